This is an optimization exercise on Yosys and OpenROAD, whose aim is small area, a short achievable clock period and few clock cycles per item, not a production implementation.
In this exercise RTL edits were held to simulation tests only and were not proved equivalent to the original.
Runs are listed by start time; runs that overlapped did not see each other's results, and the first one shown may already differ from the original design.
Some runs may be left out. An edit can pass the tests and still lose a function that they never use.
No activity file was given, so power comes from the tool's default toggle rates.

--- config.mk ---
export PLATFORM = sky130hd
export DESIGN_NAME = sorted_deadline_queue
export DESIGN_NICKNAME = sorted_deadline_queue
export VERILOG_FILES = /design/flow/design.v
export SDC_FILE = /design/flow/constraint.sdc
export NUM_CORES = 4
export LEC_CHECK = 0
export CAP_MARGIN = 20
export CORE_MARGIN = 2
export CORE_UTILIZATION = 25
export PLACE_DENSITY = 0.5
export SLEW_MARGIN = 20
--- constraint.sdc ---
create_clock -name core_clock -period 12.0 [get_ports {clk_i}]
set_input_delay 2.4000 -clock core_clock [delete_from_list [all_inputs] [get_ports {clk_i}]]
set_output_delay 2.4000 -clock core_clock [all_outputs]
set_load 0.01 [all_outputs]
--- design.v ---
`default_nettype none
package sdq_pkg;
  localparam int unsigned TickW = 32;
  typedef enum logic [1:0] {
    OP_REQUEST = 2'd0,
    OP_QUERY   = 2'd1,
    OP_POP     = 2'd2,
    OP_IDLE    = 2'd3
  } opcode_e;
endpackage
`default_nettype wire
`default_nettype none
module sdq_tick_calc (
  input  logic [31:0] delay_i,
  input  logic [31:0] now_i,
  output logic [31:0] next_o
);
  logic [31:0] q1, q2, q3, q4, q;
  logic [4:0]  r;
  logic [1:0]  c;
  always_comb begin
    q1 = (delay_i >> 1) + (delay_i >> 2);
    q2 = q1 + (q1 >> 4);
    q3 = q2 + (q2 >> 8);
    q4 = q3 + (q3 >> 16);
    q  = q4 >> 3;
    r  = delay_i[4:0] - {q[1:0], 3'b000} - {q[3:0], 1'b0};
    c  = {1'b0, (r >= 5'd10)} + {1'b0, (r != 5'd0) && (r != 5'd10)};
    next_o = now_i + q + {30'd0, c};
  end
endmodule
`default_nettype wire
`default_nettype none
module sorted_deadline_queue #(
  parameter int unsigned DEPTH          = 16,
  parameter int unsigned TICK_PERIOD_MS = 10
) (
  input  logic                       clk_i,
  input  logic                       rst_ni,
  input  logic                       cfg_we_i,
  input  logic [31:0]                cfg_wdata_i,
  input  logic                       in_valid_i,
  output logic                       in_ready_o,
  input  logic [1:0]                 opcode_i,
  input  logic [31:0]                now_tick_i,
  input  logic [31:0]                delay_ms_i,
  output logic                       out_valid_o,
  input  logic                       out_ready_i,
  output logic [31:0]                wait_ticks_o,
  output logic signed [31:0]         last_span_o,
  output logic [4:0]                 entry_count_o,
  output logic                       inserted_o,
  output logic                       overflow_o
);
  localparam int unsigned N = 16;
  function automatic logic [N-1:0] cinc(input logic [N-1:0] f, input logic [N-1:0] mge);
    logic [N-1:0] fm, pa, pb, r;
    fm    = f & mge;
    pa[0] = fm[0];
    pb[0] = f[0];
    for (int i = 1; i < N; i++) begin
      pa[i] = pa[i-1] | fm[i];
      pb[i] = pb[i-1] | f[i];
    end
    for (int i = 0; i < N; i++) begin
      r[i] = mge[i] ? pa[i] : (pa[N-1] | pb[i]);
    end
    cinc = r;
  endfunction
  function automatic logic [N-1:0] rot1(input logic [N-1:0] x);
    rot1 = {x[N-2:0], x[N-1]};
  endfunction
  function automatic logic [3:0] enc16(input logic [N-1:0] oh);
    logic [3:0] r;
    r = '0;
    for (int i = 0; i < N; i++) begin
      if (oh[i]) r = r | 4'(i);
    end
    enc16 = r;
  endfunction
  logic              stall;
  logic              s1_done;
  logic              m_v, k_v;
  logic [1:0]        m_op, k_op;
  logic [31:0]       m_now, k_now, m_dly, k_dly;
  logic              m_free;
  logic              v1;
  logic [1:0]        op1;
  logic [31:0]       now1, x1;
  logic              s1_load;
  logic [31:0]       calc_next;
  logic [N-1:0][31:0] ent;
  logic [3:0]        head, tail;
  logic              full;
  logic              v2;
  logic [1:0]        op2;
  logic [31:0]       now2;
  logic              ins2, ovf2, pw2, pr2;
  logic              v3;
  logic [31:0]       val3;
  logic              isq3, isp3, ins3, ovf3;
  logic [4:0]        cnt3;
  logic [31:0]       empty_wait_q;
  assign stall = v3 && !out_ready_i;
  always_ff @(posedge clk_i or negedge rst_ni) begin
    if (!rst_ni) begin
      empty_wait_q <= 32'd100;
    end else if (cfg_we_i) begin
      empty_wait_q <= cfg_wdata_i;
    end
  end
  assign in_ready_o = !k_v;
  assign m_free     = !m_v || s1_load;
  always_ff @(posedge clk_i or negedge rst_ni) begin
    if (!rst_ni) begin
      m_v <= 1'b0;
      k_v <= 1'b0;
    end else if (m_free) begin
      m_v <= k_v || in_valid_i;
      k_v <= 1'b0;
    end else if (in_valid_i) begin
      k_v <= 1'b1;
    end
  end
  always_ff @(posedge clk_i) begin
    if (m_free) begin
      if (k_v) begin
        m_op  <= k_op;
        m_now <= k_now;
        m_dly <= k_dly;
      end else begin
        m_op  <= opcode_i;
        m_now <= now_tick_i;
        m_dly <= delay_ms_i;
      end
    end else if (!k_v) begin
      k_op  <= opcode_i;
      k_now <= now_tick_i;
      k_dly <= delay_ms_i;
    end
  end
  sdq_tick_calc u_tick_calc (
    .delay_i (m_dly),
    .now_i   (m_now),
    .next_o  (calc_next)
  );
  assign s1_load = !stall && (!v1 || s1_done);
  always_ff @(posedge clk_i or negedge rst_ni) begin
    if (!rst_ni) begin
      v1 <= 1'b0;
    end else if (s1_load) begin
      v1 <= m_v;
    end
  end
  always_ff @(posedge clk_i) begin
    if (s1_load) begin
      op1  <= m_op;
      now1 <= m_now;
      x1   <= (m_op == sdq_pkg::OP_POP) ? m_now : calc_next;
    end
  end
  logic [N-1:0] mge, hd, tl, vld;
  logic [N-1:0] ca, cb, ce;
  logic [3:0]   nlo;
  logic         is_req, is_pop, exec;
  logic [N-1:0] vx, stop, g, stop_i, lead, vx_i, stop_p, first_stop, fnl;
  logic         any_stop, any_lead, any_fnl, fallback, dup, ins, ovf;
  logic [N-1:0] take_next, take_left;
  logic [3:0]   head_fast, tail_ins;
  logic         was_empty, ran_empty;
  always_comb begin
    nlo = tail - head;
    for (int j = 0; j < N; j++) begin
      logic [3:0]  pos;
      logic [31:0] da, db;
      pos    = 4'(j) - head;
      mge[j] = (4'(j) >= head);
      hd[j]  = (4'(j) == head);
      tl[j]  = (4'(j) == tail);
      vld[j] = full || (pos < nlo);
      da     = ent[j] - now1;
      db     = ent[j] - x1;
      ca[j]  = da[31];
      cb[j]  = db[31];
      ce[j]  = (ent[j] == x1);
    end
    is_req = (op1 == sdq_pkg::OP_REQUEST);
    is_pop = (op1 == sdq_pkg::OP_POP);
    exec   = v1 && !stall;
    vx     = vld & ca;
    stop   = vld & ~ca & ~cb;
    g      = vld & (ca | ({N{is_pop}} & ce));
    stop_i = cinc(stop, mge);
    lead   = ~cinc(~g, mge);
    vx_i   = cinc(vx, mge);
    stop_p     = rot1(stop_i) & ~hd;
    first_stop = stop & ~stop_p;
    any_stop   = |stop;
    fnl        = ~lead & (rot1(lead) | hd);
    any_fnl    = |fnl;
    any_lead   = |lead;
    fallback = |(vx & ~lead & ~stop_i);
    dup      = |(first_stop & ce);
    ins      = is_req && !fallback && !dup && (!full || any_lead);
    ovf      = is_req && !fallback && !dup && full && !any_lead;
    take_next = {N{exec && ins}} & (any_stop ? first_stop : tl);
    take_left = ({N{exec && ins}} & rot1(vld & stop_i))
              | ({N{exec && is_req && fallback}} & rot1(~vx_i) & ~hd);
    head_fast = any_fnl ? enc16(fnl) : head;
    tail_ins  = tail + {3'd0, ins};
    was_empty = !full && (head == tail);
    ran_empty = !was_empty && !(|(vld & ~lead));
  end
  assign s1_done = !(is_req && fallback);
  always_ff @(posedge clk_i or negedge rst_ni) begin
    if (!rst_ni) begin
      head <= '0;
      tail <= '0;
      full <= 1'b0;
    end else if (exec) begin
      if (is_req && fallback) begin
        head <= head + 4'd1;
        full <= 1'b0;
      end else if (is_req) begin
        head <= head_fast;
        tail <= tail_ins;
        full <= (head_fast == tail_ins) && (ins || (full && !any_lead));
      end else if (is_pop) begin
        head <= head_fast;
        full <= full && !any_lead;
      end
    end
  end
  always_ff @(posedge clk_i) begin
    for (int j = 0; j < N; j++) begin
      if (take_next[j]) begin
        ent[j] <= x1;
      end else if (take_left[j]) begin
        ent[j] <= ent[(j + N - 1) % N];
      end
    end
  end
  always_ff @(posedge clk_i or negedge rst_ni) begin
    if (!rst_ni) begin
      v2 <= 1'b0;
    end else if (!stall) begin
      v2 <= v1 && s1_done;
    end
  end
  always_ff @(posedge clk_i) begin
    if (!stall) begin
      op2  <= op1;
      now2 <= now1;
      ins2 <= ins;
      ovf2 <= ovf;
      pw2  <= was_empty;
      pr2  <= is_pop && ran_empty;
    end
  end
  logic [3:0]  rd_idx;
  logic [31:0] rd_ent, rd_diff, val_d;
  logic [4:0]  n_now;
  always_comb begin
    rd_idx  = head - {3'd0, pr2};
    rd_ent  = ent[rd_idx];
    rd_diff = rd_ent - now2;
    n_now   = full ? 5'd16 : {1'b0, tail - head};
    if (op2 == sdq_pkg::OP_QUERY) begin
      val_d = (n_now == 5'd0) ? empty_wait_q : (rd_diff[31] ? 32'd0 : rd_diff);
    end else begin
      val_d = pw2 ? empty_wait_q : rd_diff;
    end
  end
  always_ff @(posedge clk_i or negedge rst_ni) begin
    if (!rst_ni) begin
      v3 <= 1'b0;
    end else if (!stall) begin
      v3 <= v2;
    end
  end
  always_ff @(posedge clk_i) begin
    if (!stall) begin
      val3 <= val_d;
      isq3 <= (op2 == sdq_pkg::OP_QUERY);
      isp3 <= (op2 == sdq_pkg::OP_POP);
      ins3 <= ins2;
      ovf3 <= ovf2;
      cnt3 <= n_now;
    end
  end
  assign out_valid_o   = v3;
  assign wait_ticks_o  = isq3 ? val3 : 32'd0;
  assign last_span_o   = isp3 ? signed'(val3) : 32'sd0;
  assign entry_count_o = cnt3;
  assign inserted_o    = ins3;
  assign overflow_o    = ovf3;
endmodule
`default_nettype wire
--- run.sh ---
#!/bin/bash
# synth_recipe.tcl (not shown) runs the flow's synth.tcl, then flattens the netlist and writes it again
# the make line also repeats each setting of config.mk as NAME=value (left out here)
make -C /OpenROAD-flow-scripts/flow DESIGN_CONFIG=/design/flow/config.mk WORK_HOME=/design/flow/orfs CLKGATE_MAP_FILE= SYNTH_SCRIPT=/design/flow/synth_recipe.tcl finish
==> run summary, run 1 <==
outcome finished with violations; Failing Checks setup timing; dpl hpwl 269000 um; CP Max Fanout 4; # setup viols final 15; crit start category register; main combinational cell family by area after synthesis adder cells; CP peak stage delay 520 ps; Worst Skew 63.6 ps; io pins 176; Post-CTS Hold Fix Bufs 0; commonest non-fill, non-tap cell in the layout ha_1; first-pass GRT wire length 481000 um; fmax 77.7 MHz; post-route DRC violation count 0; clock latency (worst-skew pair) 800 ps; DIE HEIGHT 549 um; Min Clock Period, post-route 12870 ps; DRT iter0 DRCs 6848; Max H-tree Level 3; first drt pass iteration count 6; total CTS buffers 104; worst slack, placed -1510 ps; Vias 63200; Placer Congestion 0.985; Filler cells 30200; antenna violations before repair 29; area delta synth->final 21.9%; IO buf count 175; CP required 12630 ps; synthesized instance count 6767; Setup CP Type reg -> reg; CP most frequent cell buf_4; via/cell ratio 5.47; RSZ-0062 raised after global routing yes; Mapped Nets 8085; final worst setup slack -873 ps; Slew HR 18.6%; Root Driver clkbuf_16; Worst Path Buf+Inv 19; Synth warnings 2; Async SR Flop Fraction 5.51%; Avg WL per Cell 29.8 um; Final Hold Viols 0; site row count 200; sequential cell area fraction in the yosys report 33.5%; Die W 549 um; Worst-path clk slew 60 ps; fraction of layout cells with a size suffix above 1 22.4%; Critical Path AT 13510 ps; fin crit share 107%; top cell type's share of synthesized area 31.9%; Mapped Avg Cell Area 11.0 um^2; core footprint 296000 um^2; TritonCTS clock tree built; clock tree buffer depth 3; Final ANT Viol Nets 0; count of different cell masters after synthesis 114; die area 301000 um^2; Post-Syn Area 74200 um^2; vias in the first global route 61900; Slowest-stage cell, CP fa_1; CTS Sinks 835; Hold Crit Class reg -> reg; Synth area leader edfxtp_1; Worst path top cell family by delay compound AO/OA/AOI/OAI gates; Post-synth EDFFs 789; Synth area leaders edfxtp_1 32%, ha_1 20%, mux2_2 6.6%; Simple-Gate Fraction of Synth Area 11.4%; commonest non-fill, non-tap cells in the layout 1196 x ha_1, 789 x edfxtp_1, 622 x buf_4; grt ovf 0; pin count of the biggest net entering global routing 67; Initial Util 25.1%; post-synthesis register bit count 835; multiplexer area fraction after synthesis 14.5%; compound-cell area share of the yosys netlist 14.8%; max-cap violations 0; Post-synth top flop edfxtp_1; total track usage 22.3%; Slew @ Worst Pin 1220 ps; xor and xnor area share after synthesis 2.83%; Worst setup EP type register; # nets final 8840; DRT Wirelength 345000 um; max-slew violations 0; post-synthesis adder-cell area fraction 20.6%
-- metrics by stage --
step	cells	TNS [ps]	area (um^2)	util [%]	hold WS, ps
final	11600	-7160	90500	30.6	418
after global routing	11600	-19830	90500	30.6	428
after CTS	11500	-11350	90100	30.4	422
after detailed placement	11300	-16850	85900	29.0	408
after global placement	11300	-15750	85800	29.0	403
after floorplan	6767	-1200	74400	-	400
-- synth_stat cells (all sizes together) (103+ instances only) --
| library cell | instances |
|---|---|
| mux4 | 160 |
| nand4 | 199 |
| inv | 252 |
| o21ai | 277 |
| edfxtp | 789 |
| mux2 | 614 |
| nand2 | 291 |
| nand3 | 137 |
| nor2b | 103 |
| ha | 1206 |
| a21o | 430 |
| and2 | 108 |
| xnor2 | 140 |
| a21oi | 380 |
| clkbuf | 136 |
| nor2 | 329 |
-- final timing paths --
kind | start | end | slack (ps) | cells after the start
max | m_dly[2] | x1[10] | -870 | 75
min | ovf2 | ovf3 | 420 | 0
max reg2reg | m_dly[2] | x1[10] | -870 | 75
min reg2reg | ovf2 | ovf3 | 420 | 0
max in group asynchronous | rst_ni | k_v | 9320 | 2
min in group asynchronous | rst_ni | empty_wait_q[5] | 1580 | 1
-- area by class of cell --
class | count | area, um^2 | area share [%]
multi-input cells | 5477 | 48800 | 53.9
flip-flops and latches | 835 | 24900 | 27.5
repair buffers | 852 | 7440 | 8.22
well taps | 3939 | 4930 | 5.44
clock buffers | 129 | 2760 | 3.05
inverters | 252 | 947 | 1.05
clock inverters | 64 | 752 | 0.831
diodes | 10 | 25.0 | 0.0276
-- cell families (layout without fill, tap and decap cells) --
kind of cell,count (synthesis),after routing
flops,835,835
buf+inv,455,1297
other cells,0,10
fa+ha+maj,1220,1220
mux,796,796
simple gates,1605,1605
compound gates,1625,1625
xor+xnor,231,231
-- layer usage --
| metal | global-route usage [%] | vias up | share of wire, % |
|---|---|---|---|
| met5 | 0 | - | 0.024 |
| met4 | 11.8 | 14 | 6.4 |
| met3 | 3.88 | 635 | 7.5 |
| met2 | 34.6 | 2684 | 44 |
| met1 | 29.5 | 31900 | 43 |
| li1 | - | 28000 | - |
-- flip-flops by register name, indices dropped and copies added (netlist names), 2 cells and up --
name	cells
tail	4
op1	2
val3	32
ent	512
head	4
x1	32
k_dly	32
now1	32
k_op	2
empty_wait_q	32
m_now	32
m_op	2
m_dly	32
op2	2
now2	32
cnt3	5
k_now	32
-- timing repair --
| action | in CTS | in global routing |
|---|---|---|
| setup buffers | 53 | 11 |
| cloned | 0 | 0 |
| pin swaps | 70 | 77 |
| setup endpoints to repair | 20 | 24 |
| resized for setup | 54 | 65 |
Testbench counts, summed over its fixed seeds: cycles 4,844, items 4,812.
Power of run 1 is left out: the tool's default activity adds up to more than one toggle a clock period on the data nets, which glitch-free logic cannot reach.
==> run 2, diff against run 1 <==
--- a/design.v
+++ b/design.v
@@ -12,20 +12,181 @@
 `default_nettype none
 module sdq_tick_calc (
-  input  logic [31:0] delay_i,
-  input  logic [31:0] now_i,
-  output logic [31:0] next_o
+  input  logic [3:0]  r_i,       
+  input  logic [11:0] d_i,       
+  output logic [11:0] q_o,       
+  output logic [3:0]  r_o        
 );
-  logic [31:0] q1, q2, q3, q4, q;
-  logic [4:0]  r;
-  logic [1:0]  c;
+  function automatic logic [7:0] nib_div10(input logic [7:0] v);
+    case (v)
+      8'd0: nib_div10 = {4'd0, 4'd0};
+      8'd1: nib_div10 = {4'd0, 4'd1};
+      8'd2: nib_div10 = {4'd0, 4'd2};
+      8'd3: nib_div10 = {4'd0, 4'd3};
+      8'd4: nib_div10 = {4'd0, 4'd4};
+      8'd5: nib_div10 = {4'd0, 4'd5};
+      8'd6: nib_div10 = {4'd0, 4'd6};
+      8'd7: nib_div10 = {4'd0, 4'd7};
+      8'd8: nib_div10 = {4'd0, 4'd8};
+      8'd9: nib_div10 = {4'd0, 4'd9};
+      8'd10: nib_div10 = {4'd1, 4'd0};
+      8'd11: nib_div10 = {4'd1, 4'd1};
+      8'd12: nib_div10 = {4'd1, 4'd2};
+      8'd13: nib_div10 = {4'd1, 4'd3};
+      8'd14: nib_div10 = {4'd1, 4'd4};
+      8'd15: nib_div10 = {4'd1, 4'd5};
+      8'd16: nib_div10 = {4'd1, 4'd6};
+      8'd17: nib_div10 = {4'd1, 4'd7};
+      8'd18: nib_div10 = {4'd1, 4'd8};
+      8'd19: nib_div10 = {4'd1, 4'd9};
+      8'd20: nib_div10 = {4'd2, 4'd0};
+      8'd21: nib_div10 = {4'd2, 4'd1};
+      8'd22: nib_div10 = {4'd2, 4'd2};
+      8'd23: nib_div10 = {4'd2, 4'd3};
+      8'd24: nib_div10 = {4'd2, 4'd4};
+      8'd25: nib_div10 = {4'd2, 4'd5};
+      8'd26: nib_div10 = {4'd2, 4'd6};
+      8'd27: nib_div10 = {4'd2, 4'd7};
+      8'd28: nib_div10 = {4'd2, 4'd8};
+      8'd29: nib_div10 = {4'd2, 4'd9};
+      8'd30: nib_div10 = {4'd3, 4'd0};
+      8'd31: nib_div10 = {4'd3, 4'd1};
+      8'd32: nib_div10 = {4'd3, 4'd2};
+      8'd33: nib_div10 = {4'd3, 4'd3};
+      8'd34: nib_div10 = {4'd3, 4'd4};
+      8'd35: nib_div10 = {4'd3, 4'd5};
+      8'd36: nib_div10 = {4'd3, 4'd6};
+      8'd37: nib_div10 = {4'd3, 4'd7};
+      8'd38: nib_div10 = {4'd3, 4'd8};
+      8'd39: nib_div10 = {4'd3, 4'd9};
+      8'd40: nib_div10 = {4'd4, 4'd0};
+      8'd41: nib_div10 = {4'd4, 4'd1};
+      8'd42: nib_div10 = {4'd4, 4'd2};
+      8'd43: nib_div10 = {4'd4, 4'd3};
+      8'd44: nib_div10 = {4'd4, 4'd4};
+      8'd45: nib_div10 = {4'd4, 4'd5};
+      8'd46: nib_div10 = {4'd4, 4'd6};
+      8'd47: nib_div10 = {4'd4, 4'd7};
+      8'd48: nib_div10 = {4'd4, 4'd8};
+      8'd49: nib_div10 = {4'd4, 4'd9};
+      8'd50: nib_div10 = {4'd5, 4'd0};
+      8'd51: nib_div10 = {4'd5, 4'd1};
+      8'd52: nib_div10 = {4'd5, 4'd2};
+      8'd53: nib_div10 = {4'd5, 4'd3};
+      8'd54: nib_div10 = {4'd5, 4'd4};
+      8'd55: nib_div10 = {4'd5, 4'd5};
+      8'd56: nib_div10 = {4'd5, 4'd6};
+      8'd57: nib_div10 = {4'd5, 4'd7};
+      8'd58: nib_div10 = {4'd5, 4'd8};
+      8'd59: nib_div10 = {4'd5, 4'd9};
+      8'd60: nib_div10 = {4'd6, 4'd0};
+      8'd61: nib_div10 = {4'd6, 4'd1};
+      8'd62: nib_div10 = {4'd6, 4'd2};
+      8'd63: nib_div10 = {4'd6, 4'd3};
+      8'd64: nib_div10 = {4'd6, 4'd4};
+      8'd65: nib_div10 = {4'd6, 4'd5};
+      8'd66: nib_div10 = {4'd6, 4'd6};
+      8'd67: nib_div10 = {4'd6, 4'd7};
+      8'd68: nib_div10 = {4'd6, 4'd8};
+      8'd69: nib_div10 = {4'd6, 4'd9};
+      8'd70: nib_div10 = {4'd7, 4'd0};
+      8'd71: nib_div10 = {4'd7, 4'd1};
+      8'd72: nib_div10 = {4'd7, 4'd2};
+      8'd73: nib_div10 = {4'd7, 4'd3};
+      8'd74: nib_div10 = {4'd7, 4'd4};
+      8'd75: nib_div10 = {4'd7, 4'd5};
+      8'd76: nib_div10 = {4'd7, 4'd6};
+      8'd77: nib_div10 = {4'd7, 4'd7};
+      8'd78: nib_div10 = {4'd7, 4'd8};
+      8'd79: nib_div10 = {4'd7, 4'd9};
+      8'd80: nib_div10 = {4'd8, 4'd0};
+      8'd81: nib_div10 = {4'd8, 4'd1};
+      8'd82: nib_div10 = {4'd8, 4'd2};
+      8'd83: nib_div10 = {4'd8, 4'd3};
+      8'd84: nib_div10 = {4'd8, 4'd4};
+      8'd85: nib_div10 = {4'd8, 4'd5};
+      8'd86: nib_div10 = {4'd8, 4'd6};
+      8'd87: nib_div10 = {4'd8, 4'd7};
+      8'd88: nib_div10 = {4'd8, 4'd8};
+      8'd89: nib_div10 = {4'd8, 4'd9};
+      8'd90: nib_div10 = {4'd9, 4'd0};
+      8'd91: nib_div10 = {4'd9, 4'd1};
+      8'd92: nib_div10 = {4'd9, 4'd2};
+      8'd93: nib_div10 = {4'd9, 4'd3};
+      8'd94: nib_div10 = {4'd9, 4'd4};
+      8'd95: nib_div10 = {4'd9, 4'd5};
+      8'd96: nib_div10 = {4'd9, 4'd6};
+      8'd97: nib_div10 = {4'd9, 4'd7};
+      8'd98: nib_div10 = {4'd9, 4'd8};
+      8'd99: nib_div10 = {4'd9, 4'd9};
+      8'd100: nib_div10 = {4'd10, 4'd0};
+      8'd101: nib_div10 = {4'd10, 4'd1};
+      8'd102: nib_div10 = {4'd10, 4'd2};
+      8'd103: nib_div10 = {4'd10, 4'd3};
+      8'd104: nib_div10 = {4'd10, 4'd4};
+      8'd105: nib_div10 = {4'd10, 4'd5};
+      8'd106: nib_div10 = {4'd10, 4'd6};
+      8'd107: nib_div10 = {4'd10, 4'd7};
+      8'd108: nib_div10 = {4'd10, 4'd8};
+      8'd109: nib_div10 = {4'd10, 4'd9};
+      8'd110: nib_div10 = {4'd11, 4'd0};
+      8'd111: nib_div10 = {4'd11, 4'd1};
+      8'd112: nib_div10 = {4'd11, 4'd2};
+      8'd113: nib_div10 = {4'd11, 4'd3};
+      8'd114: nib_div10 = {4'd11, 4'd4};
+      8'd115: nib_div10 = {4'd11, 4'd5};
+      8'd116: nib_div10 = {4'd11, 4'd6};
+      8'd117: nib_div10 = {4'd11, 4'd7};
+      8'd118: nib_div10 = {4'd11, 4'd8};
+      8'd119: nib_div10 = {4'd11, 4'd9};
+      8'd120: nib_div10 = {4'd12, 4'd0};
+      8'd121: nib_div10 = {4'd12, 4'd1};
+      8'd122: nib_div10 = {4'd12, 4'd2};
+      8'd123: nib_div10 = {4'd12, 4'd3};
+      8'd124: nib_div10 = {4'd12, 4'd4};
+      8'd125: nib_div10 = {4'd12, 4'd5};
+      8'd126: nib_div10 = {4'd12, 4'd6};
+      8'd127: nib_div10 = {4'd12, 4'd7};
+      8'd128: nib_div10 = {4'd12, 4'd8};
+      8'd129: nib_div10 = {4'd12, 4'd9};
+      8'd130: nib_div10 = {4'd13, 4'd0};
+      8'd131: nib_div10 = {4'd13, 4'd1};
+      8'd132: nib_div10 = {4'd13, 4'd2};
+      8'd133: nib_div10 = {4'd13, 4'd3};
+      8'd134: nib_div10 = {4'd13, 4'd4};
+      8'd135: nib_div10 = {4'd13, 4'd5};
+      8'd136: nib_div10 = {4'd13, 4'd6};
+      8'd137: nib_div10 = {4'd13, 4'd7};
+      8'd138: nib_div10 = {4'd13, 4'd8};
+      8'd139: nib_div10 = {4'd13, 4'd9};
+      8'd140: nib_div10 = {4'd14, 4'd0};
+      8'd141: nib_div10 = {4'd14, 4'd1};
+      8'd142: nib_div10 = {4'd14, 4'd2};
+      8'd143: nib_div10 = {4'd14, 4'd3};
+      8'd144: nib_div10 = {4'd14, 4'd4};
+      8'd145: nib_div10 = {4'd14, 4'd5};
+      8'd146: nib_div10 = {4'd14, 4'd6};
+      8'd147: nib_div10 = {4'd14, 4'd7};
+      8'd148: nib_div10 = {4'd14, 4'd8};
+      8'd149: nib_div10 = {4'd14, 4'd9};
+      8'd150: nib_div10 = {4'd15, 4'd0};
+      8'd151: nib_div10 = {4'd15, 4'd1};
+      8'd152: nib_div10 = {4'd15, 4'd2};
+      8'd153: nib_div10 = {4'd15, 4'd3};
+      8'd154: nib_div10 = {4'd15, 4'd4};
+      8'd155: nib_div10 = {4'd15, 4'd5};
+      8'd156: nib_div10 = {4'd15, 4'd6};
+      8'd157: nib_div10 = {4'd15, 4'd7};
+      8'd158: nib_div10 = {4'd15, 4'd8};
+      8'd159: nib_div10 = {4'd15, 4'd9};
+      default: nib_div10 = 8'd0;
+    endcase
+  endfunction
+  logic [7:0] s2, s1, s0;
   always_comb begin
-    q1 = (delay_i >> 1) + (delay_i >> 2);
-    q2 = q1 + (q1 >> 4);
-    q3 = q2 + (q2 >> 8);
-    q4 = q3 + (q3 >> 16);
-    q  = q4 >> 3;
-    r  = delay_i[4:0] - {q[1:0], 3'b000} - {q[3:0], 1'b0};
-    c  = {1'b0, (r >= 5'd10)} + {1'b0, (r != 5'd0) && (r != 5'd10)};
-    next_o = now_i + q + {30'd0, c};
+    s2  = nib_div10({r_i,     d_i[11:8]});
+    s1  = nib_div10({s2[3:0], d_i[7:4]});
+    s0  = nib_div10({s1[3:0], d_i[3:0]});
+    q_o = {s2[7:4], s1[7:4], s0[7:4]};
+    r_o = s0[3:0];
   end
 endmodule
@@ -68,4 +229,37 @@
     cinc = r;
   endfunction
+  function automatic logic [1:0] mcmp(input logic [31:0] a, input logic [31:0] b);
+    logic [31:0] l0, g0;
+    logic [15:0] l1, g1;
+    logic [7:0]  l2, g2;
+    logic [3:0]  l3, g3;
+    logic [1:0]  l4, g4;
+    logic        l5, g5;
+    for (int i = 0; i < 31; i++) begin
+      l0[i] = ~a[i] & b[i];
+      g0[i] = a[i] & ~b[i];
+    end
+    l0[31] = 1'b0;
+    g0[31] = 1'b0;
+    for (int i = 0; i < 16; i++) begin
+      l1[i] = l0[2*i+1] | (~g0[2*i+1] & l0[2*i]);
+      g1[i] = g0[2*i+1] | (~l0[2*i+1] & g0[2*i]);
+    end
+    for (int i = 0; i < 8; i++) begin
+      l2[i] = l1[2*i+1] | (~g1[2*i+1] & l1[2*i]);
+      g2[i] = g1[2*i+1] | (~l1[2*i+1] & g1[2*i]);
+    end
+    for (int i = 0; i < 4; i++) begin
+      l3[i] = l2[2*i+1] | (~g2[2*i+1] & l2[2*i]);
+      g3[i] = g2[2*i+1] | (~l2[2*i+1] & g2[2*i]);
+    end
+    for (int i = 0; i < 2; i++) begin
+      l4[i] = l3[2*i+1] | (~g3[2*i+1] & l3[2*i]);
+      g4[i] = g3[2*i+1] | (~l3[2*i+1] & g3[2*i]);
+    end
+    l5 = l4[1] | (~g4[1] & l4[0]);
+    g5 = g4[1] | (~l4[1] & g4[0]);
+    mcmp = {a[31] ^ b[31] ^ l5, ~(a[31] ^ b[31]) & ~l5 & ~g5};
+  endfunction
   function automatic logic [N-1:0] rot1(input logic [N-1:0] x);
     rot1 = {x[N-2:0], x[N-1]};
@@ -79,16 +273,26 @@
     enc16 = r;
   endfunction
-  logic              stall;
-  logic              s1_done;
+  logic              stall;       
+  logic              adv;         
   logic              m_v, k_v;
   logic [1:0]        m_op, k_op;
-  logic [31:0]       m_now, k_now, m_dly, k_dly;
-  logic              m_free;
+  logic [31:0]       m_now, k_now;
+  logic [32:0]       m_d, k_d, in_d;
+  logic              m_big, k_big, in_big;
+  logic [1:0]        m_ph;
+  logic [3:0]        m_rr;
+  logic              m_it, m_rdy, m_free;
+  logic [3:0]        cr_i, cr_o;
+  logic [11:0]       cd_i, cq_o;
+  logic [31:0]       calc_next;
   logic              v1;
   logic [1:0]        op1;
   logic [31:0]       now1, x1;
-  logic              s1_load;
-  logic [31:0]       calc_next;
+  logic              ve;
+  logic [1:0]        ope;
+  logic [31:0]       nowe, xe;
+  logic              fb_q;        
   logic [N-1:0][31:0] ent;
+  logic [N-1:0]      fa, fb, fe;  
   logic [3:0]        head, tail;
   logic              full;
@@ -111,5 +315,8 @@
   end
   assign in_ready_o = !k_v;
-  assign m_free     = !m_v || s1_load;
+  assign in_d       = {1'b0, delay_ms_i} + 33'd9;
+  assign in_big     = |in_d[32:12];
+  assign m_rdy      = !m_it;
+  assign m_free     = !m_v || (adv && m_rdy);
   always_ff @(posedge clk_i or negedge rst_ni) begin
     if (!rst_ni) begin
@@ -128,31 +335,96 @@
         m_op  <= k_op;
         m_now <= k_now;
-        m_dly <= k_dly;
+        m_d   <= k_d;
+        m_big <= k_big;
       end else begin
         m_op  <= opcode_i;
         m_now <= now_tick_i;
-        m_dly <= delay_ms_i;
+        m_d   <= in_d;
+        m_big <= in_big;
+      end
+    end else if (m_it) begin
+      if (m_ph == 2'd0) begin
+        m_d[31:24] <= cq_o[7:0];
+      end else begin
+        m_d[23:12] <= cq_o;
       end
-    end else if (!k_v) begin
+    end
+  end
+  always_ff @(posedge clk_i) begin
+    if (!m_free && !k_v) begin
       k_op  <= opcode_i;
       k_now <= now_tick_i;
-      k_dly <= delay_ms_i;
+      k_d   <= in_d;
+      k_big <= in_big;
+    end
+  end
+  logic [1:0] m_ph_d;
+  logic       m_it_d;
+  logic       nx_v, nx_big;
+  logic [1:0] nx_op;
+  always_comb begin
+    if (m_free) begin
+      m_ph_d = 2'd0;
+      nx_v   = k_v || in_valid_i;
+      nx_op  = k_v ? k_op : opcode_i;
+      nx_big = k_v ? k_big : in_big;
+    end else begin
+      m_ph_d = m_it ? (m_ph + 2'd1) : m_ph;
+      nx_v   = m_v;
+      nx_op  = m_op;
+      nx_big = m_big;
+    end
+    m_it_d = nx_v && (nx_op == sdq_pkg::OP_REQUEST)
+          && ((m_ph_d == 2'd1) || ((m_ph_d == 2'd0) && nx_big));
+  end
+  always_ff @(posedge clk_i or negedge rst_ni) begin
+    if (!rst_ni) begin
+      m_ph <= 2'd0;
+      m_it <= 1'b0;
+    end else begin
+      m_ph <= m_ph_d;
+      m_it <= m_it_d;
+    end
+  end
+  always_ff @(posedge clk_i) begin
+    if (m_it) begin
+      m_rr <= cr_o;
+    end
+  end
+  always_comb begin
+    if (!m_it) begin
+      cr_i = (m_ph == 2'd2) ? m_rr : 4'd0;
+      cd_i = m_d[11:0];
+    end else if (m_ph == 2'd0) begin
+      cr_i = 4'd0;
+      cd_i = {3'd0, m_d[32:24]};
+    end else begin
+      cr_i = m_rr;
+      cd_i = m_d[23:12];
     end
   end
   sdq_tick_calc u_tick_calc (
-    .delay_i (m_dly),
-    .now_i   (m_now),
-    .next_o  (calc_next)
+    .r_i (cr_i),
+    .d_i (cd_i),
+    .q_o (cq_o),
+    .r_o (cr_o)
   );
-  assign s1_load = !stall && (!v1 || s1_done);
+  logic [12:0] nx_lo;
+  logic [19:0] nx_hi0, nx_hi1;
+  always_comb begin
+    nx_lo     = {1'b0, m_now[11:0]} + {1'b0, cq_o};
+    nx_hi0    = m_now[31:12] + m_d[31:12];
+    nx_hi1    = nx_hi0 + 20'd1;
+    calc_next = {nx_lo[12] ? nx_hi1 : nx_hi0, nx_lo[11:0]};
+  end
   always_ff @(posedge clk_i or negedge rst_ni) begin
     if (!rst_ni) begin
       v1 <= 1'b0;
-    end else if (s1_load) begin
-      v1 <= m_v;
+    end else if (adv) begin
+      v1 <= m_v && m_rdy;
     end
   end
   always_ff @(posedge clk_i) begin
-    if (s1_load) begin
+    if (adv) begin
       op1  <= m_op;
       now1 <= m_now;
@@ -160,35 +432,27 @@
     end
   end
-  logic [N-1:0] mge, hd, tl, vld;
-  logic [N-1:0] ca, cb, ce;
-  logic [3:0]   nlo;
+  logic [N-1:0] mge, mlt, hd, tl, vld;
+  logic         wrap;
   logic         is_req, is_pop, exec;
   logic [N-1:0] vx, stop, g, stop_i, lead, vx_i, stop_p, first_stop, fnl;
   logic         any_stop, any_lead, any_fnl, fallback, dup, ins, ovf;
-  logic [N-1:0] take_next, take_left;
+  logic [N-1:0] take_next, take_left, take_hold;
   logic [3:0]   head_fast, tail_ins;
-  logic         was_empty, ran_empty;
+  logic         was_empty, ran_empty, step;
   always_comb begin
-    nlo = tail - head;
+    wrap = (tail < head);
     for (int j = 0; j < N; j++) begin
-      logic [3:0]  pos;
-      logic [31:0] da, db;
-      pos    = 4'(j) - head;
       mge[j] = (4'(j) >= head);
+      mlt[j] = (4'(j) < tail);
       hd[j]  = (4'(j) == head);
       tl[j]  = (4'(j) == tail);
-      vld[j] = full || (pos < nlo);
-      da     = ent[j] - now1;
-      db     = ent[j] - x1;
-      ca[j]  = da[31];
-      cb[j]  = db[31];
-      ce[j]  = (ent[j] == x1);
-    end
-    is_req = (op1 == sdq_pkg::OP_REQUEST);
-    is_pop = (op1 == sdq_pkg::OP_POP);
-    exec   = v1 && !stall;
-    vx     = vld & ca;
-    stop   = vld & ~ca & ~cb;
-    g      = vld & (ca | ({N{is_pop}} & ce));
+      vld[j] = full || (wrap ? (mge[j] || mlt[j]) : (mge[j] && mlt[j]));
+    end
+    is_req = (ope == sdq_pkg::OP_REQUEST);
+    is_pop = (ope == sdq_pkg::OP_POP);
+    exec   = ve && !fb_q && !stall;
+    vx     = vld & fa;
+    stop   = vld & ~fa & ~fb;
+    g      = vld & (fa | ({N{is_pop}} & fe));
     stop_i = cinc(stop, mge);
     lead   = ~cinc(~g, mge);
@@ -201,10 +465,12 @@
     any_lead   = |lead;
     fallback = |(vx & ~lead & ~stop_i);
-    dup      = |(first_stop & ce);
+    dup      = |(first_stop & fe);
     ins      = is_req && !fallback && !dup && (!full || any_lead);
     ovf      = is_req && !fallback && !dup && full && !any_lead;
+    step     = is_req && fallback;
     take_next = {N{exec && ins}} & (any_stop ? first_stop : tl);
     take_left = ({N{exec && ins}} & rot1(vld & stop_i))
-              | ({N{exec && is_req && fallback}} & rot1(~vx_i) & ~hd);
+              | ({N{exec && step}} & rot1(~vx_i) & ~hd);
+    take_hold = ~take_next & ~take_left;
     head_fast = any_fnl ? enc16(fnl) : head;
     tail_ins  = tail + {3'd0, ins};
@@ -212,5 +478,5 @@
     ran_empty = !was_empty && !(|(vld & ~lead));
   end
-  assign s1_done = !(is_req && fallback);
+  assign adv = !stall && !fb_q && !(ve && step);
   always_ff @(posedge clk_i or negedge rst_ni) begin
     if (!rst_ni) begin
@@ -218,25 +484,74 @@
       tail <= '0;
       full <= 1'b0;
-    end else if (exec) begin
-      if (is_req && fallback) begin
-        head <= head + 4'd1;
-        full <= 1'b0;
-      end else if (is_req) begin
-        head <= head_fast;
-        tail <= tail_ins;
-        full <= (head_fast == tail_ins) && (ins || (full && !any_lead));
-      end else if (is_pop) begin
-        head <= head_fast;
-        full <= full && !any_lead;
+      fb_q <= 1'b0;
+      ve   <= 1'b0;
+    end else begin
+      if (!stall) begin
+        fb_q <= exec && step;
+      end
+      if (adv) begin
+        ve <= v1;
+      end
+      if (exec) begin
+        if (step) begin
+          head <= head + 4'd1;
+          full <= 1'b0;
+        end else if (is_req) begin
+          head <= head_fast;
+          tail <= tail_ins;
+          full <= (head_fast == tail_ins) && (ins || (full && !any_lead));
+        end else if (is_pop) begin
+          head <= head_fast;
+          full <= full && !any_lead;
+        end
       end
     end
   end
   always_ff @(posedge clk_i) begin
+    if (adv) begin
+      ope  <= op1;
+      nowe <= now1;
+      xe   <= x1;
+    end
+  end
+  logic [N-1:0][31:0] ent_d;
+  always_comb begin
     for (int j = 0; j < N; j++) begin
-      if (take_next[j]) begin
-        ent[j] <= x1;
-      end else if (take_left[j]) begin
-        ent[j] <= ent[(j + N - 1) % N];
-      end
+      ent_d[j] = ({32{take_next[j]}} & xe)
+               | ({32{take_left[j] & ~take_next[j]}} & ent[(j + N - 1) % N])
+               | ({32{take_hold[j]}} & ent[j]);
+    end
+  end
+  always_ff @(posedge clk_i) begin
+    ent <= ent_d;
+  end
+  logic [31:0]  cmp_now, cmp_x;
+  logic [N-1:0] ca, cb, ce;
+  logic         xa, xb, xq;
+  always_comb begin
+    cmp_now = fb_q ? nowe : now1;
+    cmp_x   = fb_q ? xe : x1;
+    for (int j = 0; j < N; j++) begin
+      logic [1:0] ra, rb;
+      ra    = mcmp(ent[j], cmp_now);
+      rb    = mcmp(ent[j], cmp_x);
+      ca[j] = ra[1];
+      cb[j] = rb[1];
+      ce[j] = rb[0];
+    end
+    begin
+      logic [1:0] ra, rb;
+      ra = mcmp(xe, cmp_now);
+      rb = mcmp(xe, cmp_x);
+      xa = ra[1];
+      xb = rb[1];
+      xq = rb[0];
+    end
+  end
+  always_ff @(posedge clk_i) begin
+    if (!stall) begin
+      fa <= ({N{xa}} & take_next) | (rot1(ca) & take_left & ~take_next) | (ca & take_hold);
+      fb <= ({N{xb}} & take_next) | (rot1(cb) & take_left & ~take_next) | (cb & take_hold);
+      fe <= ({N{xq}} & take_next) | (rot1(ce) & take_left & ~take_next) | (ce & take_hold);
     end
   end
@@ -245,11 +560,11 @@
       v2 <= 1'b0;
     end else if (!stall) begin
-      v2 <= v1 && s1_done;
+      v2 <= exec && !step;
     end
   end
   always_ff @(posedge clk_i) begin
     if (!stall) begin
-      op2  <= op1;
-      now2 <= now1;
+      op2  <= ope;
+      now2 <= nowe;
       ins2 <= ins;
       ovf2 <= ovf;
@@ -258,10 +573,13 @@
     end
   end
-  logic [3:0]  rd_idx;
-  logic [31:0] rd_ent, rd_diff, val_d;
-  logic [4:0]  n_now;
+  logic [N-1:0] rd_sel;
+  logic [31:0]  rd_ent, rd_diff, val_d;
+  logic [4:0]   n_now;
   always_comb begin
-    rd_idx  = head - {3'd0, pr2};
-    rd_ent  = ent[rd_idx];
+    rd_sel  = pr2 ? {hd[0], hd[N-1:1]} : hd;
+    rd_ent  = '0;
+    for (int j = 0; j < N; j++) begin
+      rd_ent = rd_ent | ({32{rd_sel[j]}} & ent[j]);
+    end
     rd_diff = rd_ent - now2;
     n_now   = full ? 5'd16 : {1'b0, tail - head};
--- a/config.mk
+++ b/config.mk
@@ -8,5 +8,5 @@
 export CAP_MARGIN = 20
 export CORE_MARGIN = 2
-export CORE_UTILIZATION = 25
-export PLACE_DENSITY = 0.5
+export CORE_UTILIZATION = 45
+export PLACE_DENSITY = 0.6
 export SLEW_MARGIN = 20
==> run 2 against run 1 <==
Effect of this change: first-iteration DRC count rose by 79%; the run now finishes clean; utilization rose by 20 points; sequential share of layout area rose by 1.3 points; largest cell class unchanged; die area fell by 44%; clock skew fell by 4.1 ps; final cell count fell by 3.3%; final area fell by 9.7%; worst hold slack improved by 7.4 ps.
==> run summary, run 2 <==
outcome finished clean; Vias 76500; Avg WL per Cell 33.1 um; Min Clock Period, post-route 9450 ps; CTS Sinks 962; biggest regs ent (512), k_d (33), m_d (33); Mapped Avg Cell Area 7.99 um^2; clock latency (worst-skew pair) 810 ps; main combinational cell family by area after synthesis compound AO/OA/AOI/OAI gates; TritonCTS clock tree built; most common cell in the netlist a21oi_1; Post-synth EDFFs 396; Synth warnings 2; Slew HR 11.7%; # nets final 9110; fin crit share 78.7%; fmax 106 MHz; CP required 12460 ps; Setup TNS 0 ps; Mapped Nets 9494; Hold Crit Class reg -> reg; site row count 148; xor and xnor area share after synthesis 1.93%; first-pass GRT wire length 519000 um; max-slew violations 0; CP Max Fanout 15; die area 168000 um^2; Critical Path AT 9910 ps; Post-CTS Hold Fix Bufs 0; synthesized instance count 9280; core footprint 163000 um^2; Synth area leaders edfxtp_1 16%, dfxtp_1 14%, mux2i_1 8.9%; vias in the first global route 68900; CP most frequent cell a21oi_1; Die W 410 um; IO buf count 175; Final ANT Viol Nets 0; top cell type's share of synthesized area 16.0%; total CTS buffers 115; antenna violations before repair 33; commonest non-fill, non-tap cell in the layout a21oi_1; max reg flops 512; Post-CTS Setup Bufs 0; Simple-Gate Fraction of Synth Area 14.6%; Filler cells 15600; Worst Skew 59.5 ps; total track usage 42.3%; Max H-tree Level 3; Cells on Worst Hold Path 0; dpl hpwl 270000 um; area delta synth->final 10.3%; sequential cell area fraction in the yosys report 31.7%; post-CTS sizing 0; Placer Congestion 1.04; multiplexer area fraction after synthesis 10.3%; commonest non-fill, non-tap cells in the layout 971 x a21oi_1, 943 x o21ai_0, 931 x nand2_1; Synth top cells by count 974 x a21oi_1, 951 x o21ai_0, 931 x nand2_1; most flop-heavy register ent; first drt pass iteration count 9; Final Hold Viols 0; compound-cell area share of the yosys netlist 27.4%; RSZ-0062 raised after global routing no; via/cell ratio 6.85; Async SR Flop Fraction 5.30%; DRT iter0 DRCs 12300; post-synthesis register bit count 962; CP peak stage delay 680 ps; Setup CP Type reg -> reg; max-cap violations 0; DIE HEIGHT 410 um; post-route DRC violation count 0; grt ovf 0; fraction of layout cells with a size suffix above 1 8.75%; Slowest-stage cell, CP nor2_1; io pins 176; Worst-path clk slew 60 ps; pin count of the biggest net entering global routing 71; Slew @ Worst Pin 1320 ps; Reg2Reg Depth 39; Root Driver clkbuf_16; Initial Util 45.4%; Worst setup EP type register; Synth area leader edfxtp_1; clock tree buffer depth 3; DRT Wirelength 370000 um; post-synthesis adder-cell area fraction 7.96%; crit start category register; # setup viols final 0; Post-Syn Area 74100 um^2; count of different cell masters after synthesis 119; Post-synth top flop dfxtp_1
==> run 2: cells by family (layout without fill, tap and decap cells) <==
group,Yosys count,count (layout)
AO/OA/AOI/OAI,3348,3348
adder cells (fa/ha/maj),559,559
other,0,4
AND/OR/NAND/NOR,2396,2396
multiplexers,753,753
flip-flops,962,962
buffers and inverters,1099,816
XOR/XNOR,163,163
==> run 2: final cells by class <==
class	instances	area, um^2	share of cell area [%]
Antenna cell	4	10.0	0.0122
Clock buffer	133	3030	3.70
Clock inverter	85	1120	1.37
Inverter	173	654	0.800
Multi-Input combinational cell	7219	47100	57.6
Sequential cell	962	23500	28.7
Tap cell	2175	2720	3.33
Timing Repair Buffer	425	3660	4.48
==> run 2: critical path: cells and delay by family (launching register included) <==
| kind | cells | cell delay, ps |
|---|---|---|
| AOI/OAI and AO/OA | 18 | 3850 |
| and+or+nand+nor | 10 | 2510 |
| adders and majority gates | 4 | 1200 |
| buffers and inverters | 6 | 1020 |
| DFF | 1 | 390 |
| xor gates and xnor gates | 1 | 140 |
==> run 2: final timing paths <==
path,startpoint,endpoint,slack (ps)
worst max-delay path,m_ph[0],x1[26],2550
worst min-delay path,ins2,ins3,430
worst max register to register,m_ph[0],x1[26],2550
worst min register to register,ins2,ins3,430
max in group asynchronous,rst_ni,k_v,9120
min in group asynchronous,rst_ni,tail[1],1660
==> run 2: per-stage QoR <==
stage	utilization, %	cell area [um^2]	instances	setup WS [ps]	hold slack, ps
2_1_floorplan	-	74100	9280	1400	400
4_1_cts	50.1	81700	11200	2580	428
3_3_place_gp	47.5	77500	11000	2460	408
3_5_place_dp	47.6	77600	11000	2640	414
6_report	50.1	81800	11200	2550	425
5_1_grt	50.1	81800	11200	1910	441
==> run 2: metal layers <==
layer | track usage [%] | up-vias | wire length [um]
met1 | 55.8 | 36800 | 145000
met5 | 0 | - | 213
met4 | 26.2 | 32 | 28300
met2 | 61.0 | 5145 | 151000
li1 | - | 33500 | -
met3 | 11.6 | 1041 | 45400
Testbench counts for the RTL of run 2, summed over its fixed seeds: cycles 4,912, items 4,812.
Power of run 2 is not shown: the default activity estimate is doubtful for this run.
==> run 3, diff against run 2 <==
--- a/design.v
+++ b/design.v
@@ -265,12 +265,4 @@
     rot1 = {x[N-2:0], x[N-1]};
   endfunction
-  function automatic logic [3:0] enc16(input logic [N-1:0] oh);
-    logic [3:0] r;
-    r = '0;
-    for (int i = 0; i < N; i++) begin
-      if (oh[i]) r = r | 4'(i);
-    end
-    enc16 = r;
-  endfunction
   logic              stall;       
   logic              adv;         
@@ -283,6 +275,6 @@
   logic [3:0]        m_rr;
   logic              m_it, m_rdy, m_free;
-  logic [3:0]        cr_i, cr_o;
-  logic [11:0]       cd_i, cq_o;
+  logic [3:0]        cr_i, cr_o, fr_o;
+  logic [11:0]       cd_i, cq_o, fq_o;
   logic [31:0]       calc_next;
   logic              v1;
@@ -295,6 +287,5 @@
   logic [N-1:0][31:0] ent;
   logic [N-1:0]      fa, fb, fe;  
-  logic [3:0]        head, tail;
-  logic              full;
+  logic [N-1:0]      hd, tl, vld, mge;
   logic              v2;
   logic [1:0]        op2;
@@ -388,13 +379,12 @@
   end
   always_ff @(posedge clk_i) begin
-    if (m_it) begin
+    if (m_free) begin
+      m_rr <= 4'd0;
+    end else if (m_it) begin
       m_rr <= cr_o;
     end
   end
   always_comb begin
-    if (!m_it) begin
-      cr_i = (m_ph == 2'd2) ? m_rr : 4'd0;
-      cd_i = m_d[11:0];
-    end else if (m_ph == 2'd0) begin
+    if (m_ph == 2'd0) begin
       cr_i = 4'd0;
       cd_i = {3'd0, m_d[32:24]};
@@ -404,5 +394,5 @@
     end
   end
-  sdq_tick_calc u_tick_calc (
+  sdq_tick_calc u_tick_top (
     .r_i (cr_i),
     .d_i (cd_i),
@@ -410,11 +400,22 @@
     .r_o (cr_o)
   );
-  logic [12:0] nx_lo;
-  logic [19:0] nx_hi0, nx_hi1;
+  sdq_tick_calc u_tick_low (
+    .r_i (m_rr),
+    .d_i (m_d[11:0]),
+    .q_o (fq_o),
+    .r_o (fr_o)
+  );
+  logic [7:0][4:0] nx_s0, nx_s1;
+  logic [31:0]     nx_q;
+  logic [8:0]      nx_c;
   always_comb begin
-    nx_lo     = {1'b0, m_now[11:0]} + {1'b0, cq_o};
-    nx_hi0    = m_now[31:12] + m_d[31:12];
-    nx_hi1    = nx_hi0 + 20'd1;
-    calc_next = {nx_lo[12] ? nx_hi1 : nx_hi0, nx_lo[11:0]};
+    nx_q    = {m_d[31:12], fq_o};
+    nx_c[0] = 1'b0;
+    for (int b = 0; b < 8; b++) begin
+      nx_s0[b] = {1'b0, m_now[4*b +: 4]} + {1'b0, nx_q[4*b +: 4]};
+      nx_s1[b] = {1'b0, m_now[4*b +: 4]} + {1'b0, nx_q[4*b +: 4]} + 5'd1;
+      calc_next[4*b +: 4] = nx_c[b] ? nx_s1[b][3:0] : nx_s0[b][3:0];
+      nx_c[b+1] = nx_c[b] ? nx_s1[b][4] : nx_s0[b][4];
+    end
   end
   always_ff @(posedge clk_i or negedge rst_ni) begin
@@ -432,21 +433,13 @@
     end
   end
-  logic [N-1:0] mge, mlt, hd, tl, vld;
-  logic         wrap;
+  logic         full;
   logic         is_req, is_pop, exec;
   logic [N-1:0] vx, stop, g, stop_i, lead, vx_i, stop_p, first_stop, fnl;
   logic         any_stop, any_lead, any_fnl, fallback, dup, ins, ovf;
   logic [N-1:0] take_next, take_left, take_hold;
-  logic [3:0]   head_fast, tail_ins;
+  logic [N-1:0] hd_d, tl_d, vld_d, mge_d;
   logic         was_empty, ran_empty, step;
   always_comb begin
-    wrap = (tail < head);
-    for (int j = 0; j < N; j++) begin
-      mge[j] = (4'(j) >= head);
-      mlt[j] = (4'(j) < tail);
-      hd[j]  = (4'(j) == head);
-      tl[j]  = (4'(j) == tail);
-      vld[j] = full || (wrap ? (mge[j] || mlt[j]) : (mge[j] && mlt[j]));
-    end
+    full = &vld;
     is_req = (ope == sdq_pkg::OP_REQUEST);
     is_pop = (ope == sdq_pkg::OP_POP);
@@ -473,15 +466,33 @@
               | ({N{exec && step}} & rot1(~vx_i) & ~hd);
     take_hold = ~take_next & ~take_left;
-    head_fast = any_fnl ? enc16(fnl) : head;
-    tail_ins  = tail + {3'd0, ins};
-    was_empty = !full && (head == tail);
+    was_empty = !(|vld);
     ran_empty = !was_empty && !(|(vld & ~lead));
   end
+  always_comb begin
+    if (step) begin
+      hd_d  = rot1(hd);
+      tl_d  = tl;
+      vld_d = vld & ~hd;
+    end else if (is_req || is_pop) begin
+      hd_d  = any_fnl ? fnl : hd;
+      tl_d  = ins ? rot1(tl) : tl;
+      vld_d = (vld & ~lead) | ({N{ins}} & tl);
+    end else begin
+      hd_d  = hd;
+      tl_d  = tl;
+      vld_d = vld;
+    end
+    mge_d[0] = hd_d[0];
+    for (int j = 1; j < N; j++) begin
+      mge_d[j] = mge_d[j-1] | hd_d[j];
+    end
+  end
   assign adv = !stall && !fb_q && !(ve && step);
   always_ff @(posedge clk_i or negedge rst_ni) begin
     if (!rst_ni) begin
-      head <= '0;
-      tail <= '0;
-      full <= 1'b0;
+      hd   <= {{(N-1){1'b0}}, 1'b1};
+      tl   <= {{(N-1){1'b0}}, 1'b1};
+      vld  <= '0;
+      mge  <= '1;
       fb_q <= 1'b0;
       ve   <= 1'b0;
@@ -494,15 +505,8 @@
       end
       if (exec) begin
-        if (step) begin
-          head <= head + 4'd1;
-          full <= 1'b0;
-        end else if (is_req) begin
-          head <= head_fast;
-          tail <= tail_ins;
-          full <= (head_fast == tail_ins) && (ins || (full && !any_lead));
-        end else if (is_pop) begin
-          head <= head_fast;
-          full <= full && !any_lead;
-        end
+        hd  <= hd_d;
+        tl  <= tl_d;
+        vld <= vld_d;
+        mge <= mge_d;
       end
     end
@@ -583,5 +587,8 @@
     end
     rd_diff = rd_ent - now2;
-    n_now   = full ? 5'd16 : {1'b0, tail - head};
+    n_now   = '0;
+    for (int j = 0; j < N; j++) begin
+      n_now = n_now + {4'd0, vld[j]};
+    end
     if (op2 == sdq_pkg::OP_QUERY) begin
       val_d = (n_now == 5'd0) ? empty_wait_q : (rd_diff[31] ? 32'd0 : rd_diff);
--- a/config.mk
+++ b/config.mk
@@ -10,3 +10,4 @@
 export CORE_UTILIZATION = 45
 export PLACE_DENSITY = 0.6
+export SETUP_SLACK_MARGIN = 5
 export SLEW_MARGIN = 20
==> run 3 against run 2 <==
Effect of this change: die area grew 5.3%; global-route usage shrank 1.5 points; via count grew 4.6%; clock skew shrank 19 ps; synthesized area grew 5.3%; register-to-register slack gained 2400 ps; worst hold slack gained 1.0 ps; critical path depth shrank 23; final cell count grew 4.4%; fmax grew 33%; first-iteration DRC count grew 1.4%; utilization grew 0.12 points; critical path type unchanged; highest routed layer unchanged.
==> run summary, run 3 <==
Initial Util 45.4%; FF-to-FF Start fb_q; Placer Congestion 1.00; Synth area leader edfxtp_1; io pins 176; Final ANT Viol Nets 0; first-pass GRT wire length 526000 um; Synth warnings 2; DRT Wirelength 373000 um; Mapped Nets 9913; CP Max Fanout 45; Root Driver clkbuf_16; DIE HEIGHT 421 um; Critical Path Stages 16; Max H-tree Level 4; Worst setup EP type register; max reg flops 512; post-synthesis register bit count 1014; CP required 12530 ps; CP Cell Sequence buf_4 > buf_4 > mux2i_4 > buf_4 > and2_1 > a21oi_1 > o31ai_1 > o21ai_0 > o211ai_1 > a211oi_1 > o22a_1 > nor4_1 > o311a_1 > xnor2_1 > mux2i_1 > o21ai_1; crit start category register; clock tree buffer depth 3; Avg WL per Cell 32.0 um; IO buf count 175; Slowest-stage cell, CP nor4_1; DRT iter0 DRCs 12500; die area 177000 um^2; post-route DRC violation count 0; placed cell count 11400; multi-input logic area 49700 um^2; Worst-path clk slew 60 ps; Slew @ Worst Pin 1280 ps; count of different cell masters after synthesis 112; Min Clock Period, post-route 7090 ps; max-slew violations 0; Async SR Flop Fraction 10.4%; TritonCTS clock tree built; Slew HR 14.5%; Hold Crit Class reg -> reg; fin crit share 59.1%; Synth top cells by count 1173 x a21oi_1, 926 x nor2_1, 837 x o21ai_0; Setup CP Type reg -> reg; commonest non-fill, non-tap cells in the layout 1171 x a21oi_1, 921 x nor2_1, 826 x o21ai_0; hold_ws 426 ps; fin cells 11700; vias in the first global route 72000; commonest non-fill, non-tap cell in the layout a21oi_1; RSZ-0062 raised after global routing yes; CP most frequent cell buf_4; CTS Sinks 1014; fmax 141 MHz; Critical Path AT 7620 ps; Worst path top cell family by delay compound AO/OA/AOI/OAI gates; via/cell ratio 6.86; worst slack, placed 3310 ps; pin count of the biggest net entering global routing 74; area delta synth->final 10.6%; antenna violations before repair 15; Reg2Reg Depth 16; reg2reg end fa[8]; top cell type's share of synthesized area 15.0%; Setup TNS 0 ps; Post-synth EDFFs 390; Mapped Avg Cell Area 8.07 um^2; total track usage 40.8%; Worst Path Buf+Inv 3; Vias 80000; first drt pass iteration count 10; synthesized instance count 9676; outcome finished clean; FF/Latch Area 24800 um^2; Post-synth top flop dfxtp_1; fraction of layout cells with a size suffix above 1 9.25%; Reg2Reg Setup Slack 4910 ps; sequential cell area fraction in the yosys report 31.7%; most flop-heavy register ent; most common cell in the netlist a21oi_1; grt ovf 0; # nets final 9484; total CTS buffers 132; # setup viols final 0; Die W 421 um; final worst setup slack 4910 ps; Final Hold Viols 0; Post-Syn Area 78100 um^2; dpl hpwl 257000 um; max-cap violations 0; Synth area leaders edfxtp_1 15%, dfxtp_1 13%, mux2i_1 8.9%; Worst Skew 40.7 ps; core footprint 172000 um^2; CP startpoint fb_q; Filler cells 16400; site row count 152; CP peak stage delay 1010 ps; end of the critical path fa[8]; clock latency (worst-skew pair) 840 ps
## run 3: what timing repair did
item,in CTS,in global routing
hold buffers,0,0
pin swaps,25,20
gates cloned,2,1
setup buffers,29,15
endpoints found under the setup margin,33,170
gates resized for setup,51,16
## run 3: kinds of logic after synthesis
| kind of cell | count (synthesis) | synth area share, % |
|---|---|---|
| AO/OA/AOI/OAI | 3452 | 27.1 |
| AND/OR/NAND/NOR | 2504 | 14.8 |
| buffers and inverters | 1195 | 6.43 |
| flip-flops | 1014 | 31.7 |
| multiplexers | 814 | 10.8 |
| adder cells (fa/ha/maj) | 547 | 7.62 |
| XOR/XNOR | 150 | 1.68 |
## run 3: worst register-to-register path, stage by stage, from the launching register on
cell	delay (ps)
dfrtp_4	700
buf_4	460
buf_4	650
mux2i_4	390
buf_4	450
and2_1	580
a21oi_1	160
o31ai_1	640
o21ai_0	240
o211ai_1	290
a211oi_1	90
o22a_1	230
nor4_1	1010
o311a_1	440
xnor2_1	210
mux2i_1	200
o21ai_1	80
## run 3: worst min-delay path by stage
stage | startpoint | to | slack, ps | cells after the start
final | ins2 | ins3 | 430 | 0
after global routing | ovf2 | ovf3 | 440 | 0
after CTS | ins2 | ins3 | 430 | 0
after detailed placement | ins2 | ins3 | 420 | 0
after global placement | ovf2 | ovf3 | 400 | 0
after floorplan | ins2 | ins3 | 400 | 0
## run 3: routing by layer
layer / track usage (%) / vias up / part of all wire, %
li1: - / 34900 / -
met5: 0 / - / 0.025
met3: 10.3 / 1463 / 11
met4: 30.0 / 12 / 9.2
met1: 51.2 / 38200 / 38
met2: 60.4 / 5485 / 42
## run 3: through the flow
step / instance area, um^2 / util (%)
finish: 86400 / 50.2
global route: 86400 / 50.2
detailed placement: 81100 / 47.2
floorplan: 78100 / -
global placement: 81100 / 47.1
CTS: 86100 / 50.1
## run 3: cell type report
cell class / instances / share of cell area (%)
sequential: 1014 / 28.7
multi-input combinational: 7469 / 57.5
antenna: 5 / 0.0145
tap: 2310 / 3.35
clock buffer: 182 / 4.46
inverter: 219 / 0.967
clock inverter: 59 / 0.808
timing repair inverter: 1 / 0.00579
timing repair buffer: 410 / 4.20
Testbench counts for the RTL of run 3, summed over its fixed seeds: cycles 4,912, items 4,812.
Power of run 3 is not shown: the default activity estimate is doubtful for this run.
==> run 4, diff against run 3 <==
--- a/design.v
+++ b/design.v
@@ -278,4 +278,7 @@
   logic [11:0]       cd_i, cq_o, fq_o;
   logic [31:0]       calc_next;
+  logic              vd;
+  logic [1:0]        opd;
+  logic [31:0]       nowd, qd;
   logic              v1;
   logic [1:0]        op1;
@@ -406,29 +409,31 @@
     .r_o (fr_o)
   );
-  logic [7:0][4:0] nx_s0, nx_s1;
-  logic [31:0]     nx_q;
-  logic [8:0]      nx_c;
-  always_comb begin
-    nx_q    = {m_d[31:12], fq_o};
-    nx_c[0] = 1'b0;
-    for (int b = 0; b < 8; b++) begin
-      nx_s0[b] = {1'b0, m_now[4*b +: 4]} + {1'b0, nx_q[4*b +: 4]};
-      nx_s1[b] = {1'b0, m_now[4*b +: 4]} + {1'b0, nx_q[4*b +: 4]} + 5'd1;
-      calc_next[4*b +: 4] = nx_c[b] ? nx_s1[b][3:0] : nx_s0[b][3:0];
-      nx_c[b+1] = nx_c[b] ? nx_s1[b][4] : nx_s0[b][4];
+  always_ff @(posedge clk_i or negedge rst_ni) begin
+    if (!rst_ni) begin
+      vd <= 1'b0;
+    end else if (adv) begin
+      vd <= m_v && m_rdy;
+    end
+  end
+  always_ff @(posedge clk_i) begin
+    if (adv) begin
+      opd  <= m_op;
+      nowd <= m_now;
+      qd   <= {m_d[31:12], fq_o};
     end
   end
+  assign calc_next = nowd + qd;
   always_ff @(posedge clk_i or negedge rst_ni) begin
     if (!rst_ni) begin
       v1 <= 1'b0;
     end else if (adv) begin
-      v1 <= m_v && m_rdy;
+      v1 <= vd;
     end
   end
   always_ff @(posedge clk_i) begin
     if (adv) begin
-      op1  <= m_op;
-      now1 <= m_now;
-      x1   <= (m_op == sdq_pkg::OP_POP) ? m_now : calc_next;
+      op1  <= opd;
+      now1 <= nowd;
+      x1   <= (opd == sdq_pkg::OP_POP) ? nowd : calc_next;
     end
   end
==> run 4 against run 3 <==
Effect of this change: first-iteration DRC count fell by 7.4%; count of clock-buffer cells in the layout fell by 3; largest cell class unchanged; worst setup slack improved by 64 ps; synthesized cell count fell by 0.64%.
==> run summary, run 4 <==
synthesized instance count 9614; first drt pass iteration count 9; max-cap violations 0; Filler cells 16300; CTS Sinks 1081; outcome finished clean; Post-CTS Hold Fix Bufs 0; multi-input logic area 48000 um^2; Worst Skew 37.2 ps; IO buf count 175; Final Hold Viols 0; area delta synth->final 11.2%; Slew HR 13.8%; Vias 78200; Setup CP Type reg -> reg; commonest non-fill, non-tap cells in the layout 1245 x o21ai_0, 1109 x nand2_1, 837 x a21oi_1; grt ovf 0; first-pass GRT wire length 516000 um; crit start category register; most flop-heavy register ent; Mapped Nets 9837; Die W 421 um; Post-synth EDFFs 456; DRT iter0 DRCs 11500; fmax 142 MHz; CP required 12650 ps; Synth area leaders edfxtp_1 18%, dfxtp_1 13%, mux2i_1 8.6%; Post-synth top flop dfxtp_1; post-route DRC violation count 0; Leakage 0.0316 uW; max-slew violations 0; Root Driver clkbuf_16; TritonCTS clock tree built; pwr/cell area 230 nW/um^2; Mapped Avg Cell Area 8.13 um^2; io pins 176; most common cell in the netlist o21ai_0; DRT Wirelength 368000 um; commonest non-fill, non-tap cell in the layout o21ai_0; Max H-tree Level 4; Reg2Reg Setup Slack 4970 ps; DIE HEIGHT 421 um; die area 177000 um^2; Synth area leader edfxtp_1; # setup viols final 0; Min Clock Period, post-route 7030 ps; Slew @ Worst Pin 1280 ps; dpl hpwl 257000 um; clock tree buffer depth 3; Critical Path AT 7670 ps; total track usage 40.3%; Initial Util 45.4%; VDD IR max 0.000172 V; FF/Latch Area 26800 um^2; core footprint 172000 um^2; max reg flops 512; Worst setup EP type register; Avg WL per Cell 31.7 um; Synth top cells by count 1253 x o21ai_0, 1113 x nand2_1, 851 x a21oi_1; fraction of layout cells with a size suffix above 1 8.68%; Final ANT Viol Nets 0; total CTS buffers 134; Setup TNS 0 ps; worst slack, placed 3960 ps; RSZ-0062 raised after global routing yes; sequential cell area fraction in the yosys report 34.3%; fin crit share 58.6%; top cell type's share of synthesized area 17.5%; via/cell ratio 6.72; post-synthesis register bit count 1081; antenna violations before repair 9; Placer Congestion 1.05; Hold Crit Class reg -> reg; clock latency (worst-skew pair) 840 ps; # nets final 9427; vias in the first global route 70500; Worst-path clk slew 60 ps; Synth warnings 2; Async SR Flop Fraction 9.81%; final worst setup slack 4970 ps; count of different cell masters after synthesis 102; site row count 152; pin count of the biggest net entering global routing 161; CP Max Fanout 15; Post-Syn Area 78100 um^2
-- run 4: changes by cell type after synthesis, sizes merged, moves of 38 or more --
cell	before	now
edfxtp	390	456
nand2	755	1113
o21ai	975	1374
nor2	927	626
buf	182	134
o31ai	174	136
a21oi	1173	854
a31oi	204	158
-- run 4: worst max-delay path: stages, from the launching register on --
cell and delay (ps):
edfxtp_1 620, nand3_1 690, a21oi_1 120, o21ai_0 220, maj3_1 220, maj3_1 230
a221oi_1 80, a2111oi_0 740, o221a_2 380, a2111oi_0 70, or3_1 540, a311oi_1 840
maj3_1 340, nor2_1 60, a2111oi_0 760, nor2_1 290, xnor2_1 310, mux2i_1 100
mux2i_1 210
-- run 4: logic make-up after synthesis --
family	count (synthesis)	share of synthesized area, %
AO/OA/AOI/OAI	3395	26.1
AND/OR/NAND/NOR	2488	14.3
buffers and inverters	1167	5.78
flip-flops	1081	34.3
multiplexers	796	10.5
adder cells (fa/ha/maj)	561	7.69
XOR/XNOR	126	1.41
-- run 4: repair_timing --
action / CTS / global route
setup endpoints to repair: 814 / 382
gates resized for setup: 35 / 51
pin swaps: 5 / 5
setup buffers: 9 / 14
gates cloned: 2 / 2
-- run 4: path summary, 6_finish.rpt --
kind,start,end,cells after the start
setup / recovery,nowe[1],fa[0],18
hold / removal,m_now[25],nowd[25],0
setup reg to reg,nowe[1],fa[0],18
hold reg to reg,m_now[25],nowd[25],0
max in group asynchronous,rst_ni,fb_q,2
min in group asynchronous,rst_ni,hd[7],1
-- run 4: metal layers --
metal	vias up	GRT usage (%)	wire length [um]
li1	34500	-	-
met1	37600	50.8	140000
met2	5074	59.7	155000
met3	1093	12.0	45700
met4	6	25.8	27400
met5	-	0	45
-- run 4: metrics by stage --
stage	hold WS (ps)	cells	total power, uW	area [um^2]	util (%)
after floorplan	400	9614	11600	78200	-
after global placement	402	11300	15000	81500	47.3
after detailed placement	405	11300	15200	81500	47.4
after CTS	418	11600	19600	86500	50.2
after global routing	425	11600	20800	86800	50.5
final	415	11600	20000	86800	50.5
-- run 4: layout make-up --
cell class	instances	share of cell area (%)
inverter	228	0.994
timing repair inverter	1	0.00576
clock inverter	70	0.987
antenna	4	0.0115
clock buffer	179	4.39
timing repair buffer	390	4.18
tap	2310	3.33
sequential	1081	30.8
multi-input combinational	7368	55.3
-- run 4: report_power, final --
group | switching (uW) | leakage [uW] | internal [uW] | total, uW
combinational | 6280 | 0.0193 | 2990 | 9270
sequential | 1320 | 0.0101 | 5020 | 6340
clock | 1830 | 0.00226 | 2540 | 4370
Testbench counts for the RTL of run 4, summed over its fixed seeds: cycles 4,920, items 4,812.
==> run 5, diff against run 4 <==
--- a/design.v
+++ b/design.v
@@ -286,6 +286,5 @@
   logic              ve;
   logic [1:0]        ope;
-  logic [31:0]       nowe, xe;
-  logic              fb_q;        
+  logic [31:0]       xe;
   logic [N-1:0][31:0] ent;
   logic [N-1:0]      fa, fb, fe;  
@@ -435,5 +434,5 @@
       op1  <= opd;
       now1 <= nowd;
-      x1   <= (opd == sdq_pkg::OP_POP) ? nowd : calc_next;
+      x1   <= (opd == sdq_pkg::OP_REQUEST) ? calc_next : nowd;
     end
   end
@@ -449,8 +448,8 @@
     is_req = (ope == sdq_pkg::OP_REQUEST);
     is_pop = (ope == sdq_pkg::OP_POP);
-    exec   = ve && !fb_q && !stall;
+    exec   = ve && !stall;
     vx     = vld & fa;
     stop   = vld & ~fa & ~fb;
-    g      = vld & (fa | ({N{is_pop}} & fe));
+    g      = vld & fa;
     stop_i = cinc(stop, mge);
     lead   = ~cinc(~g, mge);
@@ -493,5 +492,5 @@
     end
   end
-  assign adv = !stall && !fb_q && !(ve && step);
+  assign adv = !stall && !(ve && step);
   always_ff @(posedge clk_i or negedge rst_ni) begin
     if (!rst_ni) begin
@@ -500,10 +499,6 @@
       vld  <= '0;
       mge  <= '1;
-      fb_q <= 1'b0;
       ve   <= 1'b0;
     end else begin
-      if (!stall) begin
-        fb_q <= exec && step;
-      end
       if (adv) begin
         ve <= v1;
@@ -520,5 +515,4 @@
     if (adv) begin
       ope  <= op1;
-      nowe <= now1;
       xe   <= x1;
     end
@@ -538,12 +532,14 @@
   logic [N-1:0] ca, cb, ce;
   logic         xa, xb, xq;
+  logic         c_pop;
   always_comb begin
-    cmp_now = fb_q ? nowe : now1;
-    cmp_x   = fb_q ? xe : x1;
+    c_pop   = (op1 == sdq_pkg::OP_POP);
+    cmp_now = now1;
+    cmp_x   = x1;
     for (int j = 0; j < N; j++) begin
       logic [1:0] ra, rb;
       ra    = mcmp(ent[j], cmp_now);
       rb    = mcmp(ent[j], cmp_x);
-      ca[j] = ra[1];
+      ca[j] = ra[1] | (c_pop & ra[0]);
       cb[j] = rb[1];
       ce[j] = rb[0];
@@ -553,5 +549,5 @@
       ra = mcmp(xe, cmp_now);
       rb = mcmp(xe, cmp_x);
-      xa = ra[1];
+      xa = ra[1] | (c_pop & ra[0]);
       xb = rb[1];
       xq = rb[0];
@@ -560,7 +556,13 @@
   always_ff @(posedge clk_i) begin
     if (!stall) begin
-      fa <= ({N{xa}} & take_next) | (rot1(ca) & take_left & ~take_next) | (ca & take_hold);
-      fb <= ({N{xb}} & take_next) | (rot1(cb) & take_left & ~take_next) | (cb & take_hold);
-      fe <= ({N{xq}} & take_next) | (rot1(ce) & take_left & ~take_next) | (ce & take_hold);
+      if (ve && step) begin
+        fa <= (rot1(fa) & take_left) | (fa & take_hold);
+        fb <= (rot1(fb) & take_left) | (fb & take_hold);
+        fe <= (rot1(fe) & take_left) | (fe & take_hold);
+      end else begin
+        fa <= ({N{xa}} & take_next) | (rot1(ca) & take_left & ~take_next) | (ca & take_hold);
+        fb <= ({N{xb}} & take_next) | (rot1(cb) & take_left & ~take_next) | (cb & take_hold);
+        fe <= ({N{xq}} & take_next) | (rot1(ce) & take_left & ~take_next) | (ce & take_hold);
+      end
     end
   end
@@ -575,5 +577,5 @@
     if (!stall) begin
       op2  <= ope;
-      now2 <= nowe;
+      now2 <= xe;
       ins2 <= ins;
       ovf2 <= ovf;
--- a/config.mk
+++ b/config.mk
@@ -8,6 +8,6 @@
 export CAP_MARGIN = 20
 export CORE_MARGIN = 2
-export CORE_UTILIZATION = 45
-export PLACE_DENSITY = 0.6
+export CORE_UTILIZATION = 40
+export PLACE_DENSITY = 0.5
 export SETUP_SLACK_MARGIN = 5
 export SLEW_MARGIN = 20
==> run 5 against run 4 <==
Effect of this change: synthesized area rose by 2.4%; still clean on timing, DRC and antenna; wire length rose by 7.6%; non-clock buffer count fell by 12; synthesized cell count rose by 5.3%; utilization fell by 5.7 points.
==> run summary, run 5 <==
post-synthesis register bit count 1048; FF/Latch Area 25800 um^2; DIE HEIGHT 451 um; # setup viols final 0; CP Cell Sequence buf_4 > mux2_2 > buf_4 > a22o_1 > a221oi_1 > nand4_1 > ha_1 > nor2b_1 > o21ai_0 > nand2b_1 > or3_1 > a221o_1 > a21oi_1 > and3b_1 > mux2i_2 > a21oi_1 > nor2_2 > buf_4 > o21ai_0; commonest non-fill, non-tap cell in the layout o21ai_0; RSZ-0062 raised after global routing yes; Synth area leader edfxtp_1; Worst Skew 33.8 ps; CTS Sinks 1048; Max H-tree Level 4; site row count 164; count of different cell masters after synthesis 105; main combinational cell family by area after synthesis compound AO/OA/AOI/OAI gates; total CTS buffers 138; io pins 176; Critical Path AT 7720 ps; crit start category register; multi-input logic area 50100 um^2; Synth top cells by count 1211 x o21ai_0, 1157 x a21oi_1, 1068 x nand2_1; fmax 142 MHz; Setup CP Type reg -> reg; compound-cell area share of the yosys netlist 25.9%; Final Hold Viols 0; die area 204000 um^2; Worst setup EP type register; Min Clock Period, post-route 7050 ps; total track usage 37.6%; # nets final 10100; pin count of the biggest net entering global routing 108; fin crit share 58.8%; Slew @ Worst Pin 1300 ps; grt ovf 0; via/cell ratio 6.36; first drt pass iteration count 10; Async SR Flop Fraction 10.0%; Simple-Gate Fraction of Synth Area 16.8%; Synth warnings 2; Die W 451 um; DRT iter0 DRCs 10600; IO buf count 175; Setup TNS 0 ps; Initial Util 40.2%; Worst-path clk slew 70 ps; clock tree buffer depth 3; CP peak stage delay 720 ps; Slew HR 12.4%; xor and xnor area share after synthesis 1.38%; Final ANT Viol Nets 0; Post-synth top flop dfxtp_1; fraction of layout cells with a size suffix above 1 6.97%; Slowest-stage cell, CP mux2_2; sequential cell area fraction in the yosys report 32.2%; CP most frequent cell buf_4; outcome finished clean; Vias 80600; top cell type's share of synthesized area 15.9%; core footprint 199000 um^2; TritonCTS clock tree built; CP Max Fanout 29; antenna violations before repair 26; Mapped Avg Cell Area 7.90 um^2; Synth area leaders edfxtp_1 16%, dfxtp_1 13%, maj3_1 9.9%; most flop-heavy register ent; Placer Congestion 1.08; area delta synth->final 11.6%; Avg WL per Cell 31.3 um; post-synthesis adder-cell area fraction 12.1%; Hold Crit Class reg -> reg; first-pass GRT wire length 554000 um; synthesized instance count 10100; Filler cells 19700; Mapped Nets 10400; max-slew violations 0; vias in the first global route 74300; most common cell in the netlist o21ai_0; Post-synth EDFFs 424; clock latency (worst-skew pair) 850 ps; commonest non-fill, non-tap cells in the layout 1203 x o21ai_0, 1156 x a21oi_1, 1067 x nand2_1; CP required 12670 ps; max-cap violations 0; Root Driver clkbuf_16; max reg flops 512; multiplexer area fraction after synthesis 5.66%; post-route DRC violation count 0; DRT Wirelength 396000 um; Post-Syn Area 80000 um^2; dpl hpwl 288000 um
[run 5: changes by cell type in the layout (fill, tap and decap cells not counted), moves of 54 or more]
cell,previous run,this run
o22ai_1,38,141
o31ai_1,131,21
nand2b_1,78,245
nor2b_1,44,210
mux2i_1,606,306
o21ai_1,117,25
a31oi_1,153,55
inv_1,220,459
nor2_1,620,795
a21oi_1,837,1156
a22oi_1,73,127
maj3_1,441,790
[run 5: worst max-delay path: cells and delay by family, from the launching register on]
kind                       cells  cell delay (ps)
and+or+nand+nor                6             1800
DFF                            1              320
buffers and inverters          3             1080
muxes                          2              920
AOI/OAI and AO/OA              7             2050
adders and majority gates      1              620
[run 5: kinds of logic (layout without fill, tap and decap cells)]
logic type | Yosys count | after routing
AO/OA/AOI/OAI | 3483 | 3483
AND/OR/NAND/NOR | 2895 | 2895
buffers and inverters | 1215 | 1102
flip-flops | 1048 | 1048
adder cells (fa/ha/maj) | 927 | 927
multiplexers | 429 | 429
XOR/XNOR | 126 | 126
other | 0 | 7
[run 5: worst paths after layout]
path / to / depth (start not counted) / startpoint / slack, ps
max: val3[23] / 19 / pr2 / 4950
min: ovf3 / 0 / ovf2 / 400
max reg2reg: val3[23] / 19 / pr2 / 4950
min reg2reg: ovf3 / 0 / ovf2 / 400
max in group asynchronous: k_v / 3 / rst_ni / 8670
min in group asynchronous: empty_wait_q[0] / 1 / rst_ni / 1440
[run 5: what timing repair did]
action	in CTS	in global routing
hold buffers	0	0
endpoints found under the setup margin	346	97
setup buffers	2	3
hold endpoints to repair	0	0
pin swaps	1	4
gates resized for setup	11	14
[run 5: cell type report]
class	count	share of cell area [%]
Clock buffer	195	4.50
Inverter	469	1.98
Tap cell	2656	3.72
Timing Repair Buffer	378	3.80
Sequential cell	1048	28.9
Multi-Input combinational cell	7860	56.2
Clock inverter	60	0.924
Antenna cell	7	0.0196
[run 5: per-layer routing]
layer | part of all wire, % | vias up | wire, um | track usage [%]
met4 | 7.2 | 22 | 28600 | 23.2
met1 | 39 | 38800 | 156000 | 47.5
li1 | - | 36300 | - | -
met5 | 0.040 | - | 157 | 0
met3 | 9.9 | 1022 | 39400 | 8.99
met2 | 43 | 4438 | 172000 | 57.7
[run 5: stage by stage]
step,utilization (%),area (um^2),setup WS (ps),hold slack (ps),std cells
floorplan,-,80100,4210,400,10100
global placement,42.2,84100,4050,402,12400
detailed placement,42.3,84200,4020,405,12400
CTS,44.7,89100,5010,402,12700
global route,44.8,89200,4920,417,12700
finish,44.8,89300,4950,403,12700
Testbench counts for the RTL of run 5, summed over its fixed seeds: cycles 4,920, items 4,812.
Power of run 5 is not shown: the default activity estimate is doubtful for this run.
==> run 6, diff against run 5 <==
--- a/config.mk
+++ b/config.mk
@@ -8,6 +8,6 @@
 export CAP_MARGIN = 20
 export CORE_MARGIN = 2
-export CORE_UTILIZATION = 40
-export PLACE_DENSITY = 0.5
+export CORE_UTILIZATION = 50
+export PLACE_DENSITY = 0.62
 export SETUP_SLACK_MARGIN = 5
 export SLEW_MARGIN = 20
==> run 6 against run 5 <==
Effect of this change: clock skew down 7.8 ps; final area down 1.1%; synthesized area unchanged; largest cell class unchanged; worst setup slack better by 190 ps; still clean on timing, DRC and antenna.
==> run summary, run 6 <==
DIE HEIGHT 404 um; CP Cell Sequence nand2_1 > a2111oi_4 > nand3_4 > o31ai_2 > nor3_1 > or3_1 > or4_1 > buf_4 > or3_1 > buf_4 > nor3_4 > buf_4 > a21oi_1 > a31oi_1 > a21oi_1; Simple-Gate Fraction of Synth Area 16.8%; most flop-heavy register ent; first drt pass iteration count 9; TritonCTS clock tree built; Hold Crit Class reg -> reg; post-synthesis register bit count 1048; Critical Path AT 7420 ps; Worst Skew 26.0 ps; max reg flops 512; synthesized instance count 10100; top cell type's share of synthesized area 15.9%; Setup CP Type reg -> reg; Max H-tree Level 4; dpl hpwl 267000 um; commonest non-fill, non-tap cells in the layout 1203 x o21ai_0, 1154 x a21oi_1, 1067 x nand2_1; hold_ws 417 ps; vias in the first global route 74700; DRT Wirelength 373000 um; Synth top cells by count 1211 x o21ai_0, 1157 x a21oi_1, 1068 x nand2_1; via/cell ratio 6.82; Synth area leaders edfxtp_1 16%, dfxtp_1 13%, maj3_1 9.9%; first-pass GRT wire length 524000 um; Vias 82500; sequential cell area fraction in the yosys report 32.2%; CP required 12560 ps; # nets final 10100; Filler cells 14700; most common cell in the netlist o21ai_0; main combinational cell family by area after synthesis compound AO/OA/AOI/OAI gates; fin area 88300 um^2; Post-synth EDFFs 424; Worst-path clk slew 60 ps; Post-Syn Area 80000 um^2; RSZ-0062 raised after global routing no; io pins 176; # setup viols final 0; area delta synth->final 10.3%; Placer Congestion 1.13; CP most frequent cell buf_4; CP peak stage delay 790 ps; Final Hold Viols 0; Setup TNS 0 ps; max-slew violations 0; Die W 404 um; clock latency (worst-skew pair) 820 ps; CTS Sinks 1048; Mapped Nets 10400; core footprint 159000 um^2; fin crit share 57.2%; max-cap violations 0; placed instance area 83400 um^2; post-synthesis adder-cell area fraction 12.1%; commonest non-fill, non-tap cell in the layout o21ai_0; fmax 146 MHz; IO buf count 175; grt ovf 0; total CTS buffers 132; Post-synth top flop dfxtp_1; Initial Util 50.5%; outcome finished clean; multiplexer area fraction after synthesis 5.66%; site row count 146; DRT iter0 DRCs 12100; compound-cell area share of the yosys netlist 25.9%; clock tree buffer depth 3; CP Max Fanout 63; Root Driver clkbuf_16; Slew @ Worst Pin 1330 ps; pin count of the biggest net entering global routing 80; Async SR Flop Fraction 10.0%; xor and xnor area share after synthesis 1.38%; Min Clock Period, post-route 6860 ps; Synth area leader edfxtp_1; crit start category register; Slowest-stage cell, CP buf_4; antenna violations before repair 13; total track usage 44.0%; Worst setup EP type register; post-route DRC violation count 0; Synth warnings 2; Final ANT Viol Nets 0; Post-CTS Hold Fix Bufs 0; count of different cell masters after synthesis 105; fraction of layout cells with a size suffix above 1 6.96%; Avg WL per Cell 30.8 um; Mapped Avg Cell Area 7.90 um^2; Slew HR 11.4%; die area 163000 um^2
[run 6: per-layer routing]
metal | share of wire, % | global-route usage (%)
met3 | 13 | 14.3
met1 | 36 | 53.5
met5 | 0.011 | 0.0297
met4 | 9.0 | 32.6
met2 | 42 | 65.1
[run 6: cell families after synthesis]
kind of cell             count (synthesis)
adder cells (fa/ha/maj)                927
XOR/XNOR                               126
multiplexers                           429
AO/OA/AOI/OAI                         3483
flip-flops                            1048
AND/OR/NAND/NOR                       2895
buffers and inverters                 1215
[run 6: what timing repair did]
| item | CTS | global route |
|---|---|---|
| gates cloned | 0 | 2 |
| resized for setup | 3 | 20 |
| endpoints found under the setup margin | 78 | 295 |
| setup buffers | 0 | 4 |
| pin swaps | 1 | 4 |
[run 6: cell type report]
cell class	count	area, um^2	share of cell area, %
inverter	469	1770	2.01
clock inverter	63	763	0.864
sequential	1048	25800	29.2
clock buffer	180	3810	4.32
tap	2072	2590	2.94
multi-input combinational	7862	50100	56.7
antenna	14	35.0	0.0397
timing repair buffer	391	3450	3.91
[run 6: path summary, 6_finish.rpt]
path                       cells past startpoint          endpoint  slack [ps]  startpoint
setup reg to reg                              15             fb[1]        5140      fa[11]
hold reg to reg                                0          nowd[25]         420   m_now[25]
min in group asynchronous                      1   empty_wait_q[7]        1500      rst_ni
hold / removal                                 0          nowd[25]         420   m_now[25]
max in group asynchronous                      3  empty_wait_q[28]        8690      rst_ni
setup / recovery                              15             fb[1]        5140      fa[11]
[run 6: worst max-delay path: cells and delay by family, from the launching register on]
kind / cells / cell delay (ps)
buffers and inverters: 3 / 1340
flip-flops: 1 / 530
AND/OR/NAND/NOR: 7 / 2770
AO/OA/AOI/OAI: 5 / 1770
[run 6: stage by stage]
stage                     worst slack [ps]  utilization (%)  instances
after floorplan                       4210                -      10100
after global placement                4640             52.6      11800
after detailed placement              4700             52.6      11800
after CTS                             5030             55.5      12100
after global routing                  5070             55.7      12100
final                                 5140             55.7      12100
Power of run 6 is not shown: the default activity estimate is doubtful for this run.
==> run 7, diff against run 6 <==
==> design.v: back to that of run 4 <==
==> run 7 against run 6 <==
Effect of this change: utilization is 0.051 points lower; critical path depth rose by 5; non-clock buffer count increased by 4; final cell count down 5.9%; die area is 2.3% lower; fmax down 3.9%; critical path type unchanged; worst setup slack worse by 280 ps; sequential share of layout area rose by 1.7 points.
==> run summary, run 7 <==
Worst Skew 48.2 ps; outcome finished clean; vias in the first global route 72500; Critical Path Stages 20; Avg WL per Cell 32.4 um; CP most frequent cell maj3_1; Post-Syn Area 78100 um^2; io pins 176; Async SR Flop Fraction 9.81%; compound-cell area share of the yosys netlist 26.1%; Slew HR 7.97%; DRT iter0 DRCs 11800; end of the critical path fa[1]; Placer Congestion 1.09; # nets final 9431; xor and xnor area share after synthesis 1.41%; commonest non-fill, non-tap cell in the layout o21ai_0; first-pass GRT wire length 520000 um; pwr/cell area 230 nW/um^2; Filler cells 14300; hold_sp m_now[8]; sequential cell area fraction in the yosys report 34.3%; area delta synth->final 10.8%; IO buf count 175; commonest non-fill, non-tap cells in the layout 1239 x o21ai_0, 1108 x nand2_1, 839 x a21oi_1; Slowest-stage cell, CP a2111oi_1; Reg2Reg Depth 20; Hold Crit Class reg -> reg; VDD IR max 0.000228 V; Slew @ Worst Pin 1370 ps; Worst setup EP type register; Worst-path clk slew 60 ps; grt ovf 0; synthesized instance count 9614; CP Cell Sequence buf_8 > mux2i_2 > buf_4 > o21ai_0 > o21ai_0 > maj3_1 > maj3_1 > a221oi_1 > a2111oi_1 > o221a_2 > a2111oi_0 > or3_1 > a311oi_2 > maj3_1 > nor2_1 > a2111oi_1 > nor2_1 > xnor2_1 > mux2i_1 > o21ai_1; Vias 79400; Setup CP Type reg -> reg; first drt pass iteration count 7; Max H-tree Level 4; Final Hold Viols 0; TritonCTS clock tree built; post-synthesis adder-cell area fraction 7.69%; clock tree buffer depth 3; total track usage 44.7%; Initial Util 50.2%; Min Clock Period, post-route 7140 ps; CTS Sinks 1081; Setup TNS 0 ps; Mapped Nets 9837; max-slew violations 0; FF-to-FF Start fb_q; FF/Latch Area 26800 um^2; # setup viols final 0; Final ANT Viol Nets 0; count of different cell masters after synthesis 102; die area 159000 um^2; site row count 145; Synth top cells by count 1253 x o21ai_0, 1113 x nand2_1, 851 x a21oi_1; fin area 86600 um^2; RSZ-0062 raised after global routing yes; Reg2Reg Setup Slack 4860 ps; DIE HEIGHT 399 um; placed instance area 81200 um^2; pin count of the biggest net entering global routing 142; Worst Path Buf+Inv 2; fraction of layout cells with a size suffix above 1 8.81%; fmax 140 MHz; Post-synth top flop dfxtp_1; Worst path top cell family by delay compound AO/OA/AOI/OAI gates; Leakage 0.0316 uW; core footprint 156000 um^2; via/cell ratio 6.97; Critical Path AT 7680 ps; Synth area leaders edfxtp_1 18%, dfxtp_1 13%, mux2i_1 8.6%; Mapped Avg Cell Area 8.13 um^2; CP startpoint fb_q; top cell type's share of synthesized area 17.5%; Simple-Gate Fraction of Synth Area 14.3%; post-synthesis register bit count 1081; CP required 12540 ps; most common cell in the netlist o21ai_0; max-cap violations 0; main combinational cell family by area after synthesis compound AO/OA/AOI/OAI gates; most flop-heavy register ent; dpl hpwl 255000 um; multi-input logic area 48100 um^2; Post-synth EDFFs 456; DRT Wirelength 369000 um; Synth area leader edfxtp_1; CP peak stage delay 820 ps; post-route DRC violation count 0; max reg flops 512; clock latency (worst-skew pair) 830 ps; total CTS buffers 132; CP Max Fanout 35; crit start category register; reg2reg end fa[1]; Die W 399 um; Synth warnings 2; antenna violations before repair 13; multiplexer area fraction after synthesis 10.5%; Root Driver clkbuf_16; fin crit share 59.5%
## run 7: cell type report
type | count | area share, %
Tap cell | 2058 | 2.97
Antenna cell | 9 | 0.0260
Multi-Input combinational cell | 7370 | 55.5
Clock buffer | 179 | 4.19
Clock inverter | 65 | 1.08
Timing Repair Buffer | 395 | 4.28
Inverter | 228 | 0.997
Sequential cell | 1081 | 30.9
## run 7: worst min-delay path by stage
stage / to / slack [ps] / depth (start not counted)
after global placement: nowd[7] / 400 / 0
after floorplan: ins3 / 400 / 0
after detailed placement: nowd[4] / 410 / 0
after CTS: v3 / 420 / 1
after global routing: nowd[28] / 420 / 0
final: nowd[8] / 420 / 0
## run 7: cell families after synthesis
logic type               after synthesis
adder cells (fa/ha/maj)              561
XOR/XNOR                             126
flip-flops                          1081
buffers and inverters               1167
AO/OA/AOI/OAI                       3395
multiplexers                         796
AND/OR/NAND/NOR                     2488
## run 7: per-stage QoR
stage	hold WS (ps)	power, uW	setup WS, ps	std cells	util (%)
2_1_floorplan	400	11600	5000	9614	-
3_3_place_gp	400	15000	4070	11100	52.2
3_5_place_dp	406	15200	4010	11100	52.2
4_1_cts	416	19500	5000	11400	55.4
5_1_grt	419	20700	4940	11400	55.6
6_report	416	20000	4860	11400	55.6
## run 7: report_power, final
part	internal [uW]	switching, uW
clock network	2450	1820
logic	3000	6420
registers	5010	1250
## run 7: what timing repair did
item | in CTS | in global routing
setup endpoints to repair | 770 | 617
resized for setup | 61 | 69
setup buffers | 23 | 6
hold buffers | 0 | 0
endpoints found under the hold margin | 0 | 0
pin swaps | 7 | 4
cloned | 3 | 2
## run 7: routing by layer
metal | GRT usage [%] | share of wire (%)
met1 | 54.5 | 37
met2 | 65.4 | 42
met3 | 16.6 | 13
met4 | 30.3 | 8.1
met5 | 1.15 | 0.11
Testbench counts for the RTL of run 7, summed over its fixed seeds: cycles 4,920, items 4,812.
==> run 8, diff against run 7 <==
--- a/config.mk
+++ b/config.mk
@@ -8,6 +8,6 @@
 export CAP_MARGIN = 20
 export CORE_MARGIN = 2
-export CORE_UTILIZATION = 50
-export PLACE_DENSITY = 0.62
+export CORE_UTILIZATION = 55
+export PLACE_DENSITY = 0.65
 export SETUP_SLACK_MARGIN = 5
 export SLEW_MARGIN = 20
==> run 8 against run 7 <==
Effect of this change: the layout now fails its checks (capacitance limit, slew limit); via count up 2.3%; global-route usage up 4.0 points; clock skew down 8.2 ps; largest power group unchanged.
==> run summary, run 8 <==
synthesized instance count 9614; max-slew violations 17; RSZ-0062 raised after global routing yes; Mapped Nets 9837; Die W 381 um; power consumption 19900 uW; # nets final 9438; most flop-heavy register ent; Avg WL per Cell 33.1 um; Initial Util 55.3%; Synth area leaders edfxtp_1 18%, dfxtp_1 13%, mux2i_1 8.6%; Setup CP Type reg -> reg; fraction of layout cells with a size suffix above 1 8.78%; site row count 138; antenna violations before repair 25; clock tree buffer depth 3; post-route DRC violation count 0; Async SR Flop Fraction 9.81%; crit start category register; Final ANT Viol Nets 0; pin count of the biggest net entering global routing 140; Filler cells 12400; Synth area leader edfxtp_1; vias in the first global route 72900; Hold Crit Class reg -> reg; total CTS buffers 121; Cells on Worst Hold Path 0; TritonCTS clock tree built; Post-synth EDFFs 456; Reg2Reg Setup Slack 4810 ps; Leakage 0.0315 uW; FF-to-FF Start now1[0]; io pins 176; Placer Congestion 1.07; Worst Skew 40.0 ps; fmax 139 MHz; Vias 81200; Worst-path clk slew 70 ps; CP required 12570 ps; fin cells 11200; reg2reg end fa[9]; Max H-tree Level 3; placed instance area 81000 um^2; pwr/cell area 231 nW/um^2; DRT Wirelength 372000 um; max reg flops 512; Setup TNS 0 ps; Mapped Avg Cell Area 8.13 um^2; fin crit share 59.9%; IO buf count 175; Failing Checks capacitance limit, slew limit; Min Clock Period, post-route 7190 ps; grt ovf 0; # setup viols final 0; VDD IR max 0.000425 V; commonest non-fill, non-tap cell in the layout o21ai_0; Min-Delay Endpoint nowd[2]; Slew @ Worst Pin 1570 ps; CP Max Fanout 15; hold_sp m_now[2]; DRT iter0 DRCs 13500; post-synthesis register bit count 1081; dpl hpwl 254000 um; CTS Sinks 1081; Slew HR -5.04%; Root Driver clkbuf_16; Post-synth top flop dfxtp_1; placed cell count 10900; Post-Syn Area 78100 um^2; first-pass GRT wire length 520000 um; fin area 86200 um^2; DIE HEIGHT 381 um; core footprint 141000 um^2; count of different cell masters after synthesis 102; max-cap violations 1; clock latency (worst-skew pair) 830 ps; die area 145000 um^2; Synth top cells by count 1253 x o21ai_0, 1113 x nand2_1, 851 x a21oi_1; top cell type's share of synthesized area 17.5%; outcome finished with violations; Reg2Reg Depth 18; Worst setup EP type register; Critical Path AT 7770 ps; sequential cell area fraction in the yosys report 34.3%; Final Hold Viols 0; commonest non-fill, non-tap cells in the layout 1245 x o21ai_0, 1109 x nand2_1, 839 x a21oi_1; most common cell in the netlist o21ai_0; area delta synth->final 10.3%; Synth warnings 2; total track usage 48.7%; via/cell ratio 7.23; first drt pass iteration count 10
-- run 8: changes by cell type in the layout (fill, tap and decap cells not counted), sizes merged, moves of 2 or more --
cell	delta
clkbuf	-30
buf	+20
clkinv	+8
inv	-7
clkinvlp	+6
bufinv	+5
a21oi	+3
diode	+2
-- run 8: power breakdown --
group          internal [uW]  total (uW)  switching, uW
registers               5010        6340           1330
clock network           2330        4090           1760
logic                   2980        9460           6470
total                  10300       19900           9560
-- run 8: area by class of cell --
| class | count | area [um^2] | share of cell area (%) |
|---|---|---|---|
| sequential | 1081 | 26800 | 31.1 |
| clock buffer | 155 | 3270 | 3.79 |
| multi-input combinational | 7373 | 48100 | 55.8 |
| timing repair buffer | 409 | 3780 | 4.39 |
| timing repair inverter | 1 | 5.00 | 0.00581 |
| antenna | 11 | 27.5 | 0.0319 |
| tap | 1890 | 2360 | 2.74 |
| clock inverter | 76 | 1030 | 1.20 |
| inverter | 228 | 863 | 1.00 |
-- run 8: logic make-up after synthesis --
| group | synth area share, % |
|---|---|
| fa+ha+maj | 7.69 |
| simple gates | 14.3 |
| mux | 10.5 |
| flops | 34.3 |
| buf+inv | 5.78 |
| compound gates | 26.1 |
| xor+xnor | 1.41 |
-- run 8: worst max-delay path by stage --
stage	startpoint	to	slack, ps	cells after the start
floorplan	vld[0]	now1[0]	5000	16
global placement	pr2	val3[29]	4220	25
detailed placement	pr2	val3[9]	4100	25
CTS	vld[1]	fa[13]	5010	17
global route	ope[0]	fa[10]	4970	20
finish	now1[0]	fa[9]	4810	18
-- run 8: timing repair --
item	in CTS	in global routing
gates resized for setup	30	57
cloned	2	6
hold buffers	0	0
setup buffers	7	36
pin swaps	6	8
setup endpoints to repair	345	485
endpoints found under the hold margin	0	0
-- run 8: worst max-delay path: stages, from the launching register on --
cell and delay, ps:
edfxtp_1 650, nand3b_1 670, a21oi_1 520, o32ai_1 290, a21oi_1 290, o211ai_1 120, nand3_1 230, o21ai_0 260
a21o_1 240, o2111a_1 150, a2111oi_1 810, or3_1 220, nand3_1 260, maj3_1 570, o31ai_1 640, a31oi_1 210
mux2i_1 240, nand3_1 140, a31oi_2 420
-- run 8: layer usage --
layer	wire, um	GRT usage [%]
met5	679	0.761
met4	35800	36.5
met3	54900	18.0
met1	132000	60.2
met2	149000	68.9
-- run 8: stage by stage --
stage	hold slack [ps]	setup slack, ps	utilization [%]
6_report	419	4810	61.0
5_1_grt	420	4970	61.0
4_1_cts	419	5010	60.6
3_5_place_dp	405	4100	57.3
3_3_place_gp	401	4220	57.3
2_1_floorplan	400	5000	-

==> port drivers added, routing unchanged <==
In the flow no input, the clock included, has a driving cell. The finished layouts below were timed again as built, in two steps.
Step 1: set_driving_cell puts a clkbuf_16 on clk_i and a buf_2 on each other input, an assumption about the parent block.
Step 2 also shifts input and output timing later by t, the mid clock arrival at the registers, as if the neighbouring blocks saw the same clock.
a / b / c = ideal / step 1 / step 2; a / b = the first two.
| run | t (ns) | setup WS [ns] | slew at the worst register clock pin (ns) | pins driven straight from the clock port |
|---|---|---|---|---|
| run 1 | 0.875 | -0.873 / -0.873 / -0.873 | 0.07 / 0.07 | 1 |
| run 2 | 0.866 | 2.550 / 2.550 / 2.550 | 0.07 / 0.07 | 1 |
| run 3 | 0.907 | 4.910 / 4.910 / 4.910 | 0.07 / 0.07 | 1 |
| run 4 | 0.911 | 4.973 / 4.973 / 4.897 | 0.07 / 0.07 | 1 |
| run 5 | 0.920 | 4.946 / 4.946 / 4.791 | 0.07 / 0.07 | 1 |
| run 6 | 0.892 | 5.141 / 5.141 / 4.972 | 0.07 / 0.07 | 1 |
| run 7 | 0.898 | 4.863 / 4.863 / 4.863 | 0.07 / 0.07 | 1 |
| run 8 | 0.891 | 4.806 / 4.806 / 4.806 | 0.07 / 0.07 | 1 |
For run 6, which loses most, drivers alone change the setup slack by 0.000 ns; drivers and shift together by -0.169 ns.
